Source: an optimization exercise on an open RTL-to-GDS flow (aim: small area). Production flows keep margins and buffers that such runs may drop.
In this exercise RTL edits were held to simulation tests only and were not proved equivalent to the original.
The runs stand in the order in which they began. Some may have run side by side, so a run need not build on the results above it, and the first need not be the original design.
The series may have gaps, and a smaller design here may also do less where the tests do not look.
Power is estimated from default activity; no workload was simulated.

<file path="flow/config.mk">
export PLATFORM = sky130hd
export DESIGN_NAME = banco_registradores_multiporta
export DESIGN_NICKNAME = banco_registradores_multiporta
export VERILOG_FILES = /design/flow/design.v
export SDC_FILE = /design/flow/constraint.sdc
export NUM_CORES = 4
export LEC_CHECK = 0
export CAP_MARGIN = 20
export CORE_MARGIN = 2
export CORE_UTILIZATION = 30
export SLEW_MARGIN = 20
</file>
<file path="flow/constraint.sdc">
create_clock -name core_clock -period 10.0 [get_ports {clk}]
set_input_delay 2.0000 -clock core_clock [delete_from_list [all_inputs] [get_ports {clk}]]
set_output_delay 2.0000 -clock core_clock [all_outputs]
set_load 0.01 [all_outputs]
</file>
<file path="flow/design.v">
module banco_registradores_multiporta #(
    parameter int DATA_W   = 32,
    parameter int NUM_REGS = 32,
    parameter int ADDR_W   = 5,
    parameter int NUM_READ = 2,
    parameter int ZERO_REG = 1,
    parameter int BYPASS   = 1
) (
    input  logic                       clk,
    input  logic                       reset,
    input  logic                       clear,
    input  logic                       we0,
    input  logic [ADDR_W-1:0]          waddr0,
    input  logic [DATA_W-1:0]          wdata0,
    input  logic                       we1,
    input  logic [ADDR_W-1:0]          waddr1,
    input  logic [DATA_W-1:0]          wdata1,
    input  logic [NUM_READ*ADDR_W-1:0] raddr,
    output logic [NUM_READ*DATA_W-1:0] rdata,
    output logic                       busy
);
    typedef enum logic {CLEAR, READY} state_t;
    localparam logic [ADDR_W:0]   NUM_REGS_EXT = (ADDR_W+1)'(NUM_REGS);
    localparam logic [ADDR_W-1:0] LAST_IDX     = ADDR_W'(NUM_REGS - 1);
    state_t            state;
    state_t            stateNext;
    logic [ADDR_W-1:0] clrIdx;
    logic [ADDR_W-1:0] clrIdxNext;
    logic              wr0Ok;
    logic              wr1Ok;
    logic [NUM_READ*DATA_W-1:0] rdataComb;
    logic [DATA_W-1:0] regs [2**ADDR_W];
    assign wr0Ok = we0 && ({1'b0, waddr0} < NUM_REGS_EXT) && !((ZERO_REG != 0) && (waddr0 == '0));
    assign wr1Ok = we1 && ({1'b0, waddr1} < NUM_REGS_EXT) && !((ZERO_REG != 0) && (waddr1 == '0));
    always_ff @(posedge clk) begin
        if (reset) begin
            state  <= CLEAR;
            clrIdx <= '0;
        end else begin
            state  <= stateNext;
            clrIdx <= clrIdxNext;
        end
    end
    always_comb begin
        stateNext  = state;
        clrIdxNext = clrIdx;
        case (state)
            CLEAR: begin
                clrIdxNext = clrIdx + 1'b1;
                if (clrIdx == LAST_IDX) begin
                    stateNext = READY;
                end
            end
            READY: begin
                if (clear) begin
                    stateNext  = CLEAR;
                    clrIdxNext = '0;
                end
            end
            default: begin
                stateNext  = CLEAR;
                clrIdxNext = '0;
            end
        endcase
    end
    always_ff @(posedge clk) begin
        if (!reset) begin
            if (state == CLEAR) begin
                regs[clrIdx] <= '0;
            end else if (state == READY) begin
                if (wr0Ok) regs[waddr0] <= wdata0;
                if (wr1Ok) regs[waddr1] <= wdata1;
            end
        end
    end
    genvar k;
    generate
        for (k = 0; k < NUM_READ; k++) begin : g_rd
            logic [ADDR_W-1:0] ra;
            logic              raOk;
            logic [DATA_W-1:0] word;
            assign ra   = raddr[k*ADDR_W +: ADDR_W];
            assign raOk = ({1'b0, ra} < NUM_REGS_EXT) && !((ZERO_REG != 0) && (ra == '0));
            always_comb begin
                word = '0;
                if ((state == READY) && raOk) begin
                    word = regs[ra];
                    if (BYPASS != 0) begin
                        if (wr1Ok && (waddr1 == ra)) begin
                            word = wdata1;
                        end else if (wr0Ok && (waddr0 == ra)) begin
                            word = wdata0;
                        end
                    end
                end
            end
            assign rdataComb[k*DATA_W +: DATA_W] = word;
        end
    endgenerate
    assign rdata = rdataComb;
    assign busy  = (state == CLEAR);
endmodule
</file>
<file path="flow/run.sh">
#!/bin/bash
# synth_recipe.tcl (not shown) runs the flow's synth.tcl, then flattens the netlist and writes it again
# the make line also repeats each setting of config.mk as NAME=value (left out here)
make -C /OpenROAD-flow-scripts/flow DESIGN_CONFIG=/design/flow/config.mk WORK_HOME=/design/flow/orfs CLKGATE_MAP_FILE= SYNTH_SCRIPT=/design/flow/synth_recipe.tcl finish
</file>
==> impl_results.md, run 1 <==
- Post-Syn Instances: 5707
- Final period utilization: between 80% and 90%
- Antenna viol nets, final: 0
- Final hold vios: 0
- Number of synthesized flops with an enable pin: 1024
- Crit path time final: 8.10 ns
- Area delta synth->final: 12.9%
- R2R depth: 6
- Fin Setup TNS: 0 ns
- Die width: 451 microns
- Die area: 203000 sq um
- DRT Wirelength: between 200000 and 250000 microns
- Layout Cells excl Fill: between 8000 and 9000
- Sequential fraction of the synthesis area: between 50% and 60%
- GPL Wtd Cong: between 0.8 and 0.9
- Post-CTS Setup Bufs: 0
- Ys flop type: edfxtp_1
- Max Clock Freq: about 120 MHz
- Slew headroom: a little over an eighth
- Fillcell total: slightly below 20000
- Max-slew violations: 0
- Die H: 451 microns
- Commonest non-fill, non-tap cell in the layout: o21ai_0
- Total gr overflow: 0
- Initial antenna violation count: 8
- Post-DR vias/cell: just under 6
- Main combinational cell family by area after synthesis: multiplexers
- Mux share of post-synthesis cell area: about 18%
- Largest net degree at the start of global routing: 96
- TritonCTS Sinks: a little over 1000
- Leak Pwr: about 24 nW
- Vias: between 40000 and 50000
- Post-CTS Hold Fix Bufs: 0
- Peak VDD IR: 0.140 mV
- TritonCTS clock tree: built
- Fin util: between 30% and 40%
- Post_cts resized: 0
- Hold Path Class: register to register
- Largest area contributor in the netlist: edfxtp_1
- Adder-Cell Fraction of Synth Area: less than 1%
- Worst-skew pair later-pin latency: 0.77 ns
- Detailed-router iteration count before antenna repair: 6
- CTS buffer count: 110
- Clock root buffer: clkbuf_16
- Ys async rst share: 0%
- Placed instance count: 7988
- DRC: 0
- Worst Skew: approximately 0.04 ns
- All-Layer GR Usage: between 20% and 30%
- Simple-Gate Fraction of Synth Area: about a tenth
- Input/output buffers: 153
- Share of layout cells above drive strength 1: between 10% and 20%
- Worst hold stages: 3
- Power Density: 141 nW/um^2
- CP Max Fanout: 19
- Vias in the first global route: roughly 46000
- Synth warn: 1
- WP data arrival: 6.10 ns
- Synth top area cells: edfxtp_1 51%, mux2i_1 13%, o21ai_0 9.4%
- Syn_nets: ~5800
- Htree depth: 3
- Starting DRC count in detailed routing: 7255
- Compound-Gate Fraction of Synth Area: 15.5%
- Avg Inst Size Synth: roughly 10 sq um
- CP Class: primary input to output port
- MaxCap Viol Count: 0
- XOR/XNOR share of the synthesized area: less than 1%
- Synth cell types: 49
- Slew at the pin closest to its max-slew limit: about 1.3 ns
- Status: timing/DRC/antenna clean
- Worst setup EP type: output port
- First-pass GRT wire length: 336000 microns
- Worst-case clock buffer depth: 3
- WL/cell: approximately 29 microns
- Number of synthesized register bits: slightly above 1000
- Final setup viols: 0
- Most frequent cells in the layout: 1120 x o21ai_0, 1052 x nand2_1, 1024 x edfxtp_1
- IO Pins: 154
- CP required: roughly 8.0 ns
- Site Rows: around 160
- Final net count: about 5500
- Initial Utilization: 30.1%
- Clock transition at path regs: 0.06 ns
- Post-Syn Area: 59900 sq um
- Core Box Area: 199000 sq um
- Total design power: about 9.6 mW
- RSZ-0062 raised after global routing: false
- Crit start category: primary input
- DP Wirelength: 136000 microns
- Post-synth top area share: about 51%
-- metal layers --
layer / vias to the layer above / GRT usage, % / routed length [microns]
met5: - / 0 / 9
met2: 3391 / 36.2 / 109000
met1: 23600 / 28.3 / 86900
met4: 2 / 12.1 / 14500
li1: 20800 / - / -
met3: 793 / 5.83 / 28500
-- kinds of logic (layout without fill, tap and decap cells) --
group / count (synthesis) / after routing
AO/OA/AOI/OAI: 1611 / 1611
XOR/XNOR: 20 / 20
multiplexers: 895 / 895
buffers and inverters: 728 / 560
flip-flops: 1030 / 1030
adder cells (fa/ha/maj): 2 / 2
other: 0 / 7
AND/OR/NAND/NOR: 1421 / 1421
-- critical path, cell delays in order --
cell and delay (ns):
clkdlybuf4s50_1 1.02, nand3_2 1.04, buf_4 0.60, o22ai_1 0.21, nor2_1 0.07, nand4_1 0.25, a32o_1 0.27, clkdlybuf4s50_1 0.56
-- metrics by stage --
| step | instance area (sq um) | hold WS, ns | setup slack [ns] |
|---|---|---|---|
| floorplan | 59900 | 0.557 | 4.18 |
| global placement | 64100 | 0.592 | 2.07 |
| detailed placement | 64100 | 0.618 | 2.03 |
| CTS | 67600 | 0.630 | 2.02 |
| global route | 67600 | 0.675 | 1.93 |
| finish | 67600 | 0.629 | 1.90 |
-- cell usage after synthesis (6+ instances only) --
library cell and number:
o21ai_0 1120, nand2_1 1053, edfxtp_1 1024, mux2i_1 752
clkbuf_1 555, o22ai_1 285, mux4_2 138, a221oi_1 124
buf_2 105, nor2_1 93, nand2b_1 74, nand4_1 70
a32o_1 62, nor3_1 62, inv_1 37, buf_1 28
nor2_2 22, nand3_1 16, xnor2_1 12, xor2_1 8
dfxtp_1 6, nand3b_1 6, nor2b_1 6
-- path summary, 6_finish.rpt --
| check | start | to | slack [ns] |
|---|---|---|---|
| setup reg to reg | state | regs[0][13] | 5.35 |
| hold / removal | clrIdx[3] | clrIdx[3] | 0.63 |
| setup / recovery | raddr[9] | rdata[35] | 1.90 |
| hold reg to reg | clrIdx[3] | clrIdx[3] | 0.63 |
-- registers in the layout, summed over array words and instances, names as in the netlist --
name / cells
clrIdx: 5
regs: 1024
state: 1
-- power by group --
group	switching, mW	total, mW	internal, mW
Combinational	0.501	0.744	0.243
Clock	1.85	4.11	2.26
Sequential	0.0112	4.71	4.70
Total	2.37	9.57	7.20
-- cell type report --
| cell class | count | area [sq um] | area share, % |
|---|---|---|---|
| repair buffers | 318 | 2940 | 4.34 |
| clock buffers | 137 | 2850 | 4.22 |
| multi-input cells | 3949 | 26900 | 39.7 |
| clock inverters | 68 | 628 | 0.928 |
| inverters | 37 | 139 | 0.205 |
| diodes | 7 | 17.5 | 0.0259 |
| well taps | 2656 | 3320 | 4.91 |
| flip-flops and latches | 1030 | 30900 | 45.6 |
==> inputs of run 2 (changes only) <==
==> flow/design.v (replaced) <==
module rf_wr_next (
    input  logic        s0,
    input  logic        s1,
    input  logic        h,
    input  logic [31:0] d0,
    input  logic [31:0] d1,
    input  logic [31:0] v,
    output logic [31:0] nqNext
);
    assign nqNext = ~(({32{s0}} & d0) | ({32{s1}} & d1) | ({32{h}} & v));
endmodule
module rf_rd_aoi (
    input  logic [2:0]  s,
    input  logic [31:0] d0,
    input  logic [31:0] d1,
    input  logic [31:0] d2,
    output logic [31:0] n
);
    assign n = ~(({32{s[0]}} & d0) | ({32{s[1]}} & d1) | ({32{s[2]}} & d2));
endmodule
module banco_registradores_multiporta (
    input  logic        clk,
    input  logic        reset,
    input  logic        clear,
    input  logic        we0,
    input  logic [4:0]  waddr0,
    input  logic [31:0] wdata0,
    input  logic        we1,
    input  logic [4:0]  waddr1,
    input  logic [31:0] wdata1,
    input  logic [9:0]  raddr,
    output logic [63:0] rdata,
    output logic        busy
);
    logic       clearing;
    logic [4:0] clrCnt;
    always_ff @(posedge clk) begin
        if (reset) begin
            clearing <= 1'b1;
            clrCnt   <= 5'd0;
        end else if (clearing) begin
            clrCnt <= clrCnt + 5'd1;
            if (clrCnt == 5'd31) clearing <= 1'b0;
        end else if (clear) begin
            clearing <= 1'b1;
            clrCnt   <= 5'd0;
        end
    end
    assign busy = clearing;
    logic wr0Ok, wr1Ok;
    assign wr0Ok = we0 && (waddr0 != 5'd0) && !clearing;
    assign wr1Ok = we1 && (waddr1 != 5'd0) && !clearing;
    logic [31:1] sel0, sel1, hold;
    logic [31:0] nq     [1:31];
    logic [31:0] nqNext [1:31];
    logic [31:0] val    [0:32];
    assign val[31] = wdata0;
    assign val[32] = wdata1;
    genvar i;
    generate
        for (i = 1; i < 32; i++) begin : g_reg
            assign sel1[i] = wr1Ok && (waddr1 == 5'(i));
            assign sel0[i] = wr0Ok && (waddr0 == 5'(i)) && !sel1[i];
            assign hold[i] = !clearing && !sel0[i] && !sel1[i];
            rf_wr_next u_next (
                .s0(sel0[i]), .s1(sel1[i]), .h(hold[i]),
                .d0(wdata0), .d1(wdata1), .v(val[i-1]), .nqNext(nqNext[i]));
            always_ff @(posedge clk) nq[i] <= nqNext[i];
            assign val[i-1] = ~nq[i];
        end
    endgenerate
    genvar k, g;
    generate
        for (k = 0; k < 2; k++) begin : g_rd
            logic [4:0]  ra;
            logic        raOk, byp1, byp0, bypAny;
            logic [32:0] rsel;
            logic [31:0] grp [0:10];
            assign ra     = raddr[k*5 +: 5];
            assign raOk   = (ra != 5'd0) && !clearing;
            assign byp1   = wr1Ok && (waddr1 == ra);
            assign byp0   = wr0Ok && (waddr0 == ra) && !byp1;
            assign bypAny = byp1 || byp0;
            for (g = 0; g < 31; g++) begin : g_sel
                assign rsel[g] = raOk && !bypAny && (ra == 5'(g + 1));
            end
            assign rsel[31] = byp0;
            assign rsel[32] = byp1;
            for (g = 0; g < 11; g++) begin : g_grp
                rf_rd_aoi u_aoi (
                    .s(rsel[3*g +: 3]), .d0(val[3*g]), .d1(val[3*g+1]), .d2(val[3*g+2]),
                    .n(grp[g]));
            end
            assign rdata[k*32 +: 32] = ~(grp[0] & grp[1] & grp[2] & grp[3] & grp[4] & grp[5] &
                                         grp[6] & grp[7] & grp[8] & grp[9] & grp[10]);
        end
    endgenerate
endmodule
--- a/flow/config.mk
+++ b/flow/config.mk
@@ -5,7 +5,10 @@
 export SDC_FILE = /design/flow/constraint.sdc
 export NUM_CORES = 4
 export LEC_CHECK = 0
+export ABC_AREA = 1
 export CAP_MARGIN = 20
 export CORE_MARGIN = 2
 export CORE_UTILIZATION = 30
 export SLEW_MARGIN = 20
+export SYNTH_HIERARCHICAL = 1
+export SYNTH_MINIMUM_KEEP_SIZE = 0
==> run 2 against run 1 <==
Compared with the run above: final cell count grew 100%; still clean on timing, DRC and antenna; synthesized area grew 18%; combinational power fell by 57%; global-route usage rose by 4.7 points.
==> impl_results.md, run 2 <==
- RR Startpoint: clearing
- WL/cell: 20.6 microns (-29%)
- Ys async rst share: 0% (unchanged)
- Synth warn: 14 (+13)
- Status: timing/DRC/antenna clean
- Placed Area: 74000 sq um (+15%)
- DRT Wirelength: 344000 microns (+44%)
- WP data arrival: 7.07 ns (+0.97 ns)
- Gate power share: 3.6% (-4.2 points)
- Post-CTS Hold Fix Bufs: 0 (unchanged)
- Die width: 490 microns (+8.7%)
- Largest net degree at the start of global routing: 35 (-64%)
- Input/output buffers: 153 (unchanged)
- DRC: 0 (unchanged)
- Fillcell total: 26500 (+35%)
- Clk network pwr share: 51.6% (+8.6 points)
- Total gr overflow: 0 (unchanged)
- Reg-to-reg setup timing slack: 5.56 ns (+0.21 ns)
- Final net count: 13500 (+140%)
- Power Density: 114 nW/um^2 (-20%)
- CP required: 8.00 ns (about the same)
- Post-synth top area share: 36.4% (-15 points)
- DP Wirelength: 219000 microns (+61%)
- Syn_nets: 13500 (+130%)
- Worst-skew pair later-pin latency: 0.81 ns (+0.04 ns)
- Footprint of the multi-input gates: 36100 sq um (+34%)
- Crit path time final: 9.07 ns (+0.967 ns)
- CTS buffer count: 120 (+9.1%)
- TritonCTS Sinks: 998 (-3.1%)
- All-Layer GR Usage: 27.5% (+4.7 points)
- Antenna viol nets, final: 0 (unchanged)
- Top-count cell post-synth: nand2_1
- Ys flop type: dfxtp_1
- Sequential fraction of the synthesis area: 28.2% (-23 points)
- Final setup viols: 0 (unchanged)
- Slew headroom: 16.0% (+2.8 points)
- Number of synthesized register bits: 998 (-3.1%)
- Hold Path Class: register to register
- Post-Syn Instances: 13400 (+130%)
- Top cells by count, synth: 6861 x nand2_1, 2734 x inv_1, 1908 x nor2_1
- Most frequent cells in the layout: 6861 x nand2_1, 2732 x inv_1, 1804 x nor2_1
- Largest area contributor in the netlist: nand2_1
- Area delta synth->final: 10.2%
- Starting DRC count in detailed routing: 11400 (+58%)
- CP Class: primary input to output port
- Clock root buffer: clkbuf_16
- Worst hold stages: 1 (-2)
- Worst setup EP type: output port
- Largest register FFs: 992 (-3.1%)
- Cell area after layout: 78100 sq um (+15%)
- Synth top area cells: nand2_1 36%, dfxtp_1 28%, inv_1 14%
- Fin Setup TNS: 0 ns (unchanged)
- Peak VDD IR: 0.143 mV (+2.3%)
- Clock transition at path regs: 0.06 ns (about the same)
- Crit start category: primary input
- Avg Inst Size Synth: 5.30 sq um (-50%)
- Internal power: 6.64 mW (-7.7%)
- Switching Share: 25.2% (+0.46 points)
- Post-DR vias/cell: 4.64 (-22%)
- Synth cell types: 26 (-47%)
- Commonest non-fill, non-tap cell in the layout: nand2_1
- Die area: 240000 sq um (+18%)
- Post-CTS Setup Bufs: 0 (unchanged)
- Max Clock Freq: 110 MHz (-11%)
- TritonCTS clock tree: built
- Hold Crit Start: clrCnt[3]
- Worst Skew: 0.0303 ns (-0.00971 ns)
- Slew at the pin closest to its max-slew limit: 1.26 ns (-0.0416 ns)
- First-pass GRT wire length: 484000 microns (+44%)
- Vias: 77300 (+59%)
- MaxCap Viol Count: 0 (unchanged)
- Final period utilization: 90.7% (+9.7 points)
- RSZ-0062 raised after global routing: false
- Post_cts resized: 0 (unchanged)
- CP Max Fanout: 27 (+8)
- Register area: 20000 sq um (-35%)
- Initial antenna violation count: 19 (+11)
- Sequential share of power: 44.8% (-4.5 points)
- Top flop regs: nq: 992 flops, clrCnt: 5 flops, clearing: 1 flops
- Die H: 490 microns (+8.7%)
- Fin util: 33.2% (-0.77 points)
- Share of layout cells above drive strength 1: 4.66% (-5.3 points)
- Worst Hold End: clrCnt[3]
- Critical R2R Capture: nq[26][7]
- Number of synthesized flops with an enable pin: 0 (-100%)
- Leak Pwr: 57.1 nW (+140%)
- Largest Register: nq
- Site Rows: 178 (+8.5%)
- Core Box Area: 235000 sq um (+18%)
- Worst-case clock buffer depth: 3 (unchanged)
- Vias in the first global route: 67700 (+46%)
- Final hold vios: 0 (unchanged)
- Sw Pwr: 2.24 mW (-5.4%)
- GPL Wtd Cong: 1.04 (+22%)
- R2R depth: 10 (+4)
- Htree depth: 3 (unchanged)
- Max-slew violations: 0 (unchanged)
- Detailed-router iteration count before antenna repair: 7 (+1)
- Post-Syn Area: 70800 sq um (+18%)
- Initial Utilization: 30.1% (+0.054 points)
- IO Pins: 154 (unchanged)
==> run 2: cell types whose count changed after synthesis, moves of 138 or more <==
cell,change
edfxtp_1,-1024
nand2_1,+5808
nor2_1,+1815
inv_1,+2697
dfxtp_1,+992
o21ai_0,-1098
o22ai_1,-284
buf_6,+481
mux4_2,-138
clkbuf_1,-546
mux2i_1,-752
==> run 2: cell families (layout without fill, tap and decap cells) <==
family / after synthesis / in the layout / share of synthesized area (%)
AO/OA/AOI/OAI: 28 / 28 / 0.203
flip-flops: 998 / 998 / 28.2
AND/OR/NAND/NOR: 9093 / 9093 / 49.1
buffers and inverters: 3241 / 3379 / 22.3
XOR/XNOR: 8 / 8 / 0.0989
other: 0 / 16 / 0
adder cells (fa/ha/maj): 2 / 2 / 0.0353
==> run 2: cell type report <==
type,instances,area share (%)
Antenna cell,16,0.0513
Clock buffer,185,4.56
Clock inverter,30,0.535
Inverter,2737,13.2
Multi-Input combinational cell,9131,46.3
Sequential cell,998,25.6
Tap cell,3150,5.05
Timing Repair Buffer,427,4.76
==> run 2: critical path: stages <==
cell and delay (ns):
clkdlybuf4s50_1 0.78, nor2_1 0.67, nand3_1 0.18, nand2_1 0.09, inv_1 0.07, nand3_4 0.45, buf_4 0.49, nor2_4 0.12
buf_4 0.28, nand2_1 0.14, inv_1 0.04, nor2_1 0.10, nand4_1 0.23, nor2_1 0.33, nand4_1 0.35, clkdlybuf4s50_1 0.59
==> run 2: power by group through the flow <==
stage / clock network, mW / logic [mW] / registers (mW)
after floorplan: 0 / 0.0326 / 4.07
after global placement: 0 / 0.312 / 4.07
after detailed placement: 0 / 0.310 / 4.07
after CTS: 4.61 / 0.311 / 3.98
after global routing: 4.75 / 0.327 / 3.98
final: 4.58 / 0.321 / 3.98
==> run 2: how the worst max path moves through the flow <==
stage	cells past startpoint	slack, ns	from	to
after floorplan	16	4.32	waddr0[1]	rdata[33]
after detailed placement	16	1.25	raddr[5]	rdata[44]
after global routing	16	0.88	raddr[5]	rdata[55]
after global placement	16	1.20	raddr[5]	rdata[44]
final	16	0.93	raddr[5]	rdata[55]
after CTS	16	1.22	raddr[5]	rdata[44]
==> run 2: routing by layer <==
layer	track usage, %	part of all wire [%]
met1	35.2	39
met2	40.8	41
met3	7.37	13
met4	17.2	7.2
met5	0	0.017
==> run 2: modules after synthesis (local to each module, per instance) <==
module / times used / cells / flip-flops and latches
banco_registradores_multiporta: 1 / 2717 / 998
rf_rd_aoi: 22 / 201 / 0
rf_wr_next: 31 / 201 / 0
==> run 2: per-stage QoR <==
stage,hold WS (ns),power (mW),cells,worst slack [ns]
floorplan,0.425,4.10,13400,4.32
global placement,0.457,4.38,16400,1.20
detailed placement,0.453,4.38,16400,1.25
CTS,0.461,8.90,16700,1.22
global route,0.485,9.06,16700,0.876
finish,0.461,8.88,16700,0.929
==> inputs of run 3 (changes only) <==
--- a/flow/design.v
+++ b/flow/design.v
@@ -1,22 +1,20 @@
-module rf_wr_next (
-    input  logic        s0,
-    input  logic        s1,
-    input  logic        h,
-    input  logic [31:0] d0,
-    input  logic [31:0] d1,
-    input  logic [31:0] v,
-    output logic [31:0] nqNext
+module rf_wr_bit (
+    input  logic s0,
+    input  logic s1,
+    input  logic h,
+    input  logic d0,
+    input  logic d1,
+    input  logic v,
+    output logic nqNext
 );
-    assign nqNext = ~(({32{s0}} & d0) | ({32{s1}} & d1) | ({32{h}} & v));
+    assign nqNext = ~((s0 & d0) | (s1 & d1) | (h & v));
 endmodule
 module rf_rd_aoi (
-    input  logic [2:0]  s,
-    input  logic [31:0] d0,
-    input  logic [31:0] d1,
-    input  logic [31:0] d2,
-    output logic [31:0] n
+    input  logic [2:0] s,
+    input  logic [2:0] d,
+    output logic       n
 );
-    assign n = ~(({32{s[0]}} & d0) | ({32{s[1]}} & d1) | ({32{s[2]}} & d2));
+    assign n = ~((s[0] & d[0]) | (s[1] & d[1]) | (s[2] & d[2]));
 endmodule
 module banco_registradores_multiporta (
     input  logic        clk,
@@ -56,15 +54,17 @@
     logic [31:0] val    [0:32];
     assign val[31] = wdata0;
     assign val[32] = wdata1;
-    genvar i;
+    genvar i, b;
     generate
         for (i = 1; i < 32; i++) begin : g_reg
             assign sel1[i] = wr1Ok && (waddr1 == 5'(i));
             assign sel0[i] = wr0Ok && (waddr0 == 5'(i)) && !sel1[i];
             assign hold[i] = !clearing && !sel0[i] && !sel1[i];
-            rf_wr_next u_next (
-                .s0(sel0[i]), .s1(sel1[i]), .h(hold[i]),
-                .d0(wdata0), .d1(wdata1), .v(val[i-1]), .nqNext(nqNext[i]));
+            for (b = 0; b < 32; b++) begin : g_bit
+                rf_wr_bit u_next (
+                    .s0(sel0[i]), .s1(sel1[i]), .h(hold[i]),
+                    .d0(wdata0[b]), .d1(wdata1[b]), .v(val[i-1][b]), .nqNext(nqNext[i][b]));
+            end
             always_ff @(posedge clk) nq[i] <= nqNext[i];
             assign val[i-1] = ~nq[i];
         end
@@ -87,9 +87,11 @@
             assign rsel[31] = byp0;
             assign rsel[32] = byp1;
             for (g = 0; g < 11; g++) begin : g_grp
-                rf_rd_aoi u_aoi (
-                    .s(rsel[3*g +: 3]), .d0(val[3*g]), .d1(val[3*g+1]), .d2(val[3*g+2]),
-                    .n(grp[g]));
+                for (b = 0; b < 32; b++) begin : g_bit
+                    rf_rd_aoi u_aoi (
+                        .s(rsel[3*g +: 3]), .d({val[3*g+2][b], val[3*g+1][b], val[3*g][b]}),
+                        .n(grp[g][b]));
+                end
             end
             assign rdata[k*32 +: 32] = ~(grp[0] & grp[1] & grp[2] & grp[3] & grp[4] & grp[5] &
                                          grp[6] & grp[7] & grp[8] & grp[9] & grp[10]);
--- a/flow/config.mk
+++ b/flow/config.mk
@@ -5,8 +5,9 @@
 export SDC_FILE = /design/flow/constraint.sdc
 export NUM_CORES = 4
 export LEC_CHECK = 0
-export ABC_AREA = 1
 export CAP_MARGIN = 20
+export CELL_PAD_IN_SITES_DETAIL_PLACEMENT = 1
+export CELL_PAD_IN_SITES_GLOBAL_PLACEMENT = 1
 export CORE_MARGIN = 2
 export CORE_UTILIZATION = 30
 export SLEW_MARGIN = 20
==> run 3 against run 2 <==
Compared with the run above: die area is 37% lower; non-clock buffer count is 4 higher; clock-buffer cell count is 18 lower; synthesized cell count is 67% lower; setup slack worse by 0.32 ns; routed wire length is 18% lower; clock skew is 0.046 ns higher; sequential power hardly changed; maximum frequency is 3.4% lower; core utilization is 4.1 points higher.
==> impl_results.md, run 3 <==
- Slew headroom: 15.5% (-0.51 points)
- CP required: 8.00 ns (about the same)
- Final hold vios: 0 (unchanged)
- Max Clock Freq: 107 MHz (-3.4%)
- Post-CTS Hold Fix Bufs: 0 (unchanged)
- Die area: 152000 sq um (-37%)
- Worst-case clock buffer depth: 3 (unchanged)
- Initial antenna violation count: 13 (-6)
- Final period utilization: 93.9% (+3.2 points)
- DP Wirelength: 173000 microns (-21%)
- Total design power: 8.53 mW (-4.0%)
- Ys async rst share: 0% (unchanged)
- Most frequent cells in the layout: 1696 x a222oi_1, 997 x dfxtp_1, 994 x inv_1
- Critical Path Max Stage Delay: 0.78 ns (about the same)
- CP Class: primary input to output port
- Hold Crit Start: nq[8][8]
- Vias: 52600 (-32%)
- Largest register FFs: 992 (unchanged)
- WL/cell: 40.7 microns (+98%)
- Crit path buf inv count: 4 (-2)
- Clock transition at path regs: 0.06 ns (about the same)
- Largest net degree at the start of global routing: 40 (+14%)
- Worst-skew pair later-pin latency: 0.80 ns (about the same)
- Die H: 390 microns (-20%)
- TritonCTS Sinks: 998 (unchanged)
- Post_cts resized: 0 (unchanged)
- Post-DR vias/cell: 7.63 (+65%)
- Number of synthesized flops with an enable pin: 0 (unchanged)
- IO Pins: 154 (unchanged)
- Vias in the first global route: 49900 (-26%)
- Area delta synth->final: 23.6%
- RSZ-0062 raised after global routing: false
- Worst Skew: 0.0768 ns (+0.0465 ns)
- Synth top area cells: dfxtp_1 45%, a222oi_1 38%, inv_1 8.4%
- CTS buffer count: 113 (-5.8%)
- Largest area contributor in the netlist: dfxtp_1
- Crit path max-delay cell type: nor3_4
- Input/output buffers: 153 (unchanged)
- First-pass GRT wire length: 386000 microns (-20%)
- CP Max Fanout: 24 (-11%)
- Crit start category: primary input
- Leak Pwr: 25.2 nW (-56%)
- Starting DRC count in detailed routing: 15900 (+39%)
- WP data arrival: 7.39 ns (+0.32 ns)
- Antenna viol nets, final: 0 (unchanged)
- Initial Utilization: 30.2% (+0.060 points)
- Top cells by count, synth: 1696 x a222oi_1, 998 x dfxtp_1, 994 x inv_1
- Die width: 390 microns (-20%)
- DRC: 0 (unchanged)
- Crit path time final: 9.39 ns (+0.318 ns)
- Ys flop type: dfxtp_1
- Hold Path Class: register to register
- Clock root buffer: clkbuf_16
- Htree depth: 3 (unchanged)
- Post-synth top area share: 44.7% (+8.4 points)
- Sequential fraction of the synthesis area: 44.7% (+17 points)
- Post-Syn Area: 44700 sq um (-37%)
- Post-CTS Setup Bufs: 0 (unchanged)
- Fin Setup TNS: 0 ns (unchanged)
- Slew at the pin closest to its max-slew limit: 1.26 ns (+0.00376 ns)
- Synth cell types: 41 (+58%)
- Hold Worst Slack: 0.507 ns (+0.0463 ns)
- Core Box Area: 148000 sq um (-37%)
- Detailed-router iteration count before antenna repair: 19 (+12)
- Share of layout cells above drive strength 1: 12.8% (+8.1 points)
- Worst setup EP type: output port
- Synth warn: 14 (unchanged)
- Syn_nets: 4461 (-67%)
- Status: timing/DRC/antenna clean
- GPL Wtd Cong: 0.962 (-7.3%)
- Commonest non-fill, non-tap cell in the layout: a222oi_1
- Number of synthesized register bits: 998 (unchanged)
- Total gr overflow: 0 (unchanged)
- Cells along the critical path: clkdlybuf4s50_1, nand2b_1, a31o_2, nor3_4, buf_4, nor3_4, buf_4, a222oi_1, nand4_1, nor2_1, nand4_1, clkdlybuf4s50_1
- Fin util: 37.3% (+4.1 points)
- Power Density: 154 nW/um^2 (+36%)
- Top flop regs: nq: 992 flops, clrCnt: 5 flops, clearing: 1 flops
- Crit. Startpoint: we1
- Final net count: 4955 (-63%)
- Site Rows: 141 (-21%)
- Avg Inst Size Synth: 10.2 sq um (+93%)
- MaxCap Viol Count: 0 (unchanged)
- Delay-heaviest family, CP: simple AND/OR/NAND/NOR gates
- TritonCTS clock tree: built
- RR Startpoint: clearing
- Max-slew violations: 0 (unchanged)
- Top-count cell post-synth: a222oi_1
- Peak VDD IR: 0.141 mV (-1.0%)
- All-Layer GR Usage: 35.0% (+7.5 points)
- Post-Syn Instances: 4370 (-67%)
- Final setup viols: 0 (unchanged)
- Largest Register: nq
- DRT Wirelength: 281000 microns (-18%)
run 3: cell types whose count changed after synthesis, moves of 19 or more:
| cell | previous run | this run |
|---|---|---|
| nand2_1 | 6861 | 76 |
| nor2_1 | 1908 | 119 |
| inv_1 | 2734 | 994 |
| a222oi_1 | 0 | 1696 |
| buf_6 | 483 | 7 |
| nand3_1 | 70 | 6 |
| nor3_2 | 0 | 49 |
| nor3_1 | 46 | 80 |
| o21ai_0 | 22 | 1 |
| xnor2_1 | 1 | 20 |
run 3: metrics by stage:
step                      cells  setup WS, ns  cell area (sq um)
after floorplan            4370          2.45              44700
after global placement     6673          1.06              51300
after detailed placement   6679          1.00              51500
after CTS                  6881         0.985              55200
after global routing       6884         0.619              55200
final                      6889         0.610              55200
run 3: Yosys stat by module, one instance, submodules excluded:
| module | cells | flip-flops and latches |
|---|---|---|
| banco_registradores_multiporta | 2674 | 998 |
| rf_rd_aoi | 1 | 0 |
| rf_wr_bit | 1 | 0 |
run 3: cells by family after synthesis:
family / after synthesis / synth area share [%]
buf+inv: 1046 / 8.98
fa+ha+maj: 2 / 0.0560
compound gates: 1710 / 38.2
xor+xnor: 21 / 0.412
flops: 998 / 44.7
simple gates: 592 / 7.56
mux: 1 / 0.0224
run 3: worst min-delay path: cells and delay by family (launching register included):
family	cells	cell delay, ns
flops	1	0.30
compound gates	1	0.08
buf+inv	1	0.07
run 3: layout make-up:
| class | count | area, sq um |
|---|---|---|
| well taps | 1930 | 2410 |
| flip-flops and latches | 998 | 20000 |
| diodes | 8 | 20.0 |
| fillers | 16500 | 92700 |
| multi-input cells | 2326 | 21700 |
| clock inverters | 35 | 413 |
| repair buffers | 431 | 3650 |
| inverters | 994 | 3730 |
| clock buffers | 167 | 3280 |
run 3: power by group:
part,total (mW),internal [mW],switching [mW]
Clock,4.23,2.37,1.85
Sequential,3.98,3.98,0.000846
Combinational,0.323,0.0669,0.256
Total,8.53,6.42,2.11
run 3: routing by layer:
layer / vias up / GRT usage (%) / wire (microns)
li1: 20600 / - / -
met4: 10 / 25.0 / 23000
met2: 4624 / 50.5 / 115000
met5: - / 0 / 77
met3: 979 / 11.0 / 41000
met1: 26300 / 44.0 / 101000
run 3: path summary, 6_finish.rpt:
check,endpoint,slack (ns),cells past startpoint
max reg2reg,nq[30][28],5.59,8
min,nq[8][8],0.51,2
max,rdata[27],0.61,12
min reg2reg,nq[8][8],0.51,2
==> inputs of run 4 (changes only) <==
==> flow/flow/run.sh (new file) <==
#!/bin/bash
set -euo pipefail
bash standard.sh \
  "BUFFER_PORTS_ARGS=-buffer_cell sky130_fd_sc_hd__buf_1" \
  "CTS_ARGS=-sink_clustering_enable -repair_clock_nets -dont_use_dummy_load -buf_list sky130_fd_sc_hd__clkbuf_8 -sink_clustering_size 12 -sink_clustering_max_diameter 100" \
  finish > standard_sh.log 2>&1
==> flow/standard.sh (new file) <==
#!/bin/bash
# synth_recipe.tcl (not shown) runs the flow's synth.tcl, then flattens the netlist and writes it again
# the make line also repeats each setting of config.mk as NAME=value (left out here)
make -C /OpenROAD-flow-scripts/flow DESIGN_CONFIG=/design/flow/config.mk WORK_HOME=/design/flow/orfs CLKGATE_MAP_FILE= SYNTH_SCRIPT=/design/flow/synth_recipe.tcl "${@:-finish}"
--- a/flow/config.mk
+++ b/flow/config.mk
@@ -6,10 +6,10 @@
 export NUM_CORES = 4
 export LEC_CHECK = 0
 export CAP_MARGIN = 20
-export CELL_PAD_IN_SITES_DETAIL_PLACEMENT = 1
-export CELL_PAD_IN_SITES_GLOBAL_PLACEMENT = 1
+export CELL_PAD_IN_SITES_DETAIL_PLACEMENT = 2
+export CELL_PAD_IN_SITES_GLOBAL_PLACEMENT = 2
 export CORE_MARGIN = 2
-export CORE_UTILIZATION = 30
+export CORE_UTILIZATION = 45
 export SLEW_MARGIN = 20
 export SYNTH_HIERARCHICAL = 1
 export SYNTH_MINIMUM_KEEP_SIZE = 0
removed: flow/run.sh
==> run 4 against run 3 <==
Compared with the run above: routed wire length rose by 1.9%; synthesized cell count did not move; die area fell by 33%; still clean on timing, DRC and antenna; sequential cell count did not move; largest cell class unchanged; maximum frequency rose by 7.4%; core utilization rose by 14 points; first-iteration DRC count rose by 12%; clock-buffer cell count fell by 74; critical endpoint is now rdata[49]; final cell count fell by 12%; synthesized area did not move; setup slack improved by 0.65 ns; global-route usage rose by 19 points.
==> impl_results.md, run 4 <==
- Total gr overflow: 0 (unchanged)
- Number of synthesized flops with an enable pin: 0 (unchanged)
- Die area: 102000 sq um (-33%)
- Status: timing/DRC/antenna clean
- Hold Path Class: register to register
- Largest register FFs: 992 (unchanged)
- Vias: 54600 (+3.8%)
- Leak Pwr: 23.5 nW (-6.7%)
- Post-CTS Hold Fix Bufs: 0 (unchanged)
- Largest net degree at the start of global routing: 48 (+20%)
- Post-DR vias/cell: 8.98 (+18%)
- Site Rows: 115 (-18%)
- CTS buffer count: 93 (-18%)
- Peak VDD IR: 0.139 mV (-1.8%)
- Number of synthesized register bits: 998 (unchanged)
- Core Box Area: 98400 sq um (-33%)
- Worst hold stages: 2 (unchanged)
- Antenna viol nets, final: 0 (unchanged)
- Syn_nets: 4461 (unchanged)
- TritonCTS Sinks: 998 (unchanged)
- Area delta synth->final: 13.3%
- CP Class: primary input to output port
- Internal power: 4.84 mW (-25%)
- Initial Utilization: 45.4% (+15 points)
- Largest Register: nq
- Avg Inst Size Synth: 10.2 sq um (unchanged)
- Met1 WL: 92700 microns (-8.6%)
- Sequential fraction of the synthesis area: 44.7% (unchanged)
- WL/cell: 47.0 microns (+15%)
- Clk network pwr share: 35.2% (-14 points)
- Top-count cell post-synth: a222oi_1
- Synth cell types: 41 (unchanged)
- Worst setup EP type: output port
- WP data arrival: 6.74 ns (-0.65 ns)
- Input/output buffers: 153 (unchanged)
- IO Pins: 154 (unchanged)
- RSZ-0062 raised after global routing: false
- Largest area contributor in the netlist: dfxtp_1
- Final net count: 4870 (-1.7%)
- Worst Skew: 0.0769 ns (+0.000164 ns)
- Slew headroom: 19.0% (+3.5 points)
- Total design power: 6.56 mW (-23%)
- CP Max Fanout: 32 (+33%)
- Final setup viols: 0 (unchanged)
- Commonest non-fill, non-tap cell in the layout: a222oi_1
- Worst-skew pair later-pin latency: 0.82 ns (+0.02 ns)
- Top flop regs: nq: 992 flops, clrCnt: 5 flops, clearing: 1 flops
- Post-synth top area share: 44.7% (unchanged)
- Worst-case clock buffer depth: 3 (unchanged)
- TritonCTS clock tree: built
- Post-Syn Instances: 4370 (unchanged)
- WL met3: 51800 microns (+26%)
- First-pass GRT wire length: 401000 microns (+3.9%)
- Crit path time final: 8.74 ns (-0.649 ns)
- Switching Share: 26.3% (+1.5 points)
- MaxCap Viol Count: 0 (unchanged)
- All-Layer GR Usage: 53.9% (+19 points)
- Fin Setup TNS: 0 ns (unchanged)
- Share of layout cells above drive strength 1: 11.2% (-1.5 points)
- Synth warn: 14 (unchanged)
- Vias in the first global route: 55700 (+11%)
- Footprint of the multi-input gates: 21700 sq um (-0.21%)
- Die width: 319 microns (-18%)
- Synth top area cells: dfxtp_1 45%, a222oi_1 38%, inv_1 8.4%
- Clock transition at path regs: 0.08 ns (+0.02 ns)
- Sequential share of power: 60.5% (+14 points)
- Post-Syn Area: 44700 sq um (unchanged)
- Initial antenna violation count: 27 (+14)
- Crit start category: primary input
- Max Clock Freq: 114 MHz (+7.4%)
- DP Wirelength: 163000 microns (-6.0%)
- Placed instance count: 5970 (-11%)
- Ys flop type: dfxtp_1
- Die H: 319 microns (-18%)
- GPL Wtd Cong: 0.967 (+0.58%)
- Top cells by count, synth: 1696 x a222oi_1, 998 x dfxtp_1, 994 x inv_1
- Ys async rst share: 0% (unchanged)
- Post-CTS Setup Bufs: 0 (unchanged)
- Detailed-router iteration count before antenna repair: 20 (+1)
- Clock root buffer: clkbuf_8
- DRC: 0 (unchanged)
- R2R depth: 8 (unchanged)
- Max-slew violations: 0 (unchanged)
- Htree depth: 3 (unchanged)
- Fillcell total: 10300 (-38%)
- Fin util: 51.4% (+14 points)
- Post_cts resized: 0 (unchanged)
- Most frequent cells in the layout: 1696 x a222oi_1, 997 x dfxtp_1, 994 x inv_1
- Starting DRC count in detailed routing: 17700 (+12%)
- Slew at the pin closest to its max-slew limit: 1.21 ns (-0.0484 ns)
- Power Density: 130 nW/um^2 (-16%)
- Max layer used: met5
- Sw Pwr: 1.72 mW (-18%)
- Gate power share: 4.3% (+0.5 points)
- Final period utilization: 87.4% (-6.5 points)
- CP required: 8.00 ns (about the same)
- Layout Cells excl Fill: 6082 (-12%)
- Metal2 WL: 115000 microns (about the same)
- DRT Wirelength: 286000 microns (+1.9%)
- Final hold vios: 0 (unchanged)
- Register area: 20000 sq um (unchanged)
## run 4: cell count changes in the layout (fill, tap and decap cells not counted), moves of 9 or more
cell,before,now
nor3_4,62,53
buf_2,11,0
clkinv_2,20,0
buf_4,272,208
clkbuf_16,113,0
clkdlybuf4s50_1,142,0
clkbuf_8,25,93
buf_1,0,94
nor3_2,62,71
clkbuf_2,0,59
clkbuf_1,29,0
diode_2,8,18
## run 4: logic make-up (layout without fill, tap and decap cells)
| group | count (synthesis) | in the layout | share of synthesized area, % |
|---|---|---|---|
| AND/OR/NAND/NOR | 592 | 592 | 7.56 |
| XOR/XNOR | 21 | 21 | 0.412 |
| other | 0 | 18 | 0 |
| adder cells (fa/ha/maj) | 2 | 2 | 0.0560 |
| flip-flops | 998 | 998 | 44.7 |
| AO/OA/AOI/OAI | 1710 | 1710 | 38.2 |
| buffers and inverters | 1046 | 1453 | 8.98 |
| multiplexers | 1 | 1 | 0.0224 |
## run 4: power by group through the flow
stage / combinational, mW / sequential [mW] / clock, mW
4_1_cts: 0.262 / 3.97 / 2.28
3_5_place_dp: 0.262 / 4.06 / 0
3_3_place_gp: 0.256 / 4.06 / 0
2_1_floorplan: 0.0441 / 4.07 / 0
5_1_grt: 0.280 / 3.97 / 2.44
6_report: 0.283 / 3.97 / 2.31
## run 4: layout make-up
cell class	count	share of cell area, %
Antenna cell	18	0.0890
Clock buffer	93	2.53
Inverter	994	7.37
Multi-Input combinational cell	2326	42.8
Sequential cell	998	39.5
Tap cell	1287	3.18
Timing Repair Buffer	366	4.54
## run 4: critical path: stages
cell      delay [ns]
buf_1           0.67
or4_4           0.27
nor2_1          0.06
nor4_4          0.94
buf_4           0.51
nor3_2          0.08
buf_4           0.36
a222oi_1        0.45
nand4_1         0.15
nor2_1          0.62
nand4_1         0.20
buf_1           0.39
## run 4: final timing paths
path	slack, ns	to	start
worst max-delay path	1.26	rdata[49]	waddr0[3]
worst min register to register	0.51	nq[20][4]	nq[20][4]
worst max register to register	5.60	nq[29][10]	clearing
worst min-delay path	0.51	nq[20][4]	nq[20][4]
## run 4: modules after synthesis, one instance, submodules excluded
module / flops+latches / cells / times used / area (sq um)
banco_registradores_multiporta: 998 / 2674 / 1 / 27700
rf_rd_aoi: 0 / 1 / 704 / 10.0
rf_wr_bit: 0 / 1 / 992 / 10.0
## run 4: through the flow
stage	area (sq um)	hold slack (ns)	setup WS, ns
finish	50600	0.513	1.26
global route	50600	0.532	1.20
CTS	50500	0.510	1.51
detailed placement	49200	0.498	1.55
global placement	49200	0.486	1.76
floorplan	44700	0.460	2.45
## run 4: layer usage
metal	GRT usage, %	vias to the layer above
met1	61.3	27100
met2	75.7	5455
met4	42.1	20
met5	4.11	-
met3	27.4	1694
li1	-	20300
==> inputs of run 5 (changes only) <==
--- a/flow/design.v
+++ b/flow/design.v
@@ -8,6 +8,13 @@
     output logic nqNext
 );
     assign nqNext = ~((s0 & d0) | (s1 & d1) | (h & v));
+endmodule
+module rf_sel (
+    input  logic a,
+    input  logic b,
+    output logic y
+);
+    assign y = a & b;
 endmodule
 module rf_rd_aoi (
     input  logic [2:0] s,
@@ -45,9 +52,23 @@
         end
     end
     assign busy = clearing;
-    logic wr0Ok, wr1Ok;
-    assign wr0Ok = we0 && (waddr0 != 5'd0) && !clearing;
-    assign wr1Ok = we1 && (waddr1 != 5'd0) && !clearing;
+    logic wr0Ok, wr1Ok, wr0Eff;
+    assign wr0Ok  = we0 && (waddr0 != 5'd0) && !clearing;
+    assign wr1Ok  = we1 && (waddr1 != 5'd0) && !clearing;
+    assign wr0Eff = wr0Ok && !(wr1Ok && (waddr0 == waddr1));
+    logic [7:0] w0Hi, w1Hi;
+    logic [3:0] w0Lo, w1Lo;
+    genvar p;
+    generate
+        for (p = 0; p < 8; p++) begin : g_whi
+            assign w0Hi[p] = wr0Eff && (waddr0[4:2] == 3'(p));
+            assign w1Hi[p] = wr1Ok && (waddr1[4:2] == 3'(p));
+        end
+        for (p = 0; p < 4; p++) begin : g_wlo
+            assign w0Lo[p] = (waddr0[1:0] == 2'(p));
+            assign w1Lo[p] = (waddr1[1:0] == 2'(p));
+        end
+    endgenerate
     logic [31:1] sel0, sel1, hold;
     logic [31:0] nq     [1:31];
     logic [31:0] nqNext [1:31];
@@ -57,9 +78,11 @@
     genvar i, b;
     generate
         for (i = 1; i < 32; i++) begin : g_reg
-            assign sel1[i] = wr1Ok && (waddr1 == 5'(i));
-            assign sel0[i] = wr0Ok && (waddr0 == 5'(i)) && !sel1[i];
-            assign hold[i] = !clearing && !sel0[i] && !sel1[i];
+            logic idle;
+            rf_sel u_s1 (.a(w1Hi[i >> 2]), .b(w1Lo[i & 3]), .y(sel1[i]));
+            rf_sel u_s0 (.a(w0Hi[i >> 2]), .b(w0Lo[i & 3]), .y(sel0[i]));
+            assign idle = !(sel0[i] || sel1[i]);
+            rf_sel u_h (.a(!clearing), .b(idle), .y(hold[i]));
             for (b = 0; b < 32; b++) begin : g_bit
                 rf_wr_bit u_next (
                     .s0(sel0[i]), .s1(sel1[i]), .h(hold[i]),
@@ -77,12 +100,20 @@
             logic [32:0] rsel;
             logic [31:0] grp [0:10];
             assign ra     = raddr[k*5 +: 5];
-            assign raOk   = (ra != 5'd0) && !clearing;
+            logic [7:0] rHi;
+            logic [3:0] rLo;
             assign byp1   = wr1Ok && (waddr1 == ra);
-            assign byp0   = wr0Ok && (waddr0 == ra) && !byp1;
+            assign byp0   = wr0Eff && (waddr0 == ra);
             assign bypAny = byp1 || byp0;
+            assign raOk   = !clearing && !bypAny;
+            for (g = 0; g < 8; g++) begin : g_rhi
+                assign rHi[g] = raOk && (ra[4:2] == 3'(g));
+            end
+            for (g = 0; g < 4; g++) begin : g_rlo
+                assign rLo[g] = (ra[1:0] == 2'(g));
+            end
             for (g = 0; g < 31; g++) begin : g_sel
-                assign rsel[g] = raOk && !bypAny && (ra == 5'(g + 1));
+                rf_sel u_sel (.a(rHi[(g + 1) >> 2]), .b(rLo[(g + 1) & 3]), .y(rsel[g]));
             end
             assign rsel[31] = byp0;
             assign rsel[32] = byp1;
--- a/flow/config.mk
+++ b/flow/config.mk
@@ -6,8 +6,8 @@
 export NUM_CORES = 4
 export LEC_CHECK = 0
 export CAP_MARGIN = 20
-export CELL_PAD_IN_SITES_DETAIL_PLACEMENT = 2
-export CELL_PAD_IN_SITES_GLOBAL_PLACEMENT = 2
+export CELL_PAD_IN_SITES_DETAIL_PLACEMENT = 1
+export CELL_PAD_IN_SITES_GLOBAL_PLACEMENT = 1
 export CORE_MARGIN = 2
 export CORE_UTILIZATION = 45
 export SLEW_MARGIN = 20
==> run 5 against run 4 <==
Compared with the run above: still clean on timing, DRC and antenna; setup slack got worse by 0.071 ns; synthesized cell count decreased by 1.9%; clock skew shrank 0.019 ns; sequential share of layout area is 1.1 points higher; global-route usage fell by 2.9 points; clock power is essentially flat.
==> impl_results.md, run 5 <==
- RR Startpoint: clearing
- GPL Wtd Cong: 1.00 (+3.6%)
- Placed instance count: 5877 (-1.6%)
- Max-slew violations: 0 (unchanged)
- Leak Pwr: 23.4 nW (-0.48%)
- Worst Skew: 0.0582 ns (-0.0187 ns)
- DRC: 0 (unchanged)
- Final hold vios: 0 (unchanged)
- Largest net degree at the start of global routing: 41 (-15%)
- Initial Utilization: 45.3% (-0.12 points)
- Die width: 318 microns (-0.35%)
- Worst-case clock buffer depth: 3 (unchanged)
- Starting DRC count in detailed routing: 19000 (+7.0%)
- Ys async rst share: 0% (unchanged)
- MaxCap Viol Count: 0 (unchanged)
- Crit path time final: 8.81 ns (+0.0710 ns)
- Clock root buffer: clkbuf_8
- Adder-Cell Fraction of Synth Area: 0.0564% (+0.00040 points)
- Post-Syn Area: 44300 sq um (-0.71%)
- Post-CTS Setup Bufs: 0 (unchanged)
- Final period utilization: 88.1% (+0.71 points)
- Fillcell total: 11000 (+7.1%)
- Peak VDD IR: 0.109 mV (-21%)
- Crit start category: primary input
- Area delta synth->final: 11.1%
- Compound-Gate Fraction of Synth Area: 38.6% (+0.38 points)
- Largest Register: nq
- Post_cts resized: 0 (unchanged)
- Syn_nets: 4380 (-1.8%)
- DP Wirelength: 158000 microns (-3.0%)
- Detailed-router iteration count before antenna repair: 19 (-5.0%)
- Post-synth top area share: 45.1% (+0.32 points)
- Final setup viols: 0 (unchanged)
- Max Clock Freq: 113 MHz (-0.80%)
- Largest area contributor in the netlist: dfxtp_1
- First-pass GRT wire length: 375000 microns (-6.3%)
- Post-CTS Hold Fix Bufs: 0 (unchanged)
- Final net count: 4777 (-1.9%)
- Footprint of the multi-input gates: 20700 sq um (-4.3%)
- Commonest non-fill, non-tap cell in the layout: a222oi_1
- Setup WS post-layout: 1.19 ns (-0.0710 ns)
- Hold Path Class: register to register
- Worst hold stages: 2 (unchanged)
- Sequential fraction of the synthesis area: 45.1% (+0.32 points)
- Initial antenna violation count: 24 (-11%)
- Top-count cell post-synth: a222oi_1
- TritonCTS Sinks: 998 (unchanged)
- R2R depth: 9 (+1)
- Largest register FFs: 992 (unchanged)
- Slew at the pin closest to its max-slew limit: 1.35 ns (+0.139 ns)
- Vias: 52300 (-4.2%)
- Simple-Gate Fraction of Synth Area: 7.04% (-0.53 points)
- CTS buffer count: 93 (unchanged)
- Register area: 20000 sq um (about the same)
- Power Density: 133 nW/um^2 (+2.5%)
- Critical R2R Capture: nq[14][4]
- Die area: 101000 sq um (-0.69%)
- Pre-CTS WS: 1.53 ns (-0.0240 ns)
- Htree depth: 3 (unchanged)
- Total gr overflow: 0 (unchanged)
- Most frequent cells in the layout: 1696 x a222oi_1, 998 x dfxtp_1, 994 x inv_1
- CP Class: primary input to output port
- TritonCTS clock tree: built
- Fin Setup TNS: 0 ns (unchanged)
- Number of synthesized flops with an enable pin: 0 (unchanged)
- Synth cell types: 41 (unchanged)
- Reg-to-reg setup timing slack: 5.80 ns (+0.20 ns)
- All-Layer GR Usage: 51.0% (-2.9 points)
- Main combinational cell family by area after synthesis: compound AO/OA/AOI/OAI gates
- Mux share of post-synthesis cell area: 0.0226% (+0.00016 points)
- Share of layout cells above drive strength 1: 10.2% (-1.1 points)
- Crit. Startpoint: waddr1[2]
- Fin util: 50.3% (-1.1 points)
- Worst-skew pair later-pin latency: 0.84 ns (+0.02 ns)
- Post-Syn Instances: 4289 (-1.9%)
- Avg Inst Size Synth: 10.3 sq um (+1.2%)
- Top cells by count, synth: 1696 x a222oi_1, 998 x dfxtp_1, 994 x inv_1
- Placed Area: 47900 sq um (-2.7%)
- Post-DR vias/cell: 8.74 (-2.6%)
- CP required: 8.00 ns (about the same)
- Vias in the first global route: 49100 (-12%)
- Site Rows: 115 (unchanged)
- Synth warn: 14 (unchanged)
- RSZ-0062 raised after global routing: false
- Synth top area cells: dfxtp_1 45%, a222oi_1 38%, inv_1 8.4%
- Cell area after layout: 49300 sq um (-2.7%)
- Status: timing/DRC/antenna clean
- Input/output buffers: 153 (unchanged)
- XOR/XNOR share of the synthesized area: 0.547% (+0.14 points)
- DRT Wirelength: 272000 microns (-4.8%)
- CP Max Fanout: 40 (+25%)
- Slew headroom: 9.97% (-9.1 points)
- Antenna viol nets, final: 0 (unchanged)
- Ys flop type: dfxtp_1
- Die H: 318 microns (-0.35%)
- Clock transition at path regs: 0.08 ns (about the same)
- Top flop regs: nq: 992 flops, clrCnt: 5 flops, clearing: 1 flops
- Core Box Area: 98000 sq um (-0.44%)
- IO Pins: 154 (unchanged)
- Number of synthesized register bits: 998 (unchanged)
- WL/cell: 45.5 microns (-3.2%)
- CP Capture Point: rdata[6]
- Worst setup EP type: output port
- WP data arrival: 6.81 ns (+0.07 ns)
- Layout Cells excl Fill: 5986 (-1.6%)
-- run 5: changes by cell type after synthesis, moves of 7 or more --
cell,before,now
clkbuf_1,27,4
xor2_1,1,8
nand2b_1,11,3
and2_1,0,160
nor3_1,80,7
nor3_2,49,0
nand2_1,76,15
buf_2,10,3
nor2_1,119,111
a2111oi_1,0,7
-- run 5: worst min path at each step --
stage	start	slack [ns]	to
after CTS	nq[16][8]	0.51	nq[16][8]
after detailed placement	nq[16][8]	0.50	nq[16][8]
final	nq[5][0]	0.51	nq[5][0]
after global placement	nq[25][27]	0.48	nq[25][27]
after global routing	nq[29][26]	0.52	nq[29][26]
after floorplan	clrCnt[2]	0.46	clrCnt[2]
-- run 5: cell families (layout without fill, tap and decap cells) --
group | after synthesis | in the layout
muxes | 1 | 1
xor gates and xnor gates | 26 | 26
other | 0 | 15
adders and majority gates | 2 | 2
buffers and inverters | 1009 | 1404
DFF | 998 | 998
and+or+nand+nor | 540 | 540
AOI/OAI and AO/OA | 1713 | 1713
-- run 5: layout make-up --
class | instances | area share [%]
tap | 1287 | 3.27
timing repair buffer | 317 | 3.83
sequential | 998 | 40.6
inverter | 994 | 7.58
clock buffer | 93 | 2.60
antenna | 15 | 0.0762
multi-input combinational | 2282 | 42.1
-- run 5: report_power, final --
part           internal [mW]  switching (mW)
Sequential              3.97        0.000763
Combinational         0.0459           0.228
Clock                  0.826            1.48
-- run 5: per-layer routing --
layer	wire length (microns)	global-route usage (%)	vias to the layer above
li1	-	-	20000
met1	90600	62.0	25600
met5	146	0.0946	-
met3	50200	22.4	1257
met2	109000	72.2	5436
met4	21900	35.1	16
-- run 5: modules after synthesis, one instance, submodules excluded --
module | cell area, sq um | flip-flops and latches
rf_sel | 6.26 | 0
banco_registradores_multiporta | 26400 | 998
rf_wr_bit | 10.0 | 0
rf_rd_aoi | 10.0 | 0
-- run 5: worst max-delay path, cell delays in order --
cell and delay (ns):
buf_1 0.26, or4_4 0.57, o21ai_2 0.27, nor4_4 0.08
buf_4 0.32, a2111oi_1 0.82, and2_2 1.08, a222oi_1 0.23
nand4_1 0.49, nor2_1 0.25, nand4_1 0.17, buf_1 0.16
-- run 5: per-stage QoR --
stage          total power [mW]  hold WS, ns
3_3_place_gp               4.32        0.485
6_report                   6.55        0.512
4_1_cts                    6.50        0.510
2_1_floorplan              4.10        0.460
5_1_grt                    6.66        0.524
3_5_place_dp               4.32        0.496
==> inputs of run 6 (changes only) <==
==> flow/flow/run.sh (replaced) <==
#!/bin/bash
set -euo pipefail
bash standard.sh \
  "BUFFER_PORTS_ARGS=-buffer_cell sky130_fd_sc_hd__buf_1" \
  "CTS_ARGS=-sink_clustering_enable -repair_clock_nets -dont_use_dummy_load -buf_list sky130_fd_sc_hd__clkbuf_4 -sink_clustering_size 8 -sink_clustering_max_diameter 60" \
  finish > standard_sh.log 2>&1
==> run 6 against run 5 <==
Compared with the run above: die area stayed put; maximum frequency is 2.1% lower; largest power group unchanged; first-iteration DRC count is 3.2% higher; sequential cell count stayed put; critical path depth stayed put; largest cell class unchanged; routed wire length is 0.37% higher; clock power is 7% lower; sequential share of layout area is 0.15 points higher; hold slack worse by 0.0017 ns.
==> impl_results.md, run 6 <==
- Worst-skew pair later-pin latency: 1.12 ns (+0.28 ns)
- Sw Pwr: 1.71 mW (+0.41%)
- Placed Area: 47900 sq um (unchanged)
- Syn_nets: 4380 (unchanged)
- MaxCap Viol Count: 0 (unchanged)
- Site Rows: 115 (unchanged)
- Top flop regs: nq: 992 flops, clrCnt: 5 flops, clearing: 1 flops
- CP Class: primary input to output port
- Worst-case clock buffer depth: 3 (unchanged)
- Top-count cell post-synth: a222oi_1
- Top cells by count, synth: 1696 x a222oi_1, 998 x dfxtp_1, 994 x inv_1
- Die H: 318 microns (unchanged)
- Fin Setup TNS: 0 ns (unchanged)
- Share of layout cells above drive strength 1: 11.2% (+0.99 points)
- Avg Inst Size Synth: 10.3 sq um (unchanged)
- Initial antenna violation count: 19 (-21%)
- Final hold vios: 0 (unchanged)
- Synth warn: 14 (unchanged)
- Vias in the first global route: 49600 (+0.93%)
- Starting DRC count in detailed routing: 19600 (+3.2%)
- Post-DR vias/cell: 8.72 (-0.20%)
- DRC: 0 (unchanged)
- Sequential fraction of the synthesis area: 45.1% (unchanged)
- Commonest non-fill, non-tap cell in the layout: a222oi_1
- Max-slew violations: 0 (unchanged)
- Final period utilization: 90.0% (+1.9 points)
- Post_cts resized: 0 (unchanged)
- Slew at the pin closest to its max-slew limit: 1.37 ns (+0.0218 ns)
- Total design power: 6.39 mW (-2.4%)
- Initial Utilization: 45.3% (unchanged)
- Number of synthesized register bits: 998 (unchanged)
- Post-Syn Area: 44300 sq um (unchanged)
- All-Layer GR Usage: 51.3% (+0.32 points)
- Switching Share: 26.8% (+0.75 points)
- Largest Register: nq
- Detailed-router iteration count before antenna repair: 20 (+1)
- Synth cell types: 41 (unchanged)
- Worst Skew: 0.0647 ns (+0.00657 ns)
- Post-CTS Setup Bufs: 0 (unchanged)
- Vias: 52700 (+0.65%)
- Die width: 318 microns (unchanged)
- Die area: 101000 sq um (unchanged)
- Input/output buffers: 153 (unchanged)
- Placed instance count: 5877 (unchanged)
- Peak VDD IR: 0.121 mV (+11%)
- Largest area contributor in the netlist: dfxtp_1
- DP Wirelength: 158000 microns (unchanged)
- Power Density: 130 nW/um^2 (-2.0%)
- Ys async rst share: 0% (unchanged)
- Largest net degree at the start of global routing: 41 (unchanged)
- Number of synthesized flops with an enable pin: 0 (unchanged)
- TritonCTS Sinks: 998 (unchanged)
- Post-Syn Instances: 4289 (unchanged)
- CTS buffer count: 144 (+55%)
- Max Clock Freq: 111 MHz (-2.1%)
- TritonCTS clock tree: built
- DRT Wirelength: 273000 microns (+0.37%)
- RSZ-0062 raised after global routing: false
- Clock root buffer: clkbuf_4
- Crit path time final: 9.00 ns (+0.188 ns)
- Cells along the critical path: buf_1, or4_4, o21ai_2, nor4_4, buf_4, a2111oi_1, and2_2, a222oi_1, nand4_1, nor2_1, nand4_1, buf_1
- Hold Path Class: register to register
- R2R depth: 9 (unchanged)
- Final net count: 4829 (+1.1%)
- Crit path max-delay cell type: nand4_1
- Layout Cells excl Fill: 6037 (+0.85%)
- Post-synth top area share: 45.1% (unchanged)
- Cell area after layout: 49100 sq um (-0.37%)
- Gate power share: 4.3% (about the same)
- WP data arrival: 7.00 ns (+0.19 ns)
- Sequential share of power: 62.1% (+1.5 points)
- Ys flop type: dfxtp_1
- Area delta synth->final: 10.7%
- Core Box Area: 98000 sq um (unchanged)
- CP required: 8.00 ns (about the same)
- Clk network pwr share: 33.6% (-1.6 points)
- Leak Pwr: 23.4 nW (about the same)
- Hold Worst Slack: 0.510 ns (-0.00174 ns)
- First-pass GRT wire length: 377000 microns (+0.38%)
- Final setup viols: 0 (unchanged)
- Internal power: 4.68 mW (-3.4%)
- Crit start category: primary input
- Clock transition at path regs: 0.09 ns (about the same)
- Worst hold stages: 2 (unchanged)
- Post-CTS Hold Fix Bufs: 0 (unchanged)
- Worst setup EP type: output port
- Most frequent cells in the layout: 1696 x a222oi_1, 998 x dfxtp_1, 994 x inv_1
- Synth top area cells: dfxtp_1 45%, a222oi_1 38%, inv_1 8.4%
- Antenna viol nets, final: 0 (unchanged)
- Slew headroom: 8.52% (-1.5 points)
- IO Pins: 154 (unchanged)
- Status: timing/DRC/antenna clean
- Largest register FFs: 992 (unchanged)
- WL/cell: 45.3 microns (-0.48%)
- Critical Path Max Stage Delay: 0.71 ns (-0.37 ns)
- Htree depth: 4 (+1)
- Total gr overflow: 0 (unchanged)
- GPL Wtd Cong: 1.00 (unchanged)
- CP Max Fanout: 40 (unchanged)
## run 6: cell types whose count changed in the layout (fill, tap and decap cells not counted), sizes merged
cell / delta
clkbuf: +51
buf: +1
diode: -1
## run 6: kinds of logic (layout without fill, tap and decap cells)
| kind of cell | Yosys count | count (layout) | synth area share (%) |
|---|---|---|---|
| compound gates | 1713 | 1713 | 38.6 |
| xor+xnor | 26 | 26 | 0.547 |
| flops | 998 | 998 | 45.1 |
| simple gates | 540 | 540 | 7.04 |
| mux | 1 | 1 | 0.0226 |
| other cells | 0 | 14 | 0 |
| buf+inv | 1009 | 1456 | 8.68 |
| fa+ha+maj | 2 | 2 | 0.0564 |
## run 6: metal layers
metal	routed length, microns	GRT usage, %	part of all wire [%]
met3	49300	23.1	18
met1	92400	62.2	34
met5	114	0.0946	0.042
met2	109000	72.4	40
met4	22400	35.4	8.2
## run 6: Yosys stat by module, one instance, submodules excluded
| module | cell area (sq um) | cells | flops+latches | times used |
|---|---|---|---|---|
| banco_registradores_multiporta | 26400 | 2438 | 998 | 1 |
| rf_sel | 6.26 | 1 | 0 | 155 |
| rf_wr_bit | 10.0 | 1 | 0 | 992 |
| rf_rd_aoi | 10.0 | 1 | 0 | 704 |
## run 6: final timing paths
check	start	slack, ns	endpoint
max	waddr1[2]	1.00	rdata[2]
min	nq[19][25]	0.51	nq[19][25]
max reg2reg	clearing	5.71	nq[20][14]
min reg2reg	nq[19][25]	0.51	nq[19][25]
## run 6: power groups by stage
stage               sequential [mW]  clock (mW)  combinational, mW
finish                         3.97        2.15              0.274
global route                   3.97        2.29              0.271
CTS                            3.97        2.14              0.253
detailed placement             4.07           0              0.253
global placement               4.07           0              0.252
floorplan                      4.07           0             0.0382
## run 6: cell type report
type | count | area, sq um
fillers | 11000 | 48900
multi-input cells | 2282 | 20700
flip-flops and latches | 998 | 20000
inverters | 994 | 3730
repair buffers | 318 | 1910
well taps | 1287 | 1610
clock buffers | 144 | 1080
diodes | 14 | 35.0
## run 6: worst max-delay path, delay by kind of cell
kind | cells | cell delay [ns]
buffers and inverters | 3 | 1.34
AO/OA/AOI/OAI | 3 | 1.02
AND/OR/NAND/NOR | 6 | 2.56
## run 6: metrics by stage
stage	util, %	worst slack (ns)
after global routing	50.1	1.08
after floorplan	-	2.27
final	50.1	1.00
after CTS	50.0	1.52
after detailed placement	48.9	1.53
after global placement	48.9	1.60
==> inputs of run 7 (changes only) <==
==> flow/flow/run.sh (replaced) <==
#!/bin/bash
set -euo pipefail
KNOBS=(
  "BUFFER_PORTS_ARGS=-buffer_cell sky130_fd_sc_hd__buf_1"
  "CTS_ARGS=-sink_clustering_enable -repair_clock_nets -dont_use_dummy_load -buf_list sky130_fd_sc_hd__clkbuf_4 -sink_clustering_size 8 -sink_clustering_max_diameter 60"
)
RES="$PWD/orfs/results/${FLOW_PLATFORM:-sky130hd}/banco_registradores_multiporta/base"
bash standard.sh "${KNOBS[@]}" "$RES/3_3_place_gp.odb" > standard_sh_place.log 2>&1
IN_ODB="$RES/3_3_place_gp.odb" OUT_ODB="$RES/3_3_place_gp.odb" \
  openroad -no_init -exit flow/merge_buffers.tcl > merge_buffers.log 2>&1
bash standard.sh "${KNOBS[@]}" finish > standard_sh.log 2>&1
==> flow/flow/merge_buffers.tcl (new file) <==
# Merge each buf_4 that global placement's repair inserted into the cell that
# drives it: the buffer's loads move onto the driver's net and the driver (an
# and2 select gate or an input port buffer) becomes the drive-4 cell of the
# same function.  The resize step that follows (repair_design) checks and
# fixes slew and capacitance again.
read_db $::env(IN_ODB)
set b [ord::get_db_block]
set db [ord::get_db]
set n 0
foreach inst [$b getInsts] {
  if {[[$inst getMaster] getName] != "sky130_fd_sc_hd__buf_4"} continue
  set inNet [[$inst findITerm A] getNet]
  if {$inNet == "NULL"} continue
  set drv ""
  foreach it [$inNet getITerms] { if {[$it isOutputSignal]} { set drv $it } }
  if {$drv == ""} continue
  set dm [[[$drv getInst] getMaster] getName]
  if {[regexp {^sky130_fd_sc_hd__and2_[0-9]$} $dm]} {
    set nm sky130_fd_sc_hd__and2_4
  } elseif {[regexp {^sky130_fd_sc_hd__(buf_[12]|clkbuf_[12])$} $dm]} {
    set nm sky130_fd_sc_hd__buf_4
  } else { continue }
  set outNet [[$inst findITerm X] getNet]
  if {[llength [$outNet getBTerms]] != 0} continue
  foreach it [$outNet getITerms] {
    if {[$it getInst] == $inst} continue
    $it disconnect
    $it connect $inNet
  }
  odb::dbInst_destroy $inst
  odb::dbNet_destroy $outNet
  [$drv getInst] swapMaster [$db findMaster $nm]
  incr n
}
puts "merged $n buffers"
odb::write_db $db $::env(OUT_ODB)
==> run 7 against run 6 <==
Compared with the run above: still clean; first-iteration DRC count is 0.69% lower; hold slack better by 0.0042 ns; routed wire length is 1.2% lower; sequential cell count stayed put; maximum frequency is 1.4% higher; setup slack better by 0.13 ns; final cell count is 2.6% lower; largest power group unchanged.
==> impl_results.md, run 7 <==
- Worst-skew pair later-pin latency: 1.18 ns (+0.06 ns)
- Sequential fraction of the synthesis area: 45.1% (unchanged)
- Final hold vios: 0 (unchanged)
- R2R depth: 8 (-1)
- Starting DRC count in detailed routing: 19500 (-0.69%)
- Post-Syn Instances: 4289 (unchanged)
- RSZ-0062 raised after global routing: false
- Crit path max-delay cell type: a222oi_1
- Die H: 318 microns (unchanged)
- Ys flop type: dfxtp_1
- DP Wirelength: 152000 microns (-3.9%)
- Initial antenna violation count: 18 (-1)
- Switching Share: 26.8% (about the same)
- Post-CTS Setup Bufs: 0 (unchanged)
- Ys async rst share: 0% (unchanged)
- Cell area after layout: 48200 sq um (-1.9%)
- Area delta synth->final: 8.60%
- Gate power share: 4.1% (-0.2 points)
- Worst setup EP type: output port
- Hold Path Class: register to register
- Die area: 101000 sq um (unchanged)
- Critical R2R Capture: nq[14][2]
- Final setup viols: 0 (unchanged)
- All-Layer GR Usage: 50.5% (-0.81 points)
- Core Box Area: 98000 sq um (unchanged)
- Crit start category: primary input
- Synth warn: 14 (unchanged)
- Top flop regs: nq: 992 flops, clrCnt: 5 flops, clearing: 1 flops
- Total gr overflow: 0 (unchanged)
- Delay-heaviest family, CP: simple AND/OR/NAND/NOR gates
- Worst-case clock buffer depth: 3 (unchanged)
- CP Class: primary input to output port
- Number of synthesized register bits: 998 (unchanged)
- Commonest non-fill, non-tap cell in the layout: a222oi_1
- DRT Wirelength: 270000 microns (-1.2%)
- TritonCTS Sinks: 998 (unchanged)
- Detailed-router iteration count before antenna repair: 17 (-15%)
- Share of layout cells above drive strength 1: 8.37% (-2.8 points)
- Site Rows: 115 (unchanged)
- Input/output buffers: 153 (unchanged)
- Slew at the pin closest to its max-slew limit: 1.35 ns (-0.0234 ns)
- Worst hold stages: 2 (unchanged)
- RR Startpoint: clearing
- Initial Utilization: 45.3% (unchanged)
- Post-synth top area share: 45.1% (unchanged)
- Internal power: 4.67 mW (-0.14%)
- Crit path time final: 8.87 ns (-0.128 ns)
- Status: timing/DRC/antenna clean
- Largest net degree at the start of global routing: 41 (unchanged)
- Clock transition at path regs: 0.09 ns (about the same)
- Worst Hold End: nq[23][1]
- Hold Crit Start: nq[23][1]
- Synth top area cells: dfxtp_1 45%, a222oi_1 38%, inv_1 8.4%
- DRC: 0 (unchanged)
- Power Density: 133 nW/um^2 (+1.8%)
- WP data arrival: 6.87 ns (-0.13 ns)
- Slew headroom: 10.1% (+1.6 points)
- Crit path buf inv count: 3 (unchanged)
- TritonCTS clock tree: built
- Post-CTS Hold Fix Bufs: 0 (unchanged)
- Largest Register: nq
- Synth cell types: 41 (unchanged)
- Clk network pwr share: 33.6% (about the same)
- GPL Wtd Cong: 1.00 (unchanged)
- Post-Syn Area: 44300 sq um (unchanged)
- Clock root buffer: clkbuf_4
- Htree depth: 4 (unchanged)
- Post_cts resized: 0 (unchanged)
- IO Pins: 154 (unchanged)
- Placed Area: 47000 sq um (-1.9%)
- Top-count cell post-synth: a222oi_1
- Final period utilization: 88.7% (-1.3 points)
- Reg-to-reg setup timing slack: 5.69 ns (-0.02 ns)
- First-pass GRT wire length: 371000 microns (-1.4%)
- MaxCap Viol Count: 0 (unchanged)
- Cells along the critical path: buf_1, xnor2_1, nand3_1, nor4_4, buf_4, nor4_1, and2_2, a222oi_1, nand4_1, nor2_1, nand4_1, buf_1
- WL/cell: 45.9 microns (+1.4%)
- Post-DR vias/cell: 8.84 (+1.3%)
- Syn_nets: 4380 (unchanged)
- Sw Pwr: 1.71 mW (about the same)
- Vias in the first global route: 48800 (-1.6%)
- Vias: 52000 (-1.3%)
- Critical Path Max Stage Delay: 1.25 ns (+0.54 ns)
- Peak VDD IR: 0.0987 mV (-19%)
- Top cells by count, synth: 1696 x a222oi_1, 998 x dfxtp_1, 994 x inv_1
- Leak Pwr: 22.7 nW (-3.1%)
- Antenna viol nets, final: 0 (unchanged)
- Avg Inst Size Synth: 10.3 sq um (unchanged)
- Worst Skew: 0.0511 ns (-0.0136 ns)
- Number of synthesized flops with an enable pin: 0 (unchanged)
- CP required: 8.00 ns (about the same)
- CP Max Fanout: 32 (-20%)
- CTS buffer count: 144 (unchanged)
- Max-slew violations: 0 (unchanged)
- Die width: 318 microns (unchanged)
- Largest area contributor in the netlist: dfxtp_1
- Final net count: 4670 (-3.3%)
- Fin Setup TNS: 0 ns (unchanged)
- Most frequent cells in the layout: 1696 x a222oi_1, 998 x dfxtp_1, 994 x inv_1
- Max Clock Freq: 113 MHz (+1.4%)
- Largest register FFs: 992 (unchanged)
- Sequential share of power: 62.2% (about the same)
run 7: cell types whose count changed in the layout (fill, tap and decap cells not counted):
| cell | before | now |
|---|---|---|
| clkbuf_4 | 144 | 145 |
| buf_4 | 162 | 58 |
| buf_2 | 1 | 0 |
| clkbuf_2 | 58 | 10 |
| buf_12 | 2 | 1 |
| and2_4 | 4 | 108 |
| and2_2 | 145 | 48 |
| buf_1 | 95 | 89 |
| and2_1 | 11 | 4 |
| diode_2 | 14 | 17 |
run 7: logic make-up after synthesis:
logic type	after synthesis	synth area share, %
compound gates	1713	38.6
xor+xnor	26	0.547
fa+ha+maj	2	0.0564
buf+inv	1009	8.68
flops	998	45.1
mux	1	0.0226
simple gates	540	7.04
run 7: through the flow:
stage                     total power [mW]  util [%]  hold WS [ns]  worst slack, ns  std cells
after floorplan                       4.10         -         0.460             2.27       4289
after global placement                4.32      48.9         0.485             1.60       5876
after detailed placement              4.31      48.0         0.495             1.66       5719
after CTS                             6.35      49.1         0.509             1.65       5863
after global routing                  6.54      49.1         0.525             1.28       5875
final                                 6.38      49.1         0.515             1.13       5881
run 7: modules after synthesis (local to each module, per instance):
module	times used	flip-flops and latches	area [sq um]	cells
banco_registradores_multiporta	1	998	26400	2438
rf_rd_aoi	704	0	10.0	1
rf_sel	155	0	6.26	1
rf_wr_bit	992	0	10.0	1
run 7: worst max-delay path by stage:
stage,endpoint,slack [ns],from,cells after the start
final,rdata[36],1.13,raddr[7],12
after global routing,rdata[36],1.28,waddr1[2],11
after CTS,rdata[2],1.65,waddr1[2],12
after detailed placement,rdata[2],1.66,waddr1[2],12
after global placement,rdata[17],1.60,waddr1[2],13
after floorplan,rdata[0],2.27,raddr[2],10
run 7: power groups by stage:
stage / Combinational, mW / Sequential (mW) / Clock [mW]
finish: 0.265 / 3.97 / 2.15
global route: 0.261 / 3.97 / 2.30
CTS: 0.245 / 3.97 / 2.13
detailed placement: 0.244 / 4.07 / 0
global placement: 0.252 / 4.07 / 0
floorplan: 0.0382 / 4.07 / 0
run 7: metal layers:
metal | share of wire (%) | vias up | global-route usage (%)
li1 | - | 19800 | -
met1 | 34 | 25500 | 62.4
met2 | 40 | 5369 | 70.9
met3 | 18 | 1284 | 21.0
met4 | 8.1 | 16 | 35.3
met5 | 0.053 | - | 0.567
run 7: layout make-up:
cell class,instances,area [sq um]
clock buffers,144,1080
fillers,11000,49800
multi-input cells,2282,20900
flip-flops and latches,998,20000
repair buffers,159,847
well taps,1287,1610
inverters,994,3730
diodes,17,42.5
run 7: worst register-to-register path, stage by stage (launching register included):
cell,delay [ns]
dfxtp_1,0.66
inv_1,0.17
buf_4,0.51
nand2_1,0.24
nor4_1,0.67
and2_4,0.70
nor2_1,0.13
and2_2,0.58
a222oi_1,0.53

what the ideal ports hide:
The flow's constraints put no driver on any port. The routed layouts listed below were extracted and timed again, unchanged, in two steps.
Step 1: set_driving_cell puts a clkbuf_16 on clk and a buf_2 on each other input, an assumption about the parent block.
Step 2 adds t to the input delays and takes it off the output delays; t is the mean of the earliest and latest rising clock arrival at the registers after step 1. Input paths then give back, and output paths get back, about the clock's delay inside the block.
a / b / c = ideal ports / drivers / drivers and shift; a / b = the first two.
| run | t (ns) | setup WS [ns] | worst hold slack (ns) | clock arrival spread, ns | slew at the worst register clock pin (ns) |
|---|---|---|---|---|---|
| run 1 | 0.842 | 1.896 / 1.874 / 1.874 | 0.629 / 0.629 / 0.629 | 0.045 / 0.044 | 0.07 / 0.07 |
| run 2 | 0.907 | 0.929 / 0.904 / 0.904 | 0.461 / 0.461 / 0.461 | 0.055 / 0.055 | 0.07 / 0.07 |
| run 3 | 0.842 | 0.610 / 0.386 / 0.386 | 0.507 / 0.507 / 0.507 | 0.078 / 0.079 | 0.07 / 0.07 |
| run 4 | 0.881 | 1.260 / 1.020 / 1.020 | 0.513 / 0.513 / 0.513 | 0.107 / 0.107 | 0.10 / 0.10 |
| run 5 | 0.862 | 1.189 / 1.162 / 1.162 | 0.512 / 0.512 / 0.512 | 0.105 / 0.105 | 0.09 / 0.09 |
| run 6 | 1.178 | 1.000 / 0.976 / 0.976 | 0.510 / 0.510 / 0.510 | 0.098 / 0.098 | 0.11 / 0.11 |
| run 7 | 1.209 | 1.128 / 1.090 / 1.090 | 0.515 / 0.515 / 0.515 | 0.084 / 0.084 | 0.11 / 0.11 |
After both steps setup and hold are still met in every run listed. For run 4, which loses most, drivers alone change the setup slack by -0.240 ns; drivers and shift together by -0.240 ns.
